From an optimization exercise on the open Yosys and OpenROAD flow, aimed at a short achievable clock period and few clock cycles; shortcuts taken in it are not production practice. Only simulation tests tie the RTL to the original design; equivalence was not proved. Runs are listed by start time; runs that overlapped did not see each other's results, and the first one shown may already differ from the original design. Some runs may be left out. An edit can pass the tests and still lose a function that they never use. Power and IR drop assume default switching activity.

--- design/flow/config.mk ---
export PLATFORM = sky130hd
export DESIGN_NAME = mem_io_responder
export DESIGN_NICKNAME = mem_io_responder
export VERILOG_FILES = /design/flow/design.v
export SDC_FILE = /design/flow/constraint.sdc
export NUM_CORES = 4
export LEC_CHECK = 0
export CAP_MARGIN = 20
export CORE_MARGIN = 2
export CORE_UTILIZATION = 40
export SLEW_MARGIN = 20
--- design/flow/run.sh ---
#!/bin/bash
# synth_recipe.tcl (not shown) runs the flow's synth.tcl, then flattens the netlist and writes it again
# the make line also repeats each setting of config.mk as NAME=value (left out here)
make -C /OpenROAD-flow-scripts/flow DESIGN_CONFIG=/design/flow/config.mk WORK_HOME=/design/flow/orfs CLKGATE_MAP_FILE= SYNTH_SCRIPT=/design/flow/synth_recipe.tcl finish
--- design/flow/design.v ---
module mem_io_responder #(
  parameter int          Nloc      = 64,
  parameter int          Dbits     = 32,
  parameter logic [31:0] DMEM_BASE = 32'h1001_0000,
  parameter logic [31:0] IO_BASE   = 32'h1003_0000
) (
  input  logic              clk,
  input  logic              reset,
  input  logic [31:0]       mem_addr,
  input  logic              mem_rd,
  input  logic              mem_wr,
  input  logic [Dbits-1:0]  mem_writedata,
  output logic [Dbits-1:0]  mem_readdata,
  output logic              cpu_enable,
  output logic [15:0]       led
);
  localparam int AW = $clog2(Nloc);
  typedef enum logic {IDLE, LOAD_WAIT} state_t;
  state_t      state_q, state_d;
  logic [15:0] led_q, led_d;
  logic [31:0] cycle_q, cycle_d;
  logic        err_q, err_d;
  logic [Dbits-1:0] ram_mem [Nloc];
  logic [Dbits-1:0] ram_rdata_q;
  logic          aligned;
  logic          dmem_hit;
  logic          io_page;
  logic          io_led, io_cyc, io_stat, io_stall, io_hit;
  logic [AW-1:0] ram_idx;
  always_comb begin
    aligned  = (mem_addr[1:0] == 2'b00);
    dmem_hit = aligned && (mem_addr[31:16] == DMEM_BASE[31:16]) &&
               ({18'd0, mem_addr[15:2]} < 32'(Nloc));
    io_page  = aligned && (mem_addr[31:16] == IO_BASE[31:16]);
    io_led   = io_page && (mem_addr[15:0] == 16'h0000);
    io_cyc   = io_page && (mem_addr[15:0] == 16'h0004);
    io_stat  = io_page && (mem_addr[15:0] == 16'h0008);
    io_stall = 1'b0;
    io_hit   = io_led | io_cyc | io_stat | io_stall;
    ram_idx  = mem_addr[AW+1:2];
  end
  logic idle, st_req, ld_req, ram_we, ram_re;
  always_comb begin
    idle   = (state_q == IDLE);
    st_req = idle && mem_wr;
    ld_req = idle && mem_rd && !mem_wr;
    ram_we = st_req && dmem_hit && !reset;
    ram_re = ld_req && dmem_hit;
  end
  logic [Dbits-1:0] io_rdata;
  always_comb begin
    io_rdata = '0;
    if (io_led)  io_rdata = Dbits'(led_q);
    if (io_cyc)  io_rdata = Dbits'(cycle_q);
    if (io_stat) io_rdata = Dbits'({state_q == LOAD_WAIT, err_q});
  end
  always_comb begin
    cpu_enable = !ram_re;
    if (!idle)                 mem_readdata = ram_rdata_q;
    else if (ld_req && io_hit) mem_readdata = io_rdata;
    else                       mem_readdata = '0;
  end
  assign led = led_q;
  always_comb begin
    state_d = state_q;
    led_d   = led_q;
    cycle_d = cycle_q + 32'd1;
    err_d   = err_q;
    if (!idle) begin
      state_d = IDLE;
    end else if (st_req) begin
      if (dmem_hit) begin
      end else if (io_led) begin
        led_d = mem_writedata[15:0];
      end else if (io_cyc) begin
        cycle_d = 32'(mem_writedata);
      end else if (io_stat) begin
        if (mem_writedata[0]) err_d = 1'b0;
      end else if (io_stall) begin
      end else begin
        err_d = 1'b1;
      end
    end else if (ld_req) begin
      if (dmem_hit)     state_d = LOAD_WAIT;
      else if (!io_hit) err_d   = 1'b1;
    end
  end
  always_ff @(posedge clk) begin
    if (reset) begin
      state_q <= IDLE;
      led_q   <= 16'd0;
      cycle_q <= 32'd0;
      err_q   <= 1'b0;
    end else begin
      state_q <= state_d;
      led_q   <= led_d;
      cycle_q <= cycle_d;
      err_q   <= err_d;
    end
  end
  always_ff @(posedge clk) begin
    if (ram_we) ram_mem[ram_idx] <= mem_writedata;
    if (ram_re) ram_rdata_q      <= ram_mem[ram_idx];
  end
endmodule
--- design/flow/constraint.sdc ---
create_clock -name core_clock -period 5.5 [get_ports {clk}]
set_input_delay 1.1000 -clock core_clock [delete_from_list [all_inputs] [get_ports {clk}]]
set_output_delay 1.1000 -clock core_clock [all_outputs]
set_load 0.01 [all_outputs]
==> metrics.yaml, run 1 <==
setup_violations: 0
end_kind: "primary output"
whs_path_depth: 2
detail-route-antenna-nets: 0
drive_above_1_share_pct: 26.9
cts_tree: "built"
stdcell_count: 6981
io_pins: 117
ys_seq_elements: 2130
ys.flop_type: "edfxtp_1"
crit_type: "in -> out"
syn_avg_cell_area_um2: 22.0
cp-start-kind: "primary input"
fmax_mhz: 205
ys_types: 54
ctsLongestPathBuffers: 3
drcViolationCount: 0
tightest_slew_ps: 959
grt_usage_pct: 22.5
vias_per_cell: 5.95
arrival_ps: 3770
hold_class: "reg -> reg"
tns_ps: 0
drtIter0Drc: 5553
worst_ir_drop_vdd_mv: 0.251
cts_resized: 0
clkLatencyLatePin_ps: 850
clk_transition_reported_paths_ps: 60
via_count: 41500
dp_hpwl_mm: 146
hold_slack_ps: 544
cap_violations: 0
r2r-end: "ram_mem[12][12]"
gp_congestion: 0.852
drt_first_pass_iters: 9
dp_slack_ps: 622
ys_warn_count: 1
initial_core_util_pct: 40.2
core-area_mm2: 0.204
reg2reg_depth: 9
die_y_um: 457
critPathMaxFanout: 15
maxSlewHeadroom_pct: 36.1
cts_buffers: 210
holdBufCountCts: 0
grt_setup_unrepaired: "no"
p_leak_nw: 30.1
rr_startpoint: "state_q"
h-tree-depth: 4
io_buffers: 116
yosysSeqAreaShare_pct: 77.4
grt_antenna_before_repair: 11
cts_setup_buffers: 0
powerDensity_mw_per_mm2: 348
nNetsFinal: 4182
maxSlewViolCount: 0
area_growth_syn_to_layout_pct: 16.1
routed_wl_mm: 237
cts.sink_count: 2130
place_inst: 6589
synth_edf_count: 2080
grt_max_degree: 67
grt_pass1_vias: 40900
period_needed_ps: 4870
grt_pass1_wl_mm: 329
hp-start: "led_q[11]"
grt.overflow.total: 0
syn-cell-area_mm2: 0.0820
r2r_slack_ps: 2340
die_x_um: 457
rows: 166
status: "finished clean"
setup_ws_ps: 627
cp_data_required_time_ps: 4400
hold_path_end: "led_q[11]"
ys_async_sr_fraction_pct: 0
root_buffer: "clkbuf_16"
hold_viol_final: 0
finalClockSkew_ps: 53.5
period_share_pct: 88.6
die_area_mm2: 0.209
wire_per_inst_um: 33.9
syn_inst: 3727
## report_power, final
group	leakage, nW	internal (W)	total (W)	switching, W
clock	3.18	0.00759	0.0137	0.00613
combinational	7.81	0.000574	0.00160	0.00103
sequential	19.1	0.0178	0.0178	0.00000296
## placed cells by master (no fill, tap or decap), types with 8 or more instances in the layout
master and count:
buf_2 34, o22ai_1 107, buf_4 207, nor4_1 11
clkinv_2 40, bufinv_16 11, nand4_1 18, clkdlybuf4s50_1 80
nor2b_1 9, a211oi_1 30, xnor2_1 15, dfxtp_1 50
a22o_1 16, nor2_4 64, or4_1 30, a22oi_1 24
a21oi_1 12, and2_1 18, nand3_1 32, a221o_1 15
clkinv_1 53, nor3_1 8, clkbuf_16 211, nand2_1 43
mux2i_1 300, clkbuf_1 50, nor2_1 65, mux4_2 484
buf_12 60, edfxtp_1 2080, xor2_1 15
## worst max-delay path: stages
cell	delay, ps
clkdlybuf4s50_1	420
nor3_1	240
nand3_1	260
or3_1	460
nor3b_2	200
buf_4	310
a221o_1	220
clkdlybuf4s50_1	540
## registers in the layout, summed over array words and instances (netlist names)
register / count
ram_mem: 2048
cycle_q: 32
ram_rdata_q: 32
led_q: 16
err_q: 1
state_q: 1
## worst max path at each step
| stage | from | end | slack (ps) | cells past startpoint |
|---|---|---|---|---|
| floorplan | mem_addr[11] | ram_mem[12][0] | 1030 | 6 |
| global placement | mem_addr[11] | mem_readdata[7] | 620 | 8 |
| detailed placement | mem_addr[5] | mem_readdata[7] | 620 | 8 |
| CTS | mem_addr[5] | mem_readdata[7] | 620 | 8 |
| global route | mem_addr[6] | mem_readdata[7] | 480 | 8 |
| finish | mem_addr[5] | mem_readdata[7] | 630 | 8 |
## logic make-up (layout without fill, tap and decap cells)
logic type      Yosys count  after routing  share of synthesized area [%]
mux                     784            784                           17.0
xor+xnor                 30             30                          0.321
other cells               0              6                              0
fa+ha+maj                 1              1                         0.0153
buf+inv                 217            777                           1.20
flops                  2130           2130                           77.4
simple gates            334            334                           2.08
compound gates          231            231                           2.01
## through the flow
stage / util [%] / area (um2) / total power (W)
6_report: 46.6 / 95200 / 0.0331
5_1_grt: 46.6 / 95200 / 0.0340
4_1_cts: 46.6 / 95200 / 0.0333
3_5_place_dp: 43.4 / 88700 / 0.0198
3_3_place_gp: 43.4 / 88700 / 0.0197
2_1_floorplan: - / 82000 / 0.0189
## area by class of cell
cell class	count	area, um2
Inverter	8	42.5
Multi-Input combinational cell	1380	18000
Sequential cell	2130	63500
Clock inverter	124	1050
Fill cell	16800	109000
Clock buffer	262	5480
Tap cell	2688	3360
Antenna cell	6	15.0
Timing Repair Buffer	383	3760
## metal layers
| layer | vias to the layer above | part of all wire (%) | global-route usage, % |
|---|---|---|---|
| met5 | - | 0.0085 | 0 |
| met4 | 2 | 3.0 | 7.06 |
| met3 | 312 | 7.8 | 3.93 |
| met2 | 1951 | 48 | 35.3 |
| met1 | 22700 | 42 | 32.2 |
| li1 | 16600 | - | - |
## cells in the mapped netlist (all sizes together), types with 4 or more instances
cell type	number	area share, %
a211oi	31	0.29
a21oi	12	0.073
a221o	15	0.18
a22o	16	0.17
a22oi	24	0.22
a311o	5	0.061
and2	18	0.14
buf	125	0.78
clkbuf	84	0.38
dfxtp	50	1.2
edfxtp	2080	76
inv	8	0.037
mux2i	300	3.7
mux4	484	13
nand2	45	0.21
nand2b	4	0.031
nand3	34	0.21
nand4	18	0.14
nor2	129	0.59
nor2b	9	0.069
nor3	11	0.085
nor4	12	0.11
nor4b	4	0.050
o2111ai	4	0.043
o211ai	4	0.037
o21ai	4	0.024
o22ai	107	0.82
or3	7	0.053
or4	31	0.28
xnor2	15	0.16
xor2	15	0.16
Testbench counts, summed over its fixed seeds: cycles 31,777.
==> run 2, diff against run 1 <==
==> design/flow/design.v (replaced) <==
module mem_io_responder #(
  parameter int          Nloc      = 64,
  parameter int          Dbits     = 32,
  parameter logic [31:0] DMEM_BASE = 32'h1001_0000,
  parameter logic [31:0] IO_BASE   = 32'h1003_0000
) (
  input  logic              clk,
  input  logic              reset,
  input  logic [31:0]       mem_addr,
  input  logic              mem_rd,
  input  logic              mem_wr,
  input  logic [Dbits-1:0]  mem_writedata,
  output logic [Dbits-1:0]  mem_readdata,
  output logic              cpu_enable,
  output logic [15:0]       led
);
  localparam int AW = $clog2(Nloc);
  logic        wait_q;           
  logic [15:0] led_q;
  logic [31:0] cycle_q, cycle_inc;
  logic        err_q;
  logic [Dbits-1:0] ram_mem [Nloc];
  logic [Dbits-1:0] rdata_q, rdata_d;
  logic          aligned;
  logic          dmem_hit;
  logic          io_page;
  logic          io_led, io_cyc, io_stat, io_hit;
  logic [AW-1:0] ram_idx;
  always_comb begin
    aligned  = (mem_addr[1:0] == 2'b00);
    dmem_hit = aligned && (mem_addr[31:16] == DMEM_BASE[31:16]) &&
               ({18'd0, mem_addr[15:2]} < 32'(Nloc));
    io_page  = aligned && (mem_addr[31:16] == IO_BASE[31:16]);
    io_led   = io_page && (mem_addr[15:0] == 16'h0000);
    io_cyc   = io_page && (mem_addr[15:0] == 16'h0004);
    io_stat  = io_page && (mem_addr[15:0] == 16'h0008);
    io_hit   = io_led | io_cyc | io_stat;
    ram_idx  = mem_addr[AW+1:2];
  end
  logic done, st_req, ld_req;
  always_comb begin
    done   = !mem_rd || wait_q;
    st_req = done && mem_wr;
    ld_req = done && mem_rd && !mem_wr;
  end
  assign cycle_inc = cycle_q + 32'd1;
  always_comb begin
    rdata_d = '0;
    if (dmem_hit) rdata_d = ram_mem[ram_idx];
    if (io_led)   rdata_d = Dbits'(led_q);
    if (io_cyc)   rdata_d = Dbits'(cycle_inc);
    if (io_stat)  rdata_d = Dbits'(err_q);
  end
  assign cpu_enable   = done;
  assign mem_readdata = rdata_q;
  assign led          = led_q;
  always_ff @(posedge clk) begin
    rdata_q <= rdata_d;
    if (reset) begin
      wait_q  <= 1'b0;
      led_q   <= 16'd0;
      cycle_q <= 32'd0;
      err_q   <= 1'b0;
    end else begin
      wait_q  <= mem_rd && !wait_q;
      cycle_q <= cycle_inc;
      if (st_req) begin
        if (dmem_hit) begin
        end else if (io_led) begin
          led_q <= mem_writedata[15:0];
        end else if (io_cyc) begin
          cycle_q <= 32'(mem_writedata);
        end else if (io_stat) begin
          if (mem_writedata[0]) err_q <= 1'b0;
        end else begin
          err_q <= 1'b1;
        end
      end else if (ld_req) begin
        if (!dmem_hit && !io_hit) err_q <= 1'b1;
      end
    end
  end
  always_ff @(posedge clk) begin
    if (st_req && dmem_hit && !reset) ram_mem[ram_idx] <= mem_writedata;
  end
endmodule
--- a/design/flow/config.mk
+++ b/design/flow/config.mk
@@ -6,6 +6,9 @@
 export NUM_CORES = 4
 export LEC_CHECK = 0
+export ABC_CLOCK_PERIOD_IN_PS = 2500
 export CAP_MARGIN = 20
 export CORE_MARGIN = 2
 export CORE_UTILIZATION = 40
+export SETUP_SLACK_MARGIN = 3.0
 export SLEW_MARGIN = 20
+export TNS_END_PERCENT = 100
==> run 2 against run 1 <==
Effect of this change:
- clock power is 3% higher
- still clean
- hold slack worse by 110 ps
- synthesized area is 0.42% higher
- non-clock buffer count is 653 higher
- register-to-register slack better by 400 ps
- sequential share of layout area is 9.0 points lower
- critical path type is now in -> reg
- first-iteration DRC count is 51% higher
- combinational power is 42% higher
- sequential power hardly changed
- synthesized cell count is 5.2% higher
- via count is 18% higher
- critical path depth is 7 higher
==> metrics.yaml, run 2 <==
status: "finished clean"
layout_common_cells: "edfxtp_1, mux4_2, buf_4, clkbuf_16, buf_12"
gp_congestion: 0.956
io_buffers: 116
ys_types: 70
critPathMaxStageDelay_ps: 340
r2r_slack_ps: 2740
cts_tree: "built"
synth-xor-area-share_pct: 0.319
nNetsFinal: 5015
die_y_um: 458
arrival_ps: 3620
detail-route-antenna-nets: 0
cp-start-kind: "primary input"
maxSlewViolCount: 0
cts.sink_count: 2130
yosysTopAreaCell: "edfxtp_1"
grt_setup_unrepaired: "yes"
synth_simple_gate_area_share_pct: 2.69
wire_per_inst_um: 39.2
grt.overflow.total: 0
core-area_mm2: 0.205
grt_pass1_vias: 45400
initial_core_util_pct: 40.2
h-tree-depth: 4
clkPwrFrac_pct: 41.2
ys_warn_count: 1
tightest_slew_ps: 1120
rows: 166
powerDensity_mw_per_mm2: 311
tns_ps: 0
end_kind: "register"
clk_transition_reported_paths_ps: 60
grt_max_degree: 67
synth_fa_ha_area_share_pct: 0.0152
hold_class: "in -> reg"
ctsLongestPathBuffers: 3
synth_common_cells: "edfxtp_1, mux4_2, nor2_1, mux2i_1, nand2_1"
critPathMaxFanout: 8
clkLatencyLatePin_ps: 870
die_x_um: 458
dp_hpwl_mm: 154
synth_comb_area_leader: "multiplexers"
synth_edf_count: 2048
yosysSeqAreaShare_pct: 76.7
ys.flop_type: "edfxtp_1"
ys_async_sr_fraction_pct: 0
fmax_mhz: 328
regMostFlops: "ram_mem"
via_count: 49000
p_leak_nw: 36.1
worstPathCellList: "dlygate4sd2_1 > nor3_2 > nand3_2 > or2_4 > buf_6 > nor4b_4 > buf_4 > buf_6 > nand3_4 > buf_12 > buf_12 > nor2_4 > buf_6 > buf_12 > buf_16"
cts_buffers: 208
comb_power_share_pct: 6.7
synth_top_area_share_pct: 74.7
fillers: 15100
drtIter0Drc: 8396
die_area_mm2: 0.209
cp_data_required_time_ps: 6070
grt_pass1_wl_mm: 386
syn_avg_cell_area_um2: 21.0
io_pins: 117
cp_slowest_cell: "or2_4"
syn-cell-area_mm2: 0.0823
area_growth_syn_to_layout_pct: 33.3
syn_inst: 3920
worst_ir_drop_vdd_mv: 0.341
drive_above_1_share_pct: 43.2
period_share_pct: 55.4
crit_type: "in -> reg"
period_needed_ps: 3040
routed_wl_mm: 307
layout_commonest_cell: "edfxtp_1"
multi_input_area_mm2: 0.0203
hold_slack_ps: 435
seq_area_mm2: 0.0633
synth.most_common_cell: "edfxtp_1"
switching_share_pct: 22.7
p_sw_w: 0.00773
top_regs: "ram_mem: 2048 flops, cycle_q: 32 flops, rdata_q: 32 flops"
grt_antenna_before_repair: 20
drcViolationCount: 0
vias_per_cell: 6.26
seqPwrFrac_pct: 52.1
synthTopCellsByArea: "edfxtp_1, mux4_2, mux2i_1"
ys_seq_elements: 2130
largest_register_ff_count: 2048
maxSlewHeadroom_pct: 25.2
setup_violations: 0
hold_viol_final: 0
grt_usage_pct: 27.0
synth_compound_area_share_pct: 2.59
root_buffer: "clkbuf_16"
intPower_w: 0.0264
synth_mux_area_share_pct: 16.2
finalClockSkew_ps: 30.9
cap_violations: 0
drt_first_pass_iters: 5
-- run 2: cell types whose count changed in the layout (fill, tap and decap cells not counted), sizes merged, moves of 66 or more --
cell           delta
clkbuf           +68
nor2             +66
clkdlybuf4s50    -80
nand2           +100
buf             +648
mux2i           -118
-- run 2: area by class of cell --
class / instances / share of cell area (%)
multi-input combinational: 1563 / 18.5
sequential: 2130 / 57.7
timing repair inverter: 1 / 0.00798
inverter: 6 / 0.0479
tap: 2688 / 3.06
antenna: 6 / 0.0137
clock inverter: 120 / 0.959
timing repair buffer: 1036 / 14.7
clock buffer: 269 / 5.06
-- run 2: logic make-up (layout without fill, tap and decap cells) --
logic type      after synthesis  count (layout)
flops                      2130            2130
mux                         715             715
simple gates                499             499
fa+ha+maj                     1               1
buf+inv                     227            1432
xor+xnor                     30              30
other cells                   0               6
compound gates              318             318
-- run 2: path summary, 6_finish.rpt --
| path | start | endpoint | cells past startpoint |
|---|---|---|---|
| hold reg to reg | err_q | err_q | 2 |
| setup / recovery | mem_addr[31] | ram_mem[35][21] | 15 |
| setup reg to reg | wait_q | ram_mem[38][27] | 15 |
| hold / removal | mem_writedata[29] | ram_mem[8][29] | 1 |
-- run 2: repair_timing --
| action | CTS | global route |
|---|---|---|
| pin swaps | 66 | 92 |
| resized for setup | 1127 | 286 |
| gates cloned | 140 | 76 |
| hold buffers | 0 | 0 |
| setup buffers | 291 | 147 |
| endpoints found under the setup margin | 2178 | 2134 |
-- run 2: power groups by stage --
| stage | logic [W] | registers [W] | clock network, W |
|---|---|---|---|
| final | 0.00228 | 0.0177 | 0.0141 |
| after floorplan | 0.000923 | 0.0181 | 0 |
| after CTS | 0.00205 | 0.0177 | 0.0141 |
| after detailed placement | 0.00178 | 0.0181 | 0 |
| after global routing | 0.00231 | 0.0177 | 0.0147 |
| after global placement | 0.00176 | 0.0181 | 0 |
-- run 2: metal layers --
layer,wire length [um],vias to the layer above,GRT usage (%)
li1,-,18500,-
met1,108000,25900,35.3
met2,141000,3729,42.5
met3,38300,805,7.10
met4,19400,12,11.8
met5,89,-,0
-- run 2: metrics by stage --
step	power, W	setup slack (ps)	instance area, um2	util, %	std cells
finish	0.0341	2460	110000	53.6	7819
floorplan	0.0190	1810	84100	-	3920
global placement	0.0199	795	89000	43.5	6768
CTS	0.0339	2570	105000	51.5	7588
global route	0.0348	2400	110000	53.6	7813
detailed placement	0.0199	702	89000	43.5	6768
-- run 2: critical path, delay by kind of cell --
family / cells / cell delay, ps
simple gates: 6 / 1130
buf+inv: 9 / 1380
Testbench counts for the RTL of run 2, summed over its fixed seeds: cycles 32,650.
==> run 3, diff against run 2 <==
--- a/design/flow/design.v
+++ b/design/flow/design.v
@@ -21,8 +21,11 @@
   logic        err_q;
   logic [Dbits-1:0] ram_mem [Nloc];
-  logic [Dbits-1:0] rdata_q, rdata_d;
+  logic [Dbits-1:0] rdata_q, rdata_d, ram_rd;
+  logic             wb_vld_q;
+  logic [AW-1:0]    wb_idx_q;
+  logic [Dbits-1:0] wb_data_q;
   logic          aligned;
   logic          dmem_hit;
-  logic          io_page;
+  logic          io_base;
   logic          io_led, io_cyc, io_stat, io_hit;
   logic [AW-1:0] ram_idx;
@@ -30,9 +33,10 @@
     aligned  = (mem_addr[1:0] == 2'b00);
     dmem_hit = aligned && (mem_addr[31:16] == DMEM_BASE[31:16]) &&
-               ({18'd0, mem_addr[15:2]} < 32'(Nloc));
-    io_page  = aligned && (mem_addr[31:16] == IO_BASE[31:16]);
-    io_led   = io_page && (mem_addr[15:0] == 16'h0000);
-    io_cyc   = io_page && (mem_addr[15:0] == 16'h0004);
-    io_stat  = io_page && (mem_addr[15:0] == 16'h0008);
+               (mem_addr[15:AW+2] == '0);
+    io_base  = aligned && (mem_addr[31:16] == IO_BASE[31:16]) &&
+               (mem_addr[15:4] == 12'd0);
+    io_led   = io_base && (mem_addr[3:2] == 2'd0);
+    io_cyc   = io_base && (mem_addr[3:2] == 2'd1);
+    io_stat  = io_base && (mem_addr[3:2] == 2'd2);
     io_hit   = io_led | io_cyc | io_stat;
     ram_idx  = mem_addr[AW+1:2];
@@ -46,6 +50,8 @@
   assign cycle_inc = cycle_q + 32'd1;
   always_comb begin
+    if (wb_vld_q && wb_idx_q == ram_idx) ram_rd = wb_data_q;
+    else                                 ram_rd = ram_mem[ram_idx];
     rdata_d = '0;
-    if (dmem_hit) rdata_d = ram_mem[ram_idx];
+    if (dmem_hit) rdata_d = ram_rd;
     if (io_led)   rdata_d = Dbits'(led_q);
     if (io_cyc)   rdata_d = Dbits'(cycle_inc);
@@ -56,13 +62,17 @@
   assign led          = led_q;
   always_ff @(posedge clk) begin
-    rdata_q <= rdata_d;
+    rdata_q   <= rdata_d;
+    wb_idx_q  <= ram_idx;
+    wb_data_q <= mem_writedata;
     if (reset) begin
-      wait_q  <= 1'b0;
-      led_q   <= 16'd0;
-      cycle_q <= 32'd0;
-      err_q   <= 1'b0;
+      wait_q   <= 1'b0;
+      wb_vld_q <= 1'b0;
+      led_q    <= 16'd0;
+      cycle_q  <= 32'd0;
+      err_q    <= 1'b0;
     end else begin
-      wait_q  <= mem_rd && !wait_q;
-      cycle_q <= cycle_inc;
+      wait_q   <= mem_rd && !wait_q;
+      wb_vld_q <= st_req && dmem_hit;
+      cycle_q  <= cycle_inc;
       if (st_req) begin
         if (dmem_hit) begin
@@ -82,5 +92,5 @@
   end
   always_ff @(posedge clk) begin
-    if (st_req && dmem_hit && !reset) ram_mem[ram_idx] <= mem_writedata;
+    if (wb_vld_q) ram_mem[wb_idx_q] <= wb_data_q;
   end
 endmodule
--- a/design/flow/config.mk
+++ b/design/flow/config.mk
@@ -6,8 +6,8 @@
 export NUM_CORES = 4
 export LEC_CHECK = 0
-export ABC_CLOCK_PERIOD_IN_PS = 2500
+export ABC_CLOCK_PERIOD_IN_PS = 2000
 export CAP_MARGIN = 20
 export CORE_MARGIN = 2
-export CORE_UTILIZATION = 40
+export CORE_UTILIZATION = 50
 export SETUP_SLACK_MARGIN = 3.0
 export SLEW_MARGIN = 20
==> run 3 against run 2 <==
Effect of this change:
- setup slack gained 170 ps
- critical endpoint is now rdata_q[24]
- maximum frequency is 5.7% higher
- first-iteration DRC count is 17% lower
- clock skew is 8.5 ps higher
- sequential power grew 2%
- critical path type unchanged
- sequential cell count grew 39
- largest power group unchanged
- hold slack better by 75 ps
- clock power up 3%
- still clean
==> metrics.yaml, run 3 <==
holdBufCountCts: 0
layout_commonest_cell: "edfxtp_1"
grt_antenna_before_repair: 15
use_met2_pct: 45.6
drcViolationCount: 0
largest_register_ff_count: 2048
root_buffer: "clkbuf_16"
gp_congestion: 0.880
p_total_w: 0.0346
grt_usage_pct: 30.8
rr_startpoint: "cycle_q[3]"
crit_type: "in -> reg"
syn_inst: 3810
synth_compound_area_share_pct: 2.33
wire_per_inst_um: 38.1
vias_per_cell: 6.57
h-tree-depth: 4
final_core_util_pct: 61.4
synth.most_common_cell: "edfxtp_1"
layout_common_cells: "edfxtp_1, mux4_2, buf_4, clkbuf_16, nand2_1"
synth_fa_ha_area_share_pct: 0.0151
cp-start-kind: "primary input"
setup_violations: 0
tns_ps: 0
postPlaceCellArea_mm2: 0.0885
drt_first_pass_iters: 6
io_pins: 117
grt_pass1_wl_mm: 354
routed_wl_mm: 261
synth_mux_area_share_pct: 16.2
via_count: 44900
grt_max_degree: 66
cap_violations: 0
synth_simple_gate_area_share_pct: 2.80
maxSlewViolCount: 0
p_leak_nw: 32.6
hold_viol_final: 0
ys.flop_type: "edfxtp_1"
yosysTopAreaCell: "edfxtp_1"
syn_avg_cell_area_um2: 21.8
period_needed_ps: 2880
clk_transition_reported_paths_ps: 70
hp-start: "err_q"
synth_edf_count: 2048
r2r-end: "rdata_q[25]"
synth_comb_area_leader: "multiplexers"
syn-cell-area_mm2: 0.0831
fin_area_mm2: 0.101
critPathMaxFanout: 7
die_area_mm2: 0.169
arrival_ps: 3610
status: "finished clean"
cts.sink_count: 2169
place_inst: 6121
rows: 149
synth_common_cells: "edfxtp_1, mux4_2, nand2_1, nor2_1, dfxtp_1"
die_y_um: 412
finalClockSkew_ps: 39.4
detail-route-antenna-nets: 0
hold_path_end: "err_q"
grt.overflow.total: 0
met1_usage_pct: 43.2
cts_tree: "built"
synth_top_area_share_pct: 74.0
die_x_um: 412
fmax_mhz: 347
r2r_slack_ps: 2880
ys_seq_elements: 2169
drive_above_1_share_pct: 40.7
hold_class: "reg -> reg"
grt_util_met3_pct: 9.20
area_growth_syn_to_layout_pct: 21.9
maxSlewHeadroom_pct: 30.8
whs_path_depth: 2
ys_async_sr_fraction_pct: 0
initial_core_util_pct: 50.3
cts_buffers: 216
synthTopCellsByArea: "edfxtp_1, mux4_2, dfxtp_1"
nNetsFinal: 4524
synth-xor-area-share_pct: 0.380
dp_hpwl_mm: 147
ys_warn_count: 1
period_share_pct: 52.3
regMostFlops: "ram_mem"
worst_ir_drop_vdd_mv: 0.335
io_buffers: 116
stdcell_count: 6837
yosysSeqAreaShare_pct: 76.9
core-area_mm2: 0.165
powerDensity_mw_per_mm2: 341
end_kind: "register"
reg2reg_depth: 5
drtIter0Drc: 6985
top_usage_layer: "met2"
clkLatencyLatePin_ps: 870
ys_types: 79
cp_data_required_time_ps: 6230
ctsLongestPathBuffers: 3
tightest_slew_ps: 1040
grt_setup_unrepaired: "yes"
grt_pass1_vias: 43300
-- run 3: cell count changes after synthesis, moves of 12 or more --
cell      delta
buf_4       -16
dfxtp_1     +39
a22oi_1     +31
o221ai_1    +12
nor2_1      -43
mux2_2      -28
mux2i_1    -138
o21ai_0     -31
a21oi_1     -12
mux4_2      +79
o22ai_1     -34
-- run 3: what timing repair did --
item                                    4_1_cts  5_1_grt
resized for setup                           723      230
endpoints found under the setup margin     1746      711
gates cloned                                 23        9
setup buffers                               228       45
pin swaps                                   110       68
-- run 3: power breakdown --
part | internal, W | switching, W
clock network | 0.00815 | 0.00635
logic | 0.000814 | 0.00114
registers | 0.0180 | 0.0000649
total | 0.0270 | 0.00755
-- run 3: final cells by class --
type,instances,area [um2]
Clock inverter,125,1110
Fill cell,11400,63700
Tap cell,2189,2740
Timing Repair Buffer,632,7340
Sequential cell,2169,64200
Clock buffer,283,5840
Inverter,15,97.6
Multi-Input combinational cell,1421,20000
Antenna cell,3,7.51
-- run 3: routing by layer --
| layer | vias up | part of all wire [%] |
|---|---|---|
| met4 | 8 | 4.3 |
| met2 | 2981 | 45 |
| li1 | 17400 | - |
| met3 | 513 | 12 |
| met5 | - | 0.088 |
| met1 | 24000 | 38 |
-- run 3: per-stage QoR --
step | hold WS, ps | setup slack (ps)
floorplan | 437 | 2450
global placement | 451 | 379
detailed placement | 454 | 748
CTS | 463 | 2670
global route | 518 | 2640
finish | 510 | 2620
-- run 3: cell families after synthesis --
logic type / Yosys count
xor+xnor: 36
flops: 2169
compound gates: 271
mux: 628
fa+ha+maj: 1
buf+inv: 223
simple gates: 482
-- run 3: worst max-delay path: stages --
cell,delay (ps)
buf_16,120
buf_6,120
buf_6,110
buf_12,140
buf_4,140
buf_6,110
buf_12,130
mux4_2,420
a22oi_2,240
a21oi_2,130
o41a_1,500
a21oi_2,220
o22ai_1,120
-- run 3: worst max-delay path by stage --
stage	start	to	slack, ps	depth (start not counted)
floorplan	mem_addr[2]	rdata_q[17]	2450	8
global placement	mem_addr[4]	rdata_q[14]	380	7
detailed placement	mem_addr[22]	led_q[3]	750	7
CTS	mem_addr[2]	rdata_q[20]	2670	12
global route	mem_addr[2]	rdata_q[11]	2640	10
finish	mem_addr[2]	rdata_q[24]	2620	13
Testbench counts for the RTL of run 3, summed over its fixed seeds: cycles 32,650.
==> run 4, diff against run 3 <==
--- a/design/flow/design.v
+++ b/design/flow/design.v
@@ -20,9 +20,11 @@
   logic [31:0] cycle_q, cycle_inc;
   logic        err_q;
-  logic [Dbits-1:0] ram_mem [Nloc];
-  logic [Dbits-1:0] rdata_q, rdata_d, ram_rd;
+  logic [Nloc-1:0][Dbits-1:0] ram_q;
+  logic [Dbits-1:0]           rdata_q, rdata_d, ram_or, ram_rd;
   logic             wb_vld_q;
+  logic [Nloc-1:0]  wb_we_q;
   logic [AW-1:0]    wb_idx_q;
   logic [Dbits-1:0] wb_data_q;
+  logic             fwd;
   logic          aligned;
   logic          dmem_hit;
@@ -32,6 +34,4 @@
   always_comb begin
     aligned  = (mem_addr[1:0] == 2'b00);
-    dmem_hit = aligned && (mem_addr[31:16] == DMEM_BASE[31:16]) &&
-               (mem_addr[15:AW+2] == '0);
     io_base  = aligned && (mem_addr[31:16] == IO_BASE[31:16]) &&
                (mem_addr[15:4] == 12'd0);
@@ -42,14 +42,40 @@
     ram_idx  = mem_addr[AW+1:2];
   end
-  logic done, st_req, ld_req;
+  mio_hit #(.BASE(DMEM_BASE[31:16]), .AW(AW)) u_hit (.addr(mem_addr), .hit(dmem_hit));
+  logic done, st_req, ld_req, ram_st;
   always_comb begin
     done   = !mem_rd || wait_q;
     st_req = done && mem_wr;
     ld_req = done && mem_rd && !mem_wr;
+    ram_st = st_req && dmem_hit && !reset;
   end
+  localparam int NG = 4;
+  localparam int GW = Dbits / NG;
+  logic [NG-1:0][Nloc-1:0] rsel;
+  logic [Nloc-1:0]         wen;
+  for (genvar g = 0; g < NG; g++) begin : g_rdec
+    mio_dec #(.G(g)) u_dec (.idx(ram_idx), .en(1'b1), .mask(wb_we_q), .sel(rsel[g]));
+  end
+  mio_dec #(.G(NG)) u_wdec (.idx(ram_idx), .en(ram_st), .mask('0), .sel(wen));
+  for (genvar b = 0; b < Dbits; b++) begin : g_bit
+    logic [31:0] t1;
+    logic [7:0]  t2;
+    logic [3:0]  t3;
+    for (genvar k = 0; k < 32; k++) begin : g_l1
+      mio_aoi22 u (.a(ram_q[2*k][b]), .b(rsel[b / GW][2*k]), .c(ram_q[2*k+1][b]), .d(rsel[b / GW][2*k+1]),
+                   .y(t1[k]));
+    end
+    for (genvar m = 0; m < 8; m++) begin : g_l2
+      mio_nand4 u (.a(t1[4*m]), .b(t1[4*m+1]), .c(t1[4*m+2]), .d(t1[4*m+3]), .y(t2[m]));
+    end
+    for (genvar n = 0; n < 4; n++) begin : g_l3
+      mio_nor2 u (.a(t2[2*n]), .b(t2[2*n+1]), .y(t3[n]));
+    end
+    mio_nand4 u_l4 (.a(t3[0]), .b(t3[1]), .c(t3[2]), .d(t3[3]), .y(ram_or[b]));
+  end
+  assign fwd       = wb_vld_q && (wb_idx_q == ram_idx);
+  assign ram_rd    = ram_or | (wb_data_q & {Dbits{fwd}});
   assign cycle_inc = cycle_q + 32'd1;
   always_comb begin
-    if (wb_vld_q && wb_idx_q == ram_idx) ram_rd = wb_data_q;
-    else                                 ram_rd = ram_mem[ram_idx];
     rdata_d = '0;
     if (dmem_hit) rdata_d = ram_rd;
@@ -65,14 +91,14 @@
     wb_idx_q  <= ram_idx;
     wb_data_q <= mem_writedata;
+    wb_vld_q  <= ram_st;
+    wb_we_q   <= wen;
     if (reset) begin
-      wait_q   <= 1'b0;
-      wb_vld_q <= 1'b0;
-      led_q    <= 16'd0;
-      cycle_q  <= 32'd0;
-      err_q    <= 1'b0;
+      wait_q  <= 1'b0;
+      led_q   <= 16'd0;
+      cycle_q <= 32'd0;
+      err_q   <= 1'b0;
     end else begin
-      wait_q   <= mem_rd && !wait_q;
-      wb_vld_q <= st_req && dmem_hit;
-      cycle_q  <= cycle_inc;
+      wait_q  <= mem_rd && !wait_q;
+      cycle_q <= cycle_inc;
       if (st_req) begin
         if (dmem_hit) begin
@@ -92,5 +118,56 @@
   end
   always_ff @(posedge clk) begin
-    if (wb_vld_q) ram_mem[wb_idx_q] <= wb_data_q;
+    for (int i = 0; i < Nloc; i++)
+      if (wb_we_q[i]) ram_q[i] <= wb_data_q;
   end
 endmodule
+module mio_hit #(
+  parameter logic [15:0] BASE = 16'h1001,
+  parameter int          AW   = 6
+) (
+  input  logic [31:0] addr,
+  output logic        hit
+);
+  assign hit = (addr[1:0] == 2'b00) && (addr[31:16] == BASE) && (addr[15:AW+2] == '0);
+endmodule
+module mio_dec #(
+  parameter int G = 0
+) (
+  input  logic [5:0]  idx,
+  input  logic        en,
+  input  logic [63:0] mask,
+  output logic [63:0] sel
+);
+  logic [3:0] pd0, pd1, pd2, pd2e;
+  mio_pdec u_pd0 (.a(idx[0]), .b(idx[1]), .y(pd0));
+  mio_pdec u_pd1 (.a(idx[2]), .b(idx[3]), .y(pd1));
+  mio_pdec u_pd2 (.a(idx[4]), .b(idx[5]), .y(pd2));
+  for (genvar j = 0; j < 4; j++) begin : g_en
+    mio_and2 u (.a(pd2[j]), .b(en), .y(pd2e[j]));
+  end
+  for (genvar i = 0; i < 64; i++) begin : g_sel
+    mio_and3m u (.a(pd0[i % 4]), .b(pd1[(i / 4) % 4]), .c(pd2e[i / 16]), .m(mask[i]),
+                 .y(sel[i]));
+  end
+endmodule
+module mio_pdec (input logic a, b, output logic [3:0] y);
+  assign y[0] = ~a & ~b;
+  assign y[1] =  a & ~b;
+  assign y[2] = ~a &  b;
+  assign y[3] =  a &  b;
+endmodule
+module mio_and2 (input logic a, b, output logic y);
+  assign y = a & b;
+endmodule
+module mio_and3m (input logic a, b, c, m, output logic y);
+  assign y = a & b & c & ~m;
+endmodule
+module mio_aoi22 (input logic a, b, c, d, output logic y);
+  assign y = ~((a & b) | (c & d));
+endmodule
+module mio_nand4 (input logic a, b, c, d, output logic y);
+  assign y = ~(a & b & c & d);
+endmodule
+module mio_nor2 (input logic a, b, output logic y);
+  assign y = ~(a | b);
+endmodule
--- a/design/flow/config.mk
+++ b/design/flow/config.mk
@@ -10,5 +10,7 @@
 export CORE_MARGIN = 2
 export CORE_UTILIZATION = 50
-export SETUP_SLACK_MARGIN = 3.0
+export SETUP_SLACK_MARGIN = 2.9
 export SLEW_MARGIN = 20
+export SYNTH_HIERARCHICAL = 1
+export SYNTH_MINIMUM_KEEP_SIZE = 0
 export TNS_END_PERCENT = 100
==> run 4 against run 3 <==
Effect of this change:
- synthesized area increased by 3.9%
- via count increased by 8.9%
- synthesized cell count increased by 17%
- power decreased by 1.6%
- non-clock buffer count decreased by 244
- sequential power increased by 2%
- sequential cell count increased by 64
- critical endpoint is now rdata_q[30]
==> metrics.yaml, run 4 <==
clk_transition_reported_paths_ps: 60
nNetsFinal: 5178
grt_pass1_wl_mm: 361
via_count: 48900
grt_max_degree: 66
worst_ir_drop_vdd_mv: 0.342
grt_pass1_vias: 47400
fillers: 12700
ys.flop_type: "edfxtp_1"
period_share_pct: 50.5
p_sw_w: 0.00709
seq_area_mm2: 0.0655
yosysTopAreaCell: "edfxtp_1"
io_buffers: 116
powerDensity_mw_per_mm2: 334
syn_avg_cell_area_um2: 19.4
io_pins: 117
grt.overflow.total: 0
h-tree-depth: 4
cap_violations: 0
ctsLongestPathBuffers: 3
tns_ps: 0
grt_setup_unrepaired: "yes"
critPathMaxFanout: 8
layout_common_cells: "edfxtp_1, a22oi_2, nand4_1, clkbuf_16, buf_4"
ys_seq_elements: 2233
finalClockSkew_ps: 23.7
wire_per_inst_um: 34.0
fmax_mhz: 360
crit_type: "in -> reg"
rows: 152
multi_input_area_mm2: 0.0227
top_regs: "ram_q: 2048 flops, wb_we_q: 64 flops"
ys_types: 53
root_buffer: "clkbuf_16"
grt_usage_pct: 29.1
postPlaceCellArea_mm2: 0.0919
hold_class: "in -> reg"
arrival_ps: 3480
layout_commonest_cell: "edfxtp_1"
clkPwrFrac_pct: 42.7
clkLatencyLatePin_ps: 850
dp_hpwl_mm: 157
hold_viol_final: 0
detail-route-antenna-nets: 0
gp_congestion: 0.860
tightest_slew_ps: 1110
drt_first_pass_iters: 6
holdBufCountCts: 0
syn-cell-area_mm2: 0.0863
largest_register_ff_count: 2048
cp_data_required_time_ps: 6200
synth.most_common_cell: "edfxtp_1"
ys_warn_count: 7
cp-start-kind: "primary input"
die_area_mm2: 0.176
ys_async_sr_fraction_pct: 0
fin_area_mm2: 0.102
core-area_mm2: 0.172
cts_buffers: 220
syn_inst: 4444
drcViolationCount: 0
synth_edf_count: 2048
switching_share_pct: 20.9
comb_power_share_pct: 2.9
synth_top_area_share_pct: 71.2
drtIter0Drc: 6361
seqPwrFrac_pct: 54.4
end_kind: "register"
yosysSeqAreaShare_pct: 75.5
die_y_um: 420
synthTopCellsByArea: "edfxtp_1, a22oi_2, dfxtp_1"
die_x_um: 420
vias_per_cell: 6.41
routed_wl_mm: 259
period_needed_ps: 2780
setup_violations: 0
grt_antenna_before_repair: 21
p_leak_nw: 31.2
synth_common_cells: "edfxtp_1, a22oi_2, and4b_1, nand4_1, nor2_1"
cts.sink_count: 2233
area_growth_syn_to_layout_pct: 17.9
initial_core_util_pct: 50.3
drive_above_1_share_pct: 41.2
maxSlewViolCount: 0
regMostFlops: "ram_q"
intPower_w: 0.0269
cts_tree: "built"
maxSlewHeadroom_pct: 26.0
status: "finished clean"
## run 4: changes by cell type in the layout (fill, tap and decap cells not counted), moves of 80 or more
cell / before / now
conb_1: 0 / 80
and4b_4: 0 / 146
mux4_2: 569 / 0
and4b_2: 0 / 84
buf_4: 323 / 215
and4b_1: 0 / 91
nand2_1: 132 / 13
nand4_1: 18 / 305
a22oi_2: 16 / 1024
nor2_1: 43 / 131
## run 4: cell type report
| cell class | count | area share, % |
|---|---|---|
| timing repair buffer | 388 | 3.71 |
| tap | 2310 | 2.84 |
| multi-input combinational | 2260 | 22.3 |
| inverter | 6 | 0.0221 |
| sequential | 2233 | 64.3 |
| clock buffer | 306 | 5.95 |
| clock inverter | 102 | 0.844 |
| antenna | 17 | 0.0418 |
## run 4: worst max-delay path, stage by stage
cell and delay, ps:
buf_6 140, buf_12 190, buf_4 140, nor2b_4 60, buf_8 160, and4b_4 230, a22oi_2 290, nand4_1 150
nor2_2 200, nand4_1 280, a21oi_2 370, o22ai_4 160
## run 4: cells by family (layout without fill, tap and decap cells)
family                   Yosys count  after routing  synth area share (%)
AO/OA/AOI/OAI                   1127           1128                  15.6
XOR/XNOR                          36             36                 0.365
adder cells (fa/ha/maj)            1              1                0.0145
buffers and inverters             36            802                 0.162
flip-flops                      2233           2233                  75.5
multiplexers                      34             34                 0.396
other                              2             97               0.00870
AND/OR/NAND/NOR                  975            981                  7.95
## run 4: power by group through the flow
stage          Sequential, W  Clock (W)  Combinational (W)
2_1_floorplan         0.0190          0           0.000246
3_3_place_gp          0.0189          0           0.000843
3_5_place_dp          0.0189          0           0.000855
4_1_cts               0.0185     0.0147           0.000945
5_1_grt               0.0185     0.0154            0.00101
6_report              0.0185     0.0145           0.000980
## run 4: path summary, 6_finish.rpt
kind	start	endpoint	slack, ps	cells past startpoint
worst max-delay path	mem_addr[4]	rdata_q[30]	2720	12
worst min-delay path	mem_addr[2]	wb_idx_q[0]	510	1
worst max register to register	wb_we_q[28]	rdata_q[30]	2830	8
worst min register to register	led_q[10]	led_q[10]	510	2
## run 4: per-stage QoR
step	std cells	utilization, %	power, W	setup WS (ps)	hold slack (ps)
after floorplan	4522	-	0.0193	2510	482
after global placement	7059	53.6	0.0197	825	499
after detailed placement	7059	53.6	0.0198	809	516
after CTS	7572	59.0	0.0342	2840	489
after global routing	7612	59.3	0.0349	2810	469
final	7622	59.4	0.0340	2720	509
## run 4: what timing repair did
action / in CTS / in global routing
pin swaps: 48 / 29
gates cloned: 12 / 2
setup endpoints to repair: 193 / 133
setup buffers: 93 / 31
resized for setup: 761 / 109
## run 4: Yosys stat by module (local to each module, per instance), a selection
| module | area, um2 | flip-flops and latches | cells inside | copies in the design |
|---|---|---|---|---|
| mem_io_responder | 67500 | 2233 | 2594 | 1 |
| mio_and3m | 10.0 | 0 | 1 | 320 |
| mio_and2 | 6.26 | 0 | 1 | 20 |
| mio_aoi22 | 12.5 | 0 | 1 | 1024 |
| mio_pdec | 26.3 | 0 | 4 | 15 |
| mio_nand4 | 6.26 | 0 | 1 | 288 |
| mio_nor2 | 3.75 | 0 | 1 | 128 |
## run 4: layer usage
layer / GRT usage, % / vias to the layer above / routed length (um)
met4: 11.8 / 2 / 12400
met3: 5.32 / 517 / 21000
met2: 46.8 / 2340 / 123000
met1: 39.4 / 25400 / 102000
li1: - / 20600 / -
met5: 0 / - / 13
Testbench counts for the RTL of run 4, summed over its fixed seeds: cycles 32,650.
==> run 5, diff against run 4 <==
--- a/design/flow/config.mk
+++ b/design/flow/config.mk
@@ -9,5 +9,6 @@
 export CAP_MARGIN = 20
 export CORE_MARGIN = 2
-export CORE_UTILIZATION = 50
+export CORE_UTILIZATION = 65
+export PLACE_DENSITY = 0.75
 export SETUP_SLACK_MARGIN = 2.9
 export SLEW_MARGIN = 20
==> run 5 against run 4 <==
Effect of this change:
- still clean
- non-clock buffer count is 33 lower
- clock skew rose by 17 ps
- sequential cell count is the same
- clock power about the same
- synthesized cell count unchanged
- critical endpoint is now cycle_q[28]
- largest cell class unchanged
- largest power group unchanged
==> metrics.yaml, run 5 <==
status: "finished clean"
period_share_pct: 50.4
grt_antenna_before_repair: 13
place_inst: 6495
syn_inst: 4444
worstPathCellList: "buf_16 > buf_12 > or4_4 > or3_1 > or4_4 > or3_4 > a211oi_2"
grt_util_met3_pct: 8.96
ctsLongestPathBuffers: 3
drcViolationCount: 0
syn_avg_cell_area_um2: 19.4
p_leak_nw: 31.1
layout_common_cells: "edfxtp_1, a22oi_2, nand4_1, clkbuf_16, buf_4"
finalClockSkew_ps: 41.0
use_met2_pct: 54.2
via_count: 49900
met1_usage_pct: 49.6
maxSlewViolCount: 0
setup_violations: 0
cts.sink_count: 2233
crit_top_cell: "or4_4"
root_buffer: "clkbuf_16"
ys.flop_type: "edfxtp_1"
synth.most_common_cell: "edfxtp_1"
grt.overflow.total: 0
die_area_mm2: 0.136
maxSlewHeadroom_pct: 19.2
dp_hpwl_mm: 147
io_buffers: 116
cp_slowest_cell: "or4_4"
core-area_mm2: 0.132
powerDensity_mw_per_mm2: 337
io_pins: 117
grt_max_degree: 66
final_core_util_pct: 76.8
end_kind: "register"
layout_commonest_cell: "edfxtp_1"
synth_common_cells: "edfxtp_1, a22oi_2, and4b_1, nand4_1, nor2_1"
largest_register_ff_count: 2048
synth_edf_count: 2048
initial_core_util_pct: 65.6
vias_per_cell: 7.12
detail-route-antenna-nets: 0
top_regs: "ram_q: 2048 flops, wb_we_q: 64 flops"
rows: 133
fmax_mhz: 361
yosysTopAreaCell: "edfxtp_1"
critPathMaxStageDelay_ps: 540
tightest_slew_ps: 1210
die_y_um: 368
nNetsFinal: 5136
wire_per_inst_um: 34.9
syn-cell-area_mm2: 0.0863
arrival_ps: 3510
drt_first_pass_iters: 5
hold_viol_final: 0
worst_ir_drop_vdd_mv: 0.314
drive_above_1_share_pct: 41.1
synthTopCellsByArea: "edfxtp_1, a22oi_2, dfxtp_1"
crit_type: "in -> reg"
cap_violations: 0
clk_transition_reported_paths_ps: 60
grt_pass1_vias: 48400
die_x_um: 368
grt_usage_pct: 35.6
critPathMaxFanout: 5
ys_seq_elements: 2233
ys_types: 53
ys_warn_count: 7
period_needed_ps: 2770
yosysSeqAreaShare_pct: 75.5
drtIter0Drc: 7836
cts_tree: "built"
cts_buffers: 210
h-tree-depth: 4
routed_wl_mm: 244
grt_pass1_wl_mm: 345
tns_ps: 0
stdcell_count: 7005
area_growth_syn_to_layout_pct: 17.0
regMostFlops: "ram_q"
fillers: 7016
grt_setup_unrepaired: "yes"
hold_class: "reg -> reg"
gp_congestion: 0.898
clkLatencyLatePin_ps: 840
cp-start-kind: "primary input"
synth_top_area_share_pct: 71.2
top_usage_layer: "met2"
ys_async_sr_fraction_pct: 0
cp_data_required_time_ps: 6240
-- run 5: cell counts after synthesis --
No cell type changed its count.
-- run 5: metal layers --
metal  routed length, um  up-vias
met5                  13        -
met4               11700        2
met3               30200      592
met2              113000     3341
met1               90100    25500
li1                    -    20500
-- run 5: area by class of cell --
class                      count  area [um2]  area share [%]
inverter                       6        26.3          0.0260
clock inverter               111        1180            1.17
timing repair buffer         355        3590            3.55
clock buffer                 277        5750            5.69
multi-input combinational   2261       22700            22.5
antenna                        7        17.5          0.0173
tap                         1755        2200            2.17
sequential                  2233       65500            64.9
-- run 5: cells by family after synthesis --
kind of cell / Yosys count / synth area share, %
xor gates and xnor gates: 36 / 0.365
and+or+nand+nor: 975 / 7.95
AOI/OAI and AO/OA: 1127 / 15.6
muxes: 34 / 0.396
DFF: 2233 / 75.5
buffers and inverters: 36 / 0.162
other: 2 / 0.00870
adders and majority gates: 1 / 0.0145
-- run 5: worst max-delay path: cells and delay by family --
kind / cells / cell delay, ps
simple gates: 4 / 1860
buf+inv: 2 / 290
compound gates: 1 / 220
-- run 5: Yosys stat by module, one instance, submodules excluded, a selection --
| module | flip-flops and latches | cells inside |
|---|---|---|
| mio_aoi22 | 0 | 1 |
| mio_and2 | 0 | 1 |
| mio_nand4 | 0 | 1 |
| mio_nor2 | 0 | 1 |
| mio_pdec | 0 | 4 |
| mem_io_responder | 2233 | 2594 |
| mio_and3m | 0 | 1 |
-- run 5: path summary, 6_finish.rpt --
path                    start           to  slack (ps)  cells after the start
hold / removal       led_q[8]     led_q[8]         530                      2
setup reg to reg  wb_we_q[58]  rdata_q[11]        2840                      8
setup / recovery  mem_addr[6]  cycle_q[28]        2730                      7
hold reg to reg      led_q[8]     led_q[8]         530                      2
-- run 5: through the flow --
step	hold slack, ps	worst slack, ps	total power, W	cell area (um2)
finish	527	2730	0.0340	101000
global route	560	2740	0.0348	101000
CTS	530	2740	0.0340	99800
detailed placement	513	992	0.0197	91100
global placement	507	973	0.0197	91100
floorplan	482	2510	0.0193	86900
-- run 5: repair_timing --
action / 4_1_cts / 5_1_grt
gates resized for setup: 677 / 234
pin swaps: 44 / 62
endpoints found under the setup margin: 194 / 150
cloned: 8 / 8
hold buffers: 0 / 0
setup buffers: 41 / 58
-- run 5: report_power, final --
group / total [W] / switching (W) / internal (W)
Combinational: 0.000975 / 0.000731 / 0.000245
Sequential: 0.0185 / 0.00000838 / 0.0185
Clock: 0.0145 / 0.00624 / 0.00830
Total: 0.0340 / 0.00698 / 0.0270
==> run 6, diff against run 5 <==
--- a/design/flow/design.v
+++ b/design/flow/design.v
@@ -21,5 +21,5 @@
   logic        err_q;
   logic [Nloc-1:0][Dbits-1:0] ram_q;
-  logic [Dbits-1:0]           rdata_q, rdata_d, ram_or, ram_rd;
+  logic [Dbits-1:0]           rdata_q, rdata_d, io_rd, wb_rd;
   logic             wb_vld_q;
   logic [Nloc-1:0]  wb_we_q;
@@ -55,5 +55,5 @@
   logic [Nloc-1:0]         wen;
   for (genvar g = 0; g < NG; g++) begin : g_rdec
-    mio_dec #(.G(g)) u_dec (.idx(ram_idx), .en(1'b1), .mask(wb_we_q), .sel(rsel[g]));
+    mio_dec #(.G(g)) u_dec (.idx(ram_idx), .en(dmem_hit), .mask(wb_we_q), .sel(rsel[g]));
   end
   mio_dec #(.G(NG)) u_wdec (.idx(ram_idx), .en(ram_st), .mask('0), .sel(wen));
@@ -69,18 +69,19 @@
       mio_nand4 u (.a(t1[4*m]), .b(t1[4*m+1]), .c(t1[4*m+2]), .d(t1[4*m+3]), .y(t2[m]));
     end
-    for (genvar n = 0; n < 4; n++) begin : g_l3
+    for (genvar n = 0; n < 2; n++) begin : g_l3
       mio_nor2 u (.a(t2[2*n]), .b(t2[2*n+1]), .y(t3[n]));
     end
-    mio_nand4 u_l4 (.a(t3[0]), .b(t3[1]), .c(t3[2]), .d(t3[3]), .y(ram_or[b]));
+    mio_nor3 u_l3io (.a(t2[4]), .b(t2[5]), .c(io_rd[b]), .y(t3[2]));
+    mio_nor3 u_l3wb (.a(t2[6]), .b(t2[7]), .c(wb_rd[b]), .y(t3[3]));
+    mio_nand4 u_l4 (.a(t3[0]), .b(t3[1]), .c(t3[2]), .d(t3[3]), .y(rdata_d[b]));
   end
-  assign fwd       = wb_vld_q && (wb_idx_q == ram_idx);
-  assign ram_rd    = ram_or | (wb_data_q & {Dbits{fwd}});
   assign cycle_inc = cycle_q + 32'd1;
   always_comb begin
-    rdata_d = '0;
-    if (dmem_hit) rdata_d = ram_rd;
-    if (io_led)   rdata_d = Dbits'(led_q);
-    if (io_cyc)   rdata_d = Dbits'(cycle_inc);
-    if (io_stat)  rdata_d = Dbits'(err_q);
+    fwd   = dmem_hit && wb_vld_q && (wb_idx_q == ram_idx);
+    wb_rd = wb_data_q & {Dbits{fwd}};
+    io_rd = '0;
+    if (io_led)  io_rd = Dbits'(led_q);
+    if (io_cyc)  io_rd = Dbits'(cycle_inc);
+    if (io_stat) io_rd = Dbits'(err_q);
   end
   assign cpu_enable   = done;
@@ -172,2 +173,5 @@
   assign y = ~(a | b);
 endmodule
+module mio_nor3 (input logic a, b, c, output logic y);
+  assign y = ~(a | b | c);
+endmodule
--- a/design/flow/config.mk
+++ b/design/flow/config.mk
@@ -9,6 +9,5 @@
 export CAP_MARGIN = 20
 export CORE_MARGIN = 2
-export CORE_UTILIZATION = 65
-export PLACE_DENSITY = 0.75
+export CORE_UTILIZATION = 50
 export SETUP_SLACK_MARGIN = 2.9
 export SLEW_MARGIN = 20
==> run 6 against run 5 <==
Effect of this change:
- still clean
- via count fell by 2.1%
- wire length increased by 7.0%
- global-route usage decreased by 6.2 points
- synthesized cell count fell by 0.43%
- sequential share of layout area is 0.72 points lower
- largest power group unchanged
- highest routed layer unchanged
==> metrics.yaml, run 6 <==
setup_ws_ps: 2790
drtIter0Drc: 5878
endpoint: "rdata_q[8]"
io_pins: 117
ctsLongestPathBuffers: 3
routed_wl_mm: 262
r2r-end: "rdata_q[30]"
synthTopCellsByArea: "edfxtp_1, a22oi_2, dfxtp_1"
comb_power_share_pct: 1.8
tightest_slew_ps: 1130
seqPwrFrac_pct: 54.5
worst_ir_drop_vdd_mv: 0.329
end_kind: "register"
cp.depth: 12
cp-start-kind: "primary input"
grt_usage_pct: 29.4
ys_async_sr_fraction_pct: 0
grt_pass1_wl_mm: 365
postPlaceCellArea_mm2: 0.0926
ys_warn_count: 7
io_buffers: 116
crit_top_cell: "nand4_1"
layout_common_cells: "edfxtp_1, a22oi_2, nand4_1, clkbuf_16, and4b_4"
powerDensity_mw_per_mm2: 333
dp_hpwl_mm: 167
via_count: 48800
maxSlewViolCount: 0
fmax_mhz: 369
die_x_um: 420
synth-xor-area-share_pct: 0.344
ys_types: 50
syn_inst: 4425
area_growth_syn_to_layout_pct: 17.8
startpoint: "mem_addr[27]"
grt_setup_unrepaired: "yes"
hold_class: "reg -> reg"
rr_startpoint: "cycle_q[0]"
path_delay_family: "simple AND/OR/NAND/NOR gates"
cts_tree: "built"
core-area_mm2: 0.172
clkLatencyLatePin_ps: 860
critPathMaxFanout: 8
synth_compound_area_share_pct: 15.3
setup_violations: 0
grt.overflow.total: 0
synth_edf_count: 2048
clkPwrFrac_pct: 43.7
syn_avg_cell_area_um2: 19.6
cp_data_required_time_ps: 6150
largest_register_ff_count: 2048
cap_violations: 0
synth_top_area_share_pct: 71.0
r2r_slack_ps: 2900
synth_common_cells: "edfxtp_1, a22oi_2, and4b_1, nand4_1, dfxtp_1"
gp_congestion: 0.873
p_sw_w: 0.00697
rows: 152
die_y_um: 420
synth_mux_area_share_pct: 0.208
wire_per_inst_um: 34.5
drt_first_pass_iters: 5
status: "finished clean"
intPower_w: 0.0271
crit_type: "in -> reg"
tns_ps: 0
p_leak_nw: 31.1
synth_simple_gate_area_share_pct: 8.73
vias_per_cell: 6.44
grt_antenna_before_repair: 12
yosysTopAreaCell: "edfxtp_1"
switching_share_pct: 20.5
arrival_ps: 3360
detail-route-antenna-nets: 0
fillers: 12800
ys_seq_elements: 2233
drive_above_1_share_pct: 43.2
grt_pass1_vias: 48200
cp_slowest_cell: "nand4_1"
whs_path_depth: 2
worstPathCellList: "buf_4 > nor2_1 > nand4_1 > nor2_4 > buf_12 > buf_16 > and2_4 > and4b_4 > a22oi_2 > nand4_1 > nor2_4 > nand4_1"
yosysSeqAreaShare_pct: 75.2
hold_viol_final: 0
grt_max_degree: 66
nNetsFinal: 5138
dp_slack_ps: 199
synth.most_common_cell: "edfxtp_1"
period_share_pct: 49.3
critPathMaxStageDelay_ps: 290
synth_comb_area_leader: "compound AO/OA/AOI/OAI gates"
h-tree-depth: 4
finalClockSkew_ps: 29.2
root_buffer: "clkbuf_16"
hold_slack_ps: 480
cp_num_buf_inv: 3
holdBufCountCts: 0
maxSlewHeadroom_pct: 24.4
fin_area_mm2: 0.102
clk_transition_reported_paths_ps: 60
cts_buffers: 222
syn-cell-area_mm2: 0.0867
initial_core_util_pct: 50.4
die_area_mm2: 0.177
ys.flop_type: "edfxtp_1"
cts.sink_count: 2233
reg2reg_depth: 8
top_regs: "ram_q: 2048 flops, wb_we_q: 64 flops"
synth_fa_ha_area_share_pct: 0.0144
period_needed_ps: 2710
drcViolationCount: 0
regMostFlops: "ram_q"
layout_commonest_cell: "edfxtp_1"
==> run 6: cells by family after synthesis <==
family / Yosys count
AO/OA/AOI/OAI: 1078
XOR/XNOR: 34
adder cells (fa/ha/maj): 1
buffers and inverters: 29
flip-flops: 2233
multiplexers: 18
other: 1
AND/OR/NAND/NOR: 1031
==> run 6: layer usage <==
layer / GRT usage, % / wire (um) / vias to the layer above
met5: 0 / 89 / -
met4: 10.7 / 10500 / 12
met3: 5.27 / 21100 / 504
met2: 46.6 / 123000 / 2279
met1: 41.0 / 107000 / 25500
li1: - / - / 20500
==> run 6: through the flow <==
stage / total power (W) / util, % / instances
2_1_floorplan: 0.0191 / - / 4488
3_3_place_gp: 0.0195 / 53.9 / 7050
3_5_place_dp: 0.0195 / 53.9 / 7050
4_1_cts: 0.0342 / 59.0 / 7542
5_1_grt: 0.0349 / 59.4 / 7577
6_report: 0.0340 / 59.4 / 7580
==> run 6: worst reg2reg max path, stage by stage, from the launching register on <==
cell     delay (ps)
dfxtp_4         370
ha_4            150
nand3_2         100
or4_4           610
or4_4           470
a22oi_2         280
nor2_4           80
nor3_4          240
nand4_1         160
==> run 6: repair_timing <==
action / in CTS / in global routing
gates cloned: 15 / 4
setup buffers: 55 / 31
resized for setup: 700 / 91
endpoints found under the setup margin: 195 / 45
pin swaps: 73 / 80
==> run 6: layout make-up <==
| type | instances | area (um2) | share of cell area [%] |
|---|---|---|---|
| diodes | 3 | 7.51 | 0.00736 |
| clock buffers | 299 | 6080 | 5.96 |
| clock inverters | 123 | 1050 | 1.03 |
| inverters | 4 | 15.0 | 0.0147 |
| multi-input cells | 2239 | 23200 | 22.8 |
| flip-flops and latches | 2233 | 65500 | 64.1 |
| well taps | 2310 | 2890 | 2.83 |
| repair buffers | 369 | 3310 | 3.24 |
==> run 6: how the worst min path moves through the flow <==
| stage | from | slack, ps | to |
|---|---|---|---|
| after floorplan | err_q | 440 | err_q |
| after global placement | err_q | 450 | err_q |
| after detailed placement | err_q | 470 | err_q |
| after CTS | err_q | 480 | err_q |
| after global routing | err_q | 510 | err_q |
| final | err_q | 480 | err_q |
==> run 6: power by group through the flow <==
stage | Clock (W) | Combinational [W] | Sequential [W]
6_report | 0.0149 | 0.000620 | 0.0185
5_1_grt | 0.0157 | 0.000639 | 0.0185
4_1_cts | 0.0151 | 0.000601 | 0.0185
3_5_place_dp | 0 | 0.000569 | 0.0189
3_3_place_gp | 0 | 0.000561 | 0.0189
2_1_floorplan | 0 | 0.0000856 | 0.0190
==> run 6: modules after synthesis (local to each module, per instance), a selection <==
module            cells  times used  area [um2]
mem_io_responder   2575           1       67400
mio_pdec              4          15        26.3
mio_aoi22             1        1024        12.5
mio_and3m             1         320        10.0
mio_nor3              1          64        10.0
mio_and2              1          20        6.26
mio_nand4             1         288        6.26
mio_nor2              1          64        3.75
Testbench counts for the RTL of run 6, summed over its fixed seeds: cycles 32,650.
==> run 7, diff against run 6 <==
--- a/design/flow/config.mk
+++ b/design/flow/config.mk
@@ -9,5 +9,6 @@
 export CAP_MARGIN = 20
 export CORE_MARGIN = 2
-export CORE_UTILIZATION = 50
+export CORE_UTILIZATION = 65
+export PLACE_DENSITY = 0.75
 export SETUP_SLACK_MARGIN = 2.9
 export SLEW_MARGIN = 20
==> run 7 against run 6 <==
Effect of this change:
- sequential power about the same
- largest power group unchanged
- highest routed layer unchanged
- clock skew is 6.8 ps higher
- wire length shrank 7.6%
- still clean
- hold slack worse by 9.9 ps
- core utilization grew 17 points
==> metrics.yaml, run 7 <==
status: "finished clean"
cap_violations: 0
ys_types: 50
cts_tree: "built"
layout_common_cells: "edfxtp_1, a22oi_2, nand4_1, clkbuf_16, and4b_4"
die_y_um: 369
io_pins: 117
worst_ir_drop_vdd_mv: 0.442
detail-route-antenna-nets: 0
root_buffer: "clkbuf_16"
ys_seq_elements: 2233
fillers: 7257
synth_common_cells: "edfxtp_1, a22oi_2, and4b_1, nand4_1, dfxtp_1"
yosysSeqAreaShare_pct: 75.2
ys.flop_type: "edfxtp_1"
cts.sink_count: 2233
gp_congestion: 0.894
cp-start-kind: "primary input"
setup_violations: 0
area_growth_syn_to_layout_pct: 15.7
vias_per_cell: 7.12
largest_register_ff_count: 2048
top_regs: "ram_q: 2048 flops, wb_we_q: 64 flops"
drcViolationCount: 0
period_needed_ps: 2660
via_count: 49300
seq_area_mm2: 0.0655
maxSlewViolCount: 0
grt_pass1_wl_mm: 343
die_x_um: 369
synth.most_common_cell: "edfxtp_1"
synth_edf_count: 2048
synth_top_area_share_pct: 71.0
multi_input_area_mm2: 0.0230
dp_hpwl_mm: 151
finalClockSkew_ps: 35.9
rows: 133
clk_transition_reported_paths_ps: 60
grt_antenna_before_repair: 15
drt_first_pass_iters: 9
powerDensity_mw_per_mm2: 337
fmax_mhz: 376
io_buffers: 116
p_leak_nw: 30.5
cp_data_required_time_ps: 6160
drive_above_1_share_pct: 42.3
regMostFlops: "ram_q"
grt_usage_pct: 35.5
h-tree-depth: 4
hold_viol_final: 0
hold_class: "reg -> reg"
critPathMaxFanout: 16
grt.overflow.total: 0
core-area_mm2: 0.132
end_kind: "register"
drtIter0Drc: 6840
yosysTopAreaCell: "edfxtp_1"
holdBufCountCts: 0
routed_wl_mm: 242
initial_core_util_pct: 65.7
nNetsFinal: 5056
syn-cell-area_mm2: 0.0867
die_area_mm2: 0.136
r2r_slack_ps: 2900
synthTopCellsByArea: "edfxtp_1, a22oi_2, dfxtp_1"
ys_warn_count: 7
syn_inst: 4425
arrival_ps: 3320
ys_async_sr_fraction_pct: 0
crit_type: "in -> reg"
clkLatencyLatePin_ps: 830
cts_buffers: 210
ctsLongestPathBuffers: 3
period_share_pct: 48.3
tightest_slew_ps: 1090
grt_setup_unrepaired: "yes"
tns_ps: 0
grt_pass1_vias: 47900
final_core_util_pct: 76.0
layout_commonest_cell: "edfxtp_1"
wire_per_inst_um: 34.9
grt_max_degree: 66
syn_avg_cell_area_um2: 19.6
maxSlewHeadroom_pct: 27.5
-- run 7: cell count changes in the layout (fill, tap and decap cells not counted), sizes merged, moves of 2 or more --
cell           before  now
or4b                3    1
clkinv             94   72
bufinv             15   25
buf               298  222
diode               3    5
dlygate4sd2         6    3
inv                12    7
clkbuf            306  296
clkdlybuf4s15      24   33
-- run 7: report_power, final --
part | internal [W] | switching (W) | leakage, nW
clock | 0.00859 | 0.00611 | 3.44
sequential | 0.0185 | 0.0000182 | 20.0
combinational | 0.000107 | 0.000492 | 7.09
-- run 7: worst paths after layout --
kind	startpoint	to	cells past startpoint
max	mem_addr[7]	rdata_q[1]	9
min	err_q	err_q	2
max reg2reg	cycle_q[5]	rdata_q[30]	8
min reg2reg	err_q	err_q	2
-- run 7: stage by stage --
| step | total power, W | setup slack [ps] | instance area [um2] | std cells | hold slack, ps |
|---|---|---|---|---|---|
| 6_report | 0.0338 | 2840 | 100000 | 6928 | 470 |
| 5_1_grt | 0.0346 | 2850 | 100000 | 6924 | 500 |
| 4_1_cts | 0.0339 | 2880 | 99900 | 6908 | 470 |
| 3_5_place_dp | 0.0195 | 933 | 91900 | 6486 | 463 |
| 3_3_place_gp | 0.0194 | 888 | 91900 | 6486 | 453 |
| 2_1_floorplan | 0.0191 | 2730 | 87400 | 4488 | 438 |
-- run 7: critical path, stage by stage --
cell and delay (ps):
buf_2 250, bufbuf_16 360, and2b_2 220, and2_4 220, and4b_4 260, a22oi_2 200, nand4_1 160, nor2_1 320
nand4_1 200
-- run 7: timing repair --
item	4_1_cts	5_1_grt
pin swaps	41	40
cloned	13	2
setup buffers	16	13
endpoints found under the hold margin	0	0
setup endpoints to repair	195	104
resized for setup	553	127
-- run 7: cells by family (layout without fill, tap and decap cells) --
group                      Yosys count  after routing  share of synthesized area (%)
AOI/OAI and AO/OA                 1078           1078                           15.3
xor gates and xnor gates            34             34                          0.344
adders and majority gates            1              1                         0.0144
buffers and inverters               29            697                          0.153
DFF                               2233           2233                           75.2
muxes                               18             18                          0.208
other                                1             69                        0.00433
and+or+nand+nor                   1031           1043                           8.73
-- run 7: Yosys stat by module (local to each module, per instance), excerpt --
module	cells	cell area (um2)	times used
mio_nor3	1	10.0	64
mio_aoi22	1	12.5	1024
mio_nor2	1	3.75	64
mio_pdec	4	26.3	15
mem_io_responder	2575	67400	1
mio_and3m	1	10.0	320
mio_and2	1	6.26	20
mio_nand4	1	6.26	288
-- run 7: layout make-up --
type	count	share of cell area, %
timing repair buffer	300	2.59
inverter	4	0.0150
tap	1755	2.19
antenna	5	0.0125
sequential	2233	65.3
clock buffer	288	5.84
multi-input combinational	2238	22.9
clock inverter	105	1.16
-- run 7: metal layers --
metal,vias to the layer above,global-route usage [%],part of all wire [%]
li1,20300,-,-
met1,25300,49.6,37
met2,3188,54.7,47
met3,525,7.18,11
met4,14,16.2,5.0
met5,-,0,0.033
==> run 8, diff against run 7 <==
--- a/design/flow/design.v
+++ b/design/flow/design.v
@@ -27,20 +27,14 @@
   logic [Dbits-1:0] wb_data_q;
   logic             fwd;
-  logic          aligned;
   logic          dmem_hit;
-  logic          io_base;
   logic          io_led, io_cyc, io_stat, io_hit;
   logic [AW-1:0] ram_idx;
   always_comb begin
-    aligned  = (mem_addr[1:0] == 2'b00);
-    io_base  = aligned && (mem_addr[31:16] == IO_BASE[31:16]) &&
-               (mem_addr[15:4] == 12'd0);
-    io_led   = io_base && (mem_addr[3:2] == 2'd0);
-    io_cyc   = io_base && (mem_addr[3:2] == 2'd1);
-    io_stat  = io_base && (mem_addr[3:2] == 2'd2);
     io_hit   = io_led | io_cyc | io_stat;
     ram_idx  = mem_addr[AW+1:2];
   end
-  mio_hit #(.BASE(DMEM_BASE[31:16]), .AW(AW)) u_hit (.addr(mem_addr), .hit(dmem_hit));
+  mio_hit   #(.BASE(DMEM_BASE[31:16])) u_hit (.addr(mem_addr), .hit(dmem_hit));
+  mio_iodec #(.BASE(IO_BASE[31:16])) u_io (.addr(mem_addr), .led(io_led), .cyc(io_cyc),
+                                           .stat(io_stat));
   logic done, st_req, ld_req, ram_st;
   always_comb begin
@@ -124,11 +118,61 @@
 endmodule
 module mio_hit #(
-  parameter logic [15:0] BASE = 16'h1001,
-  parameter int          AW   = 6
+  parameter logic [15:0] BASE = 16'h1001
 ) (
   input  logic [31:0] addr,
   output logic        hit
 );
-  assign hit = (addr[1:0] == 2'b00) && (addr[31:16] == BASE) && (addr[15:AW+2] == '0);
+  logic [6:0] t;
+  logic [1:0] u;
+  mio_eq4 #(.V(BASE[15:12])) u_e0 (.x(addr[31:28]), .y(t[0]));
+  mio_eq4 #(.V(BASE[11:8]))  u_e1 (.x(addr[27:24]), .y(t[1]));
+  mio_eq4 #(.V(BASE[7:4]))   u_e2 (.x(addr[23:20]), .y(t[2]));
+  mio_eq4 #(.V(BASE[3:0]))   u_e3 (.x(addr[19:16]), .y(t[3]));
+  mio_eq4 #(.V(4'h0))        u_e4 (.x(addr[15:12]), .y(t[4]));
+  mio_eq4 #(.V(4'h0))        u_e5 (.x(addr[11:8]),  .y(t[5]));
+  mio_nor2                   u_e6 (.a(addr[1]), .b(addr[0]), .y(t[6]));
+  mio_and4 u_a0 (.a(t[0]), .b(t[1]), .c(t[2]), .d(t[3]), .y(u[0]));
+  mio_and3 u_a1 (.a(t[4]), .b(t[5]), .c(t[6]), .y(u[1]));
+  mio_and2 u_a2 (.a(u[0]), .b(u[1]), .y(hit));
+endmodule
+module mio_iodec #(
+  parameter logic [15:0] BASE = 16'h1003
+) (
+  input  logic [31:0] addr,
+  output logic        led,
+  output logic        cyc,
+  output logic        stat
+);
+  logic [7:0] t;
+  logic [1:0] u;
+  logic [3:0] off;
+  mio_eq4 #(.V(BASE[15:12])) u_e0 (.x(addr[31:28]), .y(t[0]));
+  mio_eq4 #(.V(BASE[11:8]))  u_e1 (.x(addr[27:24]), .y(t[1]));
+  mio_eq4 #(.V(BASE[7:4]))   u_e2 (.x(addr[23:20]), .y(t[2]));
+  mio_eq4 #(.V(BASE[3:0]))   u_e3 (.x(addr[19:16]), .y(t[3]));
+  mio_eq4 #(.V(4'h0))        u_e4 (.x(addr[15:12]), .y(t[4]));
+  mio_eq4 #(.V(4'h0))        u_e5 (.x(addr[11:8]),  .y(t[5]));
+  mio_eq4 #(.V(4'h0))        u_e6 (.x(addr[7:4]),   .y(t[6]));
+  mio_nor2                   u_e7 (.a(addr[1]), .b(addr[0]), .y(t[7]));
+  mio_and4 u_a0 (.a(t[0]), .b(t[1]), .c(t[2]), .d(t[3]), .y(u[0]));
+  mio_and4 u_a1 (.a(t[4]), .b(t[5]), .c(t[6]), .d(t[7]), .y(u[1]));
+  mio_pdec u_off (.a(addr[2]), .b(addr[3]), .y(off));
+  mio_and3 u_led  (.a(u[0]), .b(u[1]), .c(off[0]), .y(led));
+  mio_and3 u_cyc  (.a(u[0]), .b(u[1]), .c(off[1]), .y(cyc));
+  mio_and3 u_stat (.a(u[0]), .b(u[1]), .c(off[2]), .y(stat));
+endmodule
+module mio_eq4 #(
+  parameter logic [3:0] V = 4'h0
+) (
+  input  logic [3:0] x,
+  output logic       y
+);
+  assign y = (x == V);
+endmodule
+module mio_and4 (input logic a, b, c, d, output logic y);
+  assign y = a & b & c & d;
+endmodule
+module mio_and3 (input logic a, b, c, output logic y);
+  assign y = a & b & c;
 endmodule
 module mio_dec #(
--- a/design/flow/config.mk
+++ b/design/flow/config.mk
@@ -9,6 +9,5 @@
 export CAP_MARGIN = 20
 export CORE_MARGIN = 2
-export CORE_UTILIZATION = 65
-export PLACE_DENSITY = 0.75
+export CORE_UTILIZATION = 50
 export SETUP_SLACK_MARGIN = 2.9
 export SLEW_MARGIN = 20
==> run 8 against run 7 <==
Effect of this change:
- clock skew decreased by 7.0 ps
- sequential cell count unchanged
- count of clock-buffer cells in the layout increased by 6
- global-route usage decreased by 8.9 points
- via count decreased by 3.6%
- critical endpoint is now rdata_q[12]
- first-iteration DRC count decreased by 26%
- synthesized area increased by 0.12%
- final area increased by 1.4%
- core utilization decreased by 17 points
- sequential power about the same
==> metrics.yaml, run 8 <==
status: "finished clean"
layout_commonest_cell: "edfxtp_1"
rows: 152
drive_above_1_share_pct: 43.2
ys_warn_count: 7
initial_core_util_pct: 50.5
clkLatencyLatePin_ps: 840
cp_data_required_time_ps: 6190
arrival_ps: 3470
fillers: 12900
reg2reg_depth: 6
grt_setup_unrepaired: "yes"
h-tree-depth: 4
whs_path_depth: 2
period_needed_ps: 2780
critPathMaxFanout: 8
p_leak_nw: 30.9
io_buffers: 116
die_area_mm2: 0.177
syn-cell-area_mm2: 0.0868
grt_usage_pct: 26.6
hold_class: "reg -> reg"
cp-start-kind: "primary input"
grt_max_degree: 66
drtIter0Drc: 5065
nNetsFinal: 5150
vias_per_cell: 6.27
end_kind: "register"
tightest_slew_ps: 1110
via_count: 47500
drcViolationCount: 0
grt_pass1_vias: 47200
detail-route-antenna-nets: 0
met2_length_mm: 114
grt_pass1_wl_mm: 338
cts_buffers: 222
maxSlewHeadroom_pct: 25.9
worst_ir_drop_vdd_mv: 0.297
clk_transition_reported_paths_ps: 60
routed_wl_mm: 237
core-area_mm2: 0.172
dp_hpwl_mm: 151
setup_violations: 0
period_share_pct: 50.6
gp_congestion: 0.860
regMostFlops: "ram_q"
cts.sink_count: 2233
syn_inst: 4474
hold_viol_final: 0
grt.overflow.total: 0
tns_ps: 0
maxSlewViolCount: 0
cts_tree: "built"
die_y_um: 421
multi_input_area_mm2: 0.0232
largest_register_ff_count: 2048
wire_per_inst_um: 31.3
die_x_um: 421
cap_violations: 0
drt_first_pass_iters: 6
io_pins: 117
ctsLongestPathBuffers: 3
top_layer: "met4"
top_regs: "ram_q: 2048 flops, wb_we_q: 64 flops"
m1WireLength_mm: 98.9
root_buffer: "clkbuf_16"
crit_type: "in -> reg"
finalClockSkew_ps: 28.9
area_growth_syn_to_layout_pct: 17.2
met3WireLength_mm: 15.0
syn_avg_cell_area_um2: 19.4
layout_common_cells: "edfxtp_1, a22oi_2, nand4_1, clkbuf_16, and4b_4"
grt_antenna_before_repair: 7
hold_slack_ps: 472
seq_area_mm2: 0.0654
powerDensity_mw_per_mm2: 337
fmax_mhz: 359
run 8: cell types whose count changed in the layout (fill, tap and decap cells not counted), moves of 15 or more:
cell,change
and4b_4,+18
buf_4,+32
a211oi_2,-15
a21oi_1,+33
clkdlybuf4s15_1,-15
and4b_2,-18
mux2i_1,-18
nand2_1,+40
buf_2,+28
a211oi_1,-15
nor2_1,-55
run 8: repair_timing:
action / in CTS / in global routing
setup buffers: 44 / 40
hold endpoints to repair: 0 / 0
setup endpoints to repair: 194 / 94
gates resized for setup: 585 / 175
hold buffers: 0 / 0
pin swaps: 42 / 30
gates cloned: 4 / 7
run 8: area by class of cell:
cell class / instances / area share [%]
Tap cell: 2310 / 2.84
Antenna cell: 2 / 0.00492
Inverter: 7 / 0.0258
Multi-Input combinational cell: 2274 / 22.8
Clock inverter: 121 / 1.13
Clock buffer: 294 / 6.05
Timing Repair Buffer: 343 / 2.78
Sequential cell: 2233 / 64.3
run 8: stage by stage:
stage / worst slack [ps] / cell area (um2) / util, % / std cells / power, W
floorplan: 2780 / 87400 / - / 4537 / 0.0191
global route: 2800 / 102000 / 59.2 / 7582 / 0.0351
CTS: 2790 / 101000 / 58.7 / 7535 / 0.0345
global placement: 326 / 92500 / 53.8 / 7072 / 0.0194
detailed placement: 373 / 92500 / 53.8 / 7072 / 0.0194
finish: 2720 / 102000 / 59.2 / 7584 / 0.0342
run 8: path summary, 6_finish.rpt:
check | slack [ps] | end | from
setup reg to reg | 2860 | rdata_q[27] | wb_we_q[14]
setup / recovery | 2720 | rdata_q[12] | mem_addr[28]
hold / removal | 470 | led_q[12] | led_q[12]
hold reg to reg | 470 | led_q[12] | led_q[12]
run 8: worst max-delay path, stage by stage:
cell	delay (ps)
buf_6	90
nor4b_4	120
and4_4	200
and2_4	200
buf_12	160
and2_4	200
and4b_4	230
a22oi_2	200
nand4_1	240
nor3_4	540
nand4_1	160
run 8: power breakdown:
group | internal (W) | switching (W)
clock network | 0.00884 | 0.00632
logic | 0.0000927 | 0.000437
registers | 0.0185 | 0.0000348
total | 0.0274 | 0.00679
run 8: per-layer routing:
layer,up-vias,track usage [%]
met5,-,0
li1,20600,-
met2,1793,42.9
met3,368,3.67
met4,0,9.84
met1,24800,37.0
Testbench counts for the RTL of run 8, summed over its fixed seeds: cycles 32,650.
==> run 9, diff against run 8 <==
--- a/design/flow/config.mk
+++ b/design/flow/config.mk
@@ -9,5 +9,6 @@
 export CAP_MARGIN = 20
 export CORE_MARGIN = 2
-export CORE_UTILIZATION = 50
+export CORE_UTILIZATION = 65
+export PLACE_DENSITY = 0.75
 export SETUP_SLACK_MARGIN = 2.9
 export SLEW_MARGIN = 20
==> run 9 against run 8 <==
Effect of this change:
- first-iteration DRC count rose by 29%
- cell count fell by 8.1%
- via count rose by 1.5%
- combinational power barely moved
- power fell by 1.2%
- largest power group unchanged
==> metrics.yaml, run 9 <==
status: "finished clean"
seq_area_mm2: 0.0654
critPathMaxFanout: 8
finalClockSkew_ps: 32.5
drive_above_1_share_pct: 41.4
die_y_um: 369
fillers: 7371
maxSlewViolCount: 0
grt_antenna_before_repair: 7
critPathMaxStageDelay_ps: 480
p_sw_w: 0.00653
cts_tree: "built"
cap_violations: 0
cts.sink_count: 2233
seqPwrFrac_pct: 54.8
vias_per_cell: 6.92
tightest_slew_ps: 1100
clk_transition_reported_paths_ps: 60
drtIter0Drc: 6540
dp_hpwl_mm: 137
io_buffers: 116
comb_power_share_pct: 1.6
period_share_pct: 49.4
grt_setup_unrepaired: "yes"
clkPwrFrac_pct: 43.6
io_pins: 117
cts_buffers: 210
ctsLongestPathBuffers: 3
layout_common_cells: "edfxtp_1, a22oi_2, nand4_1, clkbuf_16, buf_4"
core-area_mm2: 0.133
hold_class: "reg -> reg"
regMostFlops: "ram_q"
period_needed_ps: 2720
hold_viol_final: 0
rows: 134
syn_inst: 4474
initial_core_util_pct: 65.3
whs_path_depth: 2
crit_type: "in -> reg"
h-tree-depth: 4
wire_per_inst_um: 31.5
cp_slowest_cell: "nor3_4"
antennaDiodeCount: 0
cp_data_required_time_ps: 6190
nNetsFinal: 5089
ys_warn_count: 7
die_x_um: 369
grt_pass1_wl_mm: 319
intPower_w: 0.0273
syn_avg_cell_area_um2: 19.4
drt_first_pass_iters: 8
largest_register_ff_count: 2048
end_kind: "register"
drcViolationCount: 0
postPlaceCellArea_mm2: 0.0917
reg2reg_depth: 6
routed_wl_mm: 219
p_total_w: 0.0338
grt_max_degree: 66
multi_input_area_mm2: 0.0229
powerDensity_mw_per_mm2: 338
detail-route-antenna-nets: 0
setup_violations: 0
hold_slack_ps: 481
worst_ir_drop_vdd_mv: 0.337
grt_pass1_vias: 47100
grt_usage_pct: 32.1
top_regs: "ram_q: 2048 flops, wb_we_q: 64 flops"
layout_commonest_cell: "edfxtp_1"
tns_ps: 0
syn-cell-area_mm2: 0.0868
fmax_mhz: 368
gp_congestion: 0.880
final_core_util_pct: 75.3
worstPathCellList: "buf_6 > nor4b_4 > and4_4 > and2_4 > buf_12 > and2_4 > and4b_4 > a22oi_2 > nand4_1 > nor3_4 > nand4_1"
fin_area_mm2: 0.100
area_growth_syn_to_layout_pct: 15.4
clkLatencyLatePin_ps: 830
root_buffer: "clkbuf_16"
cp-start-kind: "primary input"
grt.overflow.total: 0
arrival_ps: 3410
via_count: 48200
die_area_mm2: 0.136
switching_share_pct: 19.3
p_leak_nw: 30.6
maxSlewHeadroom_pct: 26.1
[run 9: layer usage]
layer	share of wire, %	up-vias	GRT usage (%)
met5	0	-	0
met1	39	24700	45.6
met4	4.4	0	13.3
met2	48	2630	50.3
met3	9.1	439	4.97
li1	-	20500	-
[run 9: critical path: cells and delay by family]
| kind | cells | cell delay (ps) |
|---|---|---|
| compound gates | 1 | 220 |
| buf+inv | 2 | 240 |
| simple gates | 8 | 1830 |
[run 9: final timing paths]
kind              slack (ps)           to    startpoint
setup / recovery        2780  rdata_q[11]  mem_addr[16]
hold reg to reg          480     led_q[3]      led_q[3]
setup reg to reg        2870  rdata_q[31]    cycle_q[5]
hold / removal           480     led_q[3]      led_q[3]
[run 9: metrics by stage]
step	instances	worst slack, ps
after floorplan	4537	2780
after global placement	6511	946
after detailed placement	6511	878
after CTS	6942	2850
after global routing	6966	2820
final	6966	2780
[run 9: area by class of cell]
cell class / count / area share [%]
clock buffer: 294 / 5.91
clock inverter: 96 / 1.13
inverter: 7 / 0.0262
multi-input combinational: 2275 / 22.9
sequential: 2233 / 65.3
tap: 1768 / 2.21
timing repair buffer: 293 / 2.52
[run 9: what timing repair did]
item | in CTS | in global routing
setup buffers | 33 | 18
endpoints found under the hold margin | 0 | 0
cloned | 8 | 6
resized for setup | 519 | 86
pin swaps | 42 | 33
hold buffers | 0 | 0
setup endpoints to repair | 194 | 73
[run 9: power by group through the flow]
| stage | Clock, W | Combinational, W | Sequential, W |
|---|---|---|---|
| 3_3_place_gp | 0 | 0.000494 | 0.0189 |
| 6_report | 0.0148 | 0.000529 | 0.0185 |
| 5_1_grt | 0.0155 | 0.000548 | 0.0185 |
| 4_1_cts | 0.0149 | 0.000511 | 0.0185 |
| 3_5_place_dp | 0 | 0.000508 | 0.0189 |
| 2_1_floorplan | 0 | 0.0000780 | 0.0190 |
==> run 10, diff against run 9 <==
--- a/design/flow/design.v
+++ b/design/flow/design.v
@@ -28,4 +28,5 @@
   logic             fwd;
   logic          dmem_hit;
+  logic [1:0]    dmem_hit_part;    
   logic          io_led, io_cyc, io_stat, io_hit;
   logic [AW-1:0] ram_idx;
@@ -34,5 +35,6 @@
     ram_idx  = mem_addr[AW+1:2];
   end
-  mio_hit   #(.BASE(DMEM_BASE[31:16])) u_hit (.addr(mem_addr), .hit(dmem_hit));
+  mio_hit   #(.BASE(DMEM_BASE[31:16])) u_hit (.addr(mem_addr), .part(dmem_hit_part),
+                                           .hit(dmem_hit));
   mio_iodec #(.BASE(IO_BASE[31:16])) u_io (.addr(mem_addr), .led(io_led), .cyc(io_cyc),
                                            .stat(io_stat));
@@ -49,7 +51,7 @@
   logic [Nloc-1:0]         wen;
   for (genvar g = 0; g < NG; g++) begin : g_rdec
-    mio_dec #(.G(g)) u_dec (.idx(ram_idx), .en(dmem_hit), .mask(wb_we_q), .sel(rsel[g]));
-  end
-  mio_dec #(.G(NG)) u_wdec (.idx(ram_idx), .en(ram_st), .mask('0), .sel(wen));
+    mio_dec #(.G(g)) u_dec (.idx(ram_idx), .en(dmem_hit_part), .mask(wb_we_q), .sel(rsel[g]));
+  end
+  mio_dec #(.G(NG)) u_wdec (.idx(ram_idx), .en({1'b1, ram_st}), .mask('0), .sel(wen));
   for (genvar b = 0; b < Dbits; b++) begin : g_bit
     logic [31:0] t1;
@@ -121,8 +123,10 @@
 ) (
   input  logic [31:0] addr,
+  output logic [1:0]  part,
   output logic        hit
 );
   logic [6:0] t;
   logic [1:0] u;
+  assign part = u;
   mio_eq4 #(.V(BASE[15:12])) u_e0 (.x(addr[31:28]), .y(t[0]));
   mio_eq4 #(.V(BASE[11:8]))  u_e1 (.x(addr[27:24]), .y(t[1]));
@@ -180,15 +184,12 @@
 ) (
   input  logic [5:0]  idx,
-  input  logic        en,
+  input  logic [1:0]  en,
   input  logic [63:0] mask,
   output logic [63:0] sel
 );
-  logic [3:0] pd0, pd1, pd2, pd2e;
+  logic [3:0] pd0, pd1, pd2e;
   mio_pdec u_pd0 (.a(idx[0]), .b(idx[1]), .y(pd0));
   mio_pdec u_pd1 (.a(idx[2]), .b(idx[3]), .y(pd1));
-  mio_pdec u_pd2 (.a(idx[4]), .b(idx[5]), .y(pd2));
-  for (genvar j = 0; j < 4; j++) begin : g_en
-    mio_and2 u (.a(pd2[j]), .b(en), .y(pd2e[j]));
-  end
+  mio_pdec_en u_pd2 (.a(idx[4]), .b(idx[5]), .e(en), .y(pd2e));
   for (genvar i = 0; i < 64; i++) begin : g_sel
     mio_and3m u (.a(pd0[i % 4]), .b(pd1[(i / 4) % 4]), .c(pd2e[i / 16]), .m(mask[i]),
@@ -202,4 +203,10 @@
   assign y[3] =  a &  b;
 endmodule
+module mio_pdec_en (input logic a, b, input logic [1:0] e, output logic [3:0] y);
+  assign y[0] = ~a & ~b & e[0] & e[1];
+  assign y[1] =  a & ~b & e[0] & e[1];
+  assign y[2] = ~a &  b & e[0] & e[1];
+  assign y[3] =  a &  b & e[0] & e[1];
+endmodule
 module mio_and2 (input logic a, b, output logic y);
   assign y = a & b;
==> run 10 against run 9 <==
Effect of this change:
- still clean
- sequential share of layout area decreased by 0.69 points
- maximum frequency is 4.9% lower
- combinational power increased by 17%
- via count is 4.8% higher
- first-iteration DRC count rose by 15%
- cell count rose by 1.1%
- critical path depth is 2 lower
- count of clock-buffer cells in the layout shrank 8
- critical path type unchanged
- largest cell class unchanged
- largest power group unchanged
==> metrics.yaml, run 10 <==
status: "finished clean"
end_kind: "register"
drcViolationCount: 0
grt.overflow.total: 0
clk_transition_reported_paths_ps: 70
reg2reg_depth: 6
gp_congestion: 0.911
hold_class: "reg -> reg"
drive_above_1_share_pct: 42.3
ctsLongestPathBuffers: 3
cts_tree: "built"
grt_antenna_before_repair: 13
finalClockSkew_ps: 44.6
grt_pass1_vias: 48700
grt_pass1_wl_mm: 350
dp_hpwl_mm: 149
place_inst: 6516
drt_first_pass_iters: 6
io_buffers: 116
whs_path_depth: 0
comb_power_share_pct: 1.9
clkPwrFrac_pct: 41.8
grt_max_degree: 66
hold_viol_final: 0
syn_inst: 4455
p_leak_nw: 30.8
cts.sink_count: 2233
tns_ps: 0
final_core_util_pct: 76.2
nNetsFinal: 5164
ys_warn_count: 7
seqPwrFrac_pct: 56.4
period_share_pct: 52.0
syn_avg_cell_area_um2: 19.5
detail-route-antenna-nets: 0
regMostFlops: "ram_q"
die_area_mm2: 0.136
hold_slack_ps: 462
grt_setup_unrepaired: "yes"
routed_wl_mm: 248
switching_share_pct: 20.5
h-tree-depth: 4
tightest_slew_ps: 1120
arrival_ps: 3550
rows: 134
die_y_um: 369
syn-cell-area_mm2: 0.0867
worst_ir_drop_vdd_mv: 0.336
cp-start-kind: "primary input"
die_x_um: 369
crit_type: "in -> reg"
cts_buffers: 209
top_regs: "ram_q: 2048 flops, wb_we_q: 64 flops"
drtIter0Drc: 7498
io_pins: 117
wire_per_inst_um: 35.1
powerDensity_mw_per_mm2: 325
grt_usage_pct: 36.2
layout_common_cells: "edfxtp_1, a22oi_2, nand4_1, and4b_4, clkbuf_16"
cap_violations: 0
critPathMaxFanout: 7
largest_register_ff_count: 2048
period_needed_ps: 2860
root_buffer: "clkbuf_16"
p_sw_w: 0.00674
cp_data_required_time_ps: 6190
setup_violations: 0
maxSlewHeadroom_pct: 25.5
core-area_mm2: 0.133
clkLatencyLatePin_ps: 860
initial_core_util_pct: 65.2
layout_commonest_cell: "edfxtp_1"
intPower_w: 0.0262
fmax_mhz: 350
maxSlewViolCount: 0
area_growth_syn_to_layout_pct: 16.7
stdcell_count: 7045
vias_per_cell: 7.17
via_count: 50500
-- run 10: cell types whose count changed in the layout (fill, tap and decap cells not counted), moves of 23 or more --
cell / previous run / this run
buf_4: 155 / 202
buf_6: 9 / 40
buf_2: 40 / 17
and4b_2: 111 / 42
and4b_4: 145 / 231
-- run 10: critical path, cell delays in order --
cell      delay [ps]
buf_6            120
nor4_4           640
and4_4           330
and3_4           260
nand2b_4         220
buf_16           130
a21oi_1           80
nor3_4           480
nand4_1          170
-- run 10: timing repair --
item,CTS,global route
pin swaps,149,90
cloned,25,3
hold buffers,0,0
endpoints found under the setup margin,194,128
setup buffers,76,32
resized for setup,720,81
-- run 10: cell type report --
| type | instances | area, um2 |
|---|---|---|
| antenna | 1 | 2.50 |
| clock buffer | 286 | 5670 |
| clock inverter | 106 | 807 |
| fill | 7123 | 31700 |
| inverter | 7 | 26.3 |
| multi-input combinational | 2265 | 23400 |
| sequential | 2233 | 65400 |
| tap | 1768 | 2210 |
| timing repair buffer | 379 | 3730 |
-- run 10: per-stage QoR --
stage | area (um2) | power [W] | worst slack, ps
4_1_cts | 101000 | 0.0329 | 2710
3_5_place_dp | 91800 | 0.0195 | 320
2_1_floorplan | 87400 | 0.0191 | 2770
6_report | 101000 | 0.0329 | 2640
5_1_grt | 101000 | 0.0336 | 2690
3_3_place_gp | 91800 | 0.0194 | 382
-- run 10: worst paths after layout --
check,from,endpoint,slack [ps]
setup / recovery,mem_addr[4],rdata_q[21],2640
hold / removal,wb_we_q[30],ram_q[972],460
setup reg to reg,cycle_q[8],rdata_q[21],2760
hold reg to reg,wb_we_q[30],ram_q[972],460
-- run 10: power by group through the flow --
stage               logic [W]  registers, W  clock network (W)
floorplan           0.0000748        0.0190                  0
global placement     0.000529        0.0189                  0
detailed placement   0.000546        0.0189                  0
CTS                  0.000588        0.0185             0.0138
global route         0.000628        0.0185             0.0145
finish               0.000620        0.0185             0.0137
-- run 10: per-layer routing --
layer / GRT usage (%) / vias to the layer above / routed length [um] / part of all wire, %
met5: 0 / - / 47 / 0.019
met4: 18.7 / 8 / 14400 / 5.8
met3: 7.72 / 611 / 27900 / 11
met2: 56.4 / 3447 / 116000 / 47
met1: 48.7 / 25800 / 89000 / 36
li1: - / 20700 / - / -
Testbench counts for the RTL of run 10, summed over its fixed seeds: cycles 32,650.
==> run 11, diff against run 10 <==
--- a/design/flow/design.v
+++ b/design/flow/design.v
@@ -21,5 +21,5 @@
   logic        err_q;
   logic [Nloc-1:0][Dbits-1:0] ram_q;
-  logic [Dbits-1:0]           rdata_q, rdata_d, io_rd, wb_rd;
+  logic [Dbits-1:0]           rdata_q, rdata_d, io_rd_n, wb_rd, led_rd, err_rd;
   logic             wb_vld_q;
   logic [Nloc-1:0]  wb_we_q;
@@ -37,6 +37,6 @@
   mio_hit   #(.BASE(DMEM_BASE[31:16])) u_hit (.addr(mem_addr), .part(dmem_hit_part),
                                            .hit(dmem_hit));
-  mio_iodec #(.BASE(IO_BASE[31:16])) u_io (.addr(mem_addr), .led(io_led), .cyc(io_cyc),
-                                           .stat(io_stat));
+  mio_iodec #(.BASE(IO_BASE[31:16]), .G(NG)) u_io (.addr(mem_addr), .led(io_led),
+                                                   .cyc(io_cyc), .stat(io_stat));
   logic done, st_req, ld_req, ram_st;
   always_comb begin
@@ -54,4 +54,15 @@
   end
   mio_dec #(.G(NG)) u_wdec (.idx(ram_idx), .en({1'b1, ram_st}), .mask('0), .sel(wen));
+  logic [NG-1:0] gio_led, gio_cyc, gio_stat;
+  assign led_rd = Dbits'(led_q);
+  assign err_rd = Dbits'(err_q);
+  for (genvar g = 0; g < NG; g++) begin : g_iodec
+    mio_iodec #(.BASE(IO_BASE[31:16]), .G(g)) u_io (.addr(mem_addr), .led(gio_led[g]),
+                                                    .cyc(gio_cyc[g]), .stat(gio_stat[g]));
+  end
+  for (genvar b = 0; b < Dbits; b++) begin : g_iord
+    mio_aoi222 u (.a(gio_led[b / GW]), .b(led_rd[b]), .c(gio_cyc[b / GW]), .d(cycle_inc[b]),
+                  .e(gio_stat[b / GW]), .f(err_rd[b]), .y(io_rd_n[b]));
+  end
   for (genvar b = 0; b < Dbits; b++) begin : g_bit
     logic [31:0] t1;
@@ -68,5 +79,5 @@
       mio_nor2 u (.a(t2[2*n]), .b(t2[2*n+1]), .y(t3[n]));
     end
-    mio_nor3 u_l3io (.a(t2[4]), .b(t2[5]), .c(io_rd[b]), .y(t3[2]));
+    mio_nor3b u_l3io (.a(t2[4]), .b(t2[5]), .cn(io_rd_n[b]), .y(t3[2]));
     mio_nor3 u_l3wb (.a(t2[6]), .b(t2[7]), .c(wb_rd[b]), .y(t3[3]));
     mio_nand4 u_l4 (.a(t3[0]), .b(t3[1]), .c(t3[2]), .d(t3[3]), .y(rdata_d[b]));
@@ -76,8 +87,4 @@
     fwd   = dmem_hit && wb_vld_q && (wb_idx_q == ram_idx);
     wb_rd = wb_data_q & {Dbits{fwd}};
-    io_rd = '0;
-    if (io_led)  io_rd = Dbits'(led_q);
-    if (io_cyc)  io_rd = Dbits'(cycle_inc);
-    if (io_stat) io_rd = Dbits'(err_q);
   end
   assign cpu_enable   = done;
@@ -141,5 +148,6 @@
 endmodule
 module mio_iodec #(
-  parameter logic [15:0] BASE = 16'h1003
+  parameter logic [15:0] BASE = 16'h1003,
+  parameter int          G    = 0          
 ) (
   input  logic [31:0] addr,
@@ -227,2 +235,8 @@
   assign y = ~(a | b | c);
 endmodule
+module mio_nor3b (input logic a, b, cn, output logic y);
+  assign y = ~(a | b | ~cn);
+endmodule
+module mio_aoi222 (input logic a, b, c, d, e, f, output logic y);
+  assign y = ~((a & b) | (c & d) | (e & f));
+endmodule
==> run 11 against run 10 <==
Effect of this change:
- combinational power is 5.0% higher
- setup slack worse by 10 ps
- sequential share of layout area is 0.97 points lower
- register-to-register slack worse by 60 ps
- count of clock-buffer cells in the layout is 2 lower
- via count is 2.6% higher
- global-route usage is 0.53 points higher
- power is 0.23% higher
- largest cell class unchanged
==> metrics.yaml, run 11 <==
hold_viol_final: 0
status: "finished clean"
multi_input_area_mm2: 0.0246
grt_max_degree: 66
ctsLongestPathBuffers: 3
root_buffer: "clkbuf_16"
cp_slowest_cell: "and4b_4"
tns_ps: 0
grt_usage_pct: 36.7
cts_tree: "built"
regMostFlops: "ram_q"
critPathMaxFanout: 9
ys_warn_count: 7
syn-cell-area_mm2: 0.0876
period_needed_ps: 2870
seq_area_mm2: 0.0654
hold_class: "reg -> reg"
syn_avg_cell_area_um2: 19.5
initial_core_util_pct: 65.6
io_buffers: 116
period_share_pct: 52.2
drive_above_1_share_pct: 43.3
tightest_slew_ps: 1050
grt_antenna_before_repair: 22
cap_violations: 0
drcViolationCount: 0
gp_congestion: 0.918
io_pins: 117
grt_setup_unrepaired: "yes"
holdBufCountCts: 0
critPathMaxStageDelay_ps: 400
largest_register_ff_count: 2048
grt.overflow.total: 0
hold_slack_ps: 500
worstPathCellList: "buf_12 > nor4_4 > buf_4 > and4_4 > buf_12 > buf_4 > and4b_4 > and4b_4 > a22oi_2 > nand4_1 > nor2_2 > nand4_1"
wire_per_inst_um: 35.5
powerDensity_mw_per_mm2: 321
fmax_mhz: 348
fillers: 7143
maxSlewViolCount: 0
drt_first_pass_iters: 9
top_regs: "ram_q: 2048 flops, wb_we_q: 64 flops"
die_x_um: 371
h-tree-depth: 4
reg2reg_depth: 8
worst_ir_drop_vdd_mv: 0.320
routed_wl_mm: 256
clkLatencyLatePin_ps: 830
die_y_um: 371
setup_ws_ps: 2630
cts.sink_count: 2233
cp_data_required_time_ps: 6250
die_area_mm2: 0.138
nNetsFinal: 5310
via_count: 51900
arrival_ps: 3620
grt_pass1_vias: 50100
rows: 134
layout_common_cells: "edfxtp_1, a22oi_2, nand4_1, buf_4, and4b_4"
end_kind: "register"
vias_per_cell: 7.20
area_growth_syn_to_layout_pct: 17.4
clk_transition_reported_paths_ps: 60
finalClockSkew_ps: 31.7
drtIter0Drc: 8009
dp_hpwl_mm: 157
crit_type: "in -> reg"
grt_pass1_wl_mm: 357
cp-start-kind: "primary input"
whs_path_depth: 0
maxSlewHeadroom_pct: 30.0
cts_buffers: 211
core-area_mm2: 0.134
setup_violations: 0
detail-route-antenna-nets: 0
p_leak_nw: 31.9
layout_commonest_cell: "edfxtp_1"
dp_slack_ps: 888
syn_inst: 4492
run 11: repair_timing:
| item | 4_1_cts | 5_1_grt |
|---|---|---|
| pin swaps | 94 | 63 |
| setup buffers | 87 | 60 |
| setup endpoints to repair | 195 | 106 |
| resized for setup | 766 | 77 |
| gates cloned | 19 | 8 |
run 11: worst paths after layout:
path / from / to / slack, ps
max reg2reg: cycle_q[0] / rdata_q[27] / 2700
max: mem_addr[22] / rdata_q[24] / 2630
min reg2reg: wb_we_q[13] / ram_q[418] / 500
min: wb_we_q[13] / ram_q[418] / 500
run 11: per-stage QoR:
step           utilization, %  area, um2  instances  power [W]
2_1_floorplan               -      88500       4605     0.0191
3_3_place_gp             69.6      93000       6620     0.0195
3_5_place_dp             69.6      93000       6622     0.0195
4_1_cts                  76.3     102000       7121     0.0330
5_1_grt                  76.9     103000       7193     0.0337
6_report                 77.0     103000       7207     0.0330
run 11: cell type report:
class	instances	area share (%)
Inverter	9	0.0328
Antenna cell	18	0.0438
Sequential cell	2233	63.6
Multi-Input combinational cell	2356	23.9
Clock buffer	284	5.64
Timing Repair Buffer	430	3.93
Tap cell	1768	2.15
Clock inverter	109	0.676
run 11: critical path, delay by kind of cell:
family | cells | cell delay (ps)
and+or+nand+nor | 7 | 1700
AOI/OAI and AO/OA | 1 | 110
buffers and inverters | 4 | 680
run 11: routing by layer:
layer | global-route usage (%) | wire (um) | vias up | part of all wire (%)
li1 | - | - | 21200 | -
met1 | 49.4 | 89900 | 26300 | 35
met4 | 19.6 | 15100 | 14 | 5.9
met5 | 0 | 126 | - | 0.049
met3 | 8.53 | 30800 | 770 | 12
met2 | 56.4 | 120000 | 3579 | 47
run 11: power breakdown:
part,total (W),leakage [nW],switching [W],internal (W)
sequential,0.0186,20.0,0.0000644,0.0185
combinational,0.000651,8.75,0.000494,0.000157
clock,0.0137,3.20,0.00609,0.00765
Testbench counts for the RTL of run 11, summed over its fixed seeds: cycles 32,650.
==> run 12, diff against run 11 <==
--- a/design/flow/config.mk
+++ b/design/flow/config.mk
@@ -9,6 +9,5 @@
 export CAP_MARGIN = 20
 export CORE_MARGIN = 2
-export CORE_UTILIZATION = 65
-export PLACE_DENSITY = 0.75
+export CORE_UTILIZATION = 50
 export SETUP_SLACK_MARGIN = 2.9
 export SLEW_MARGIN = 20
==> run 12 against run 11 <==
Effect of this change:
- core utilization decreased by 17 points
- non-clock buffer count increased by 13
- synthesized area unchanged
- synthesized cell count unchanged
- first-iteration DRC count decreased by 31%
- register-to-register slack got worse by 40 ps
- via count decreased by 5.3%
- sequential cell count unchanged
- critical endpoint is now rdata_q[20]
==> metrics.yaml, run 12 <==
grt_pass1_wl_mm: 352
via_count: 49100
status: "finished clean"
routed_wl_mm: 244
maxSlewHeadroom_pct: 26.9
tns_ps: 0
drcViolationCount: 0
rows: 153
grt_max_degree: 66
gp_congestion: 0.871
top_regs: "ram_q: 2048 flops, wb_we_q: 64 flops"
ys_warn_count: 7
layout_common_cells: "edfxtp_1, a22oi_2, nand4_1, buf_4, and4b_4"
hold_viol_final: 0
nNetsFinal: 5332
detail-route-antenna-nets: 0
die_area_mm2: 0.179
cp.depth: 11
dp_hpwl_mm: 151
area_growth_syn_to_layout_pct: 19.4
rr_startpoint: "cycle_q[11]"
clkPwrFrac_pct: 44.0
end_kind: "register"
wire_per_inst_um: 31.4
clk_transition_reported_paths_ps: 60
worstPathCellList: "buf_8 > nor4b_4 > buf_6 > and4_4 > buf_12 > and4b_2 > and4b_4 > a22oi_2 > nand4_1 > nor3b_4 > nand4_1"
core-area_mm2: 0.174
cp-start-kind: "primary input"
regMostFlops: "ram_q"
maxSlewViolCount: 0
crit_type: "in -> reg"
critPathMaxStageDelay_ps: 410
syn_avg_cell_area_um2: 19.5
fmax_mhz: 348
cts_tree: "built"
die_y_um: 423
cp_num_buf_inv: 3
period_needed_ps: 2880
h-tree-depth: 4
die_x_um: 423
syn_inst: 4492
intPower_w: 0.0275
startpoint: "mem_addr[16]"
comb_power_share_pct: 2.0
path_delay_family: "simple AND/OR/NAND/NOR gates"
vias_per_cell: 6.32
layout_commonest_cell: "edfxtp_1"
io_buffers: 116
p_sw_w: 0.00681
cts_buffers: 221
period_share_pct: 52.3
root_buffer: "clkbuf_16"
ctsLongestPathBuffers: 3
initial_core_util_pct: 50.3
critPathMaxFanout: 10
switching_share_pct: 19.9
hold_class: "reg -> reg"
grt_pass1_vias: 48700
drt_first_pass_iters: 6
clkLatencyLatePin_ps: 840
io_pins: 117
cp_slowest_cell: "nor3b_4"
grt_antenna_before_repair: 15
p_leak_nw: 32.4
cts.sink_count: 2233
worst_ir_drop_vdd_mv: 0.328
tightest_slew_ps: 1100
drtIter0Drc: 5535
grt.overflow.total: 0
r2r_slack_ps: 2660
grt_usage_pct: 27.1
largest_register_ff_count: 2048
setup_violations: 0
final_core_util_pct: 60.1
multi_input_area_mm2: 0.0246
syn-cell-area_mm2: 0.0876
endpoint: "rdata_q[20]"
cap_violations: 0
drive_above_1_share_pct: 44.3
crit_top_cell: "nand4_1"
arrival_ps: 3510
r2r-end: "rdata_q[26]"
reg2reg_depth: 7
fillers: 12500
cp_data_required_time_ps: 6140
powerDensity_mw_per_mm2: 328
finalClockSkew_ps: 31.8
seq_area_mm2: 0.0655
grt_setup_unrepaired: "yes"
seqPwrFrac_pct: 54.0
[run 12: cell type report]
type	count	area share (%)
diodes	4	0.00957
clock buffers	306	6.05
clock inverters	101	0.908
inverters	9	0.0323
multi-input cells	2355	23.6
flip-flops and latches	2233	62.6
well taps	2325	2.78
repair buffers	443	4.10
[run 12: worst min path at each step]
stage            startpoint          end  slack, ps  depth (start not counted)
2_1_floorplan         err_q        err_q        450                          2
3_3_place_gp   wb_data_q[6]  ram_q[1286]        430                          0
3_5_place_dp   wb_data_q[6]  ram_q[1286]        430                          0
4_1_cts        wb_data_q[6]  ram_q[1286]        430                          0
5_1_grt        wb_data_q[6]  ram_q[1286]        440                          0
6_report       wb_data_q[6]  ram_q[1286]        440                          0
[run 12: power groups by stage]
stage | Sequential [W] | Combinational [W] | Clock, W
finish | 0.0185 | 0.000682 | 0.0151
detailed placement | 0.0189 | 0.000597 | 0
global route | 0.0185 | 0.000715 | 0.0160
global placement | 0.0189 | 0.000581 | 0
floorplan | 0.0190 | 0.0000902 | 0
CTS | 0.0185 | 0.000665 | 0.0153
[run 12: what timing repair did]
| item | CTS | global route |
|---|---|---|
| hold buffers | 0 | 0 |
| pin swaps | 117 | 77 |
| cloned | 21 | 1 |
| setup buffers | 130 | 59 |
| endpoints found under the setup margin | 195 | 120 |
| resized for setup | 822 | 84 |
[run 12: per-layer routing]
metal  track usage (%)  vias up  share of wire [%]
met5                 0        -                  0
met4              9.86        0                3.7
met3              4.33      388                7.0
met2              42.3     1993                 47
met1              38.5    25500                 43
li1                  -    21200                  -
[run 12: worst reg2reg max path: cells and delay by family, from the launching register on]
kind / cells / cell delay (ps)
AO/OA/AOI/OAI: 2 / 930
AND/OR/NAND/NOR: 5 / 1400
flip-flops: 1 / 350
[run 12: stage by stage]
stage / power (W) / hold WS [ps] / cells / setup WS, ps / area, um2
finish: 0.0343 / 441 / 7776 / 2620 / 105000
global route: 0.0352 / 441 / 7774 / 2670 / 105000
CTS: 0.0345 / 429 / 7712 / 2710 / 104000
detailed placement: 0.0195 / 426 / 7154 / 667 / 93500
global placement: 0.0195 / 428 / 7154 / 728 / 93500
floorplan: 0.0191 / 455 / 4605 / 2780 / 88500
==> run 13, diff against run 12 <==
==> design/flow/design.v: back to that of run 6 <==
--- a/design/flow/config.mk
+++ b/design/flow/config.mk
@@ -9,6 +9,7 @@
 export CAP_MARGIN = 20
 export CORE_MARGIN = 2
-export CORE_UTILIZATION = 50
-export SETUP_SLACK_MARGIN = 2.9
+export CORE_UTILIZATION = 65
+export PLACE_DENSITY = 0.75
+export SETUP_SLACK_MARGIN = 3.1
 export SLEW_MARGIN = 20
 export SYNTH_HIERARCHICAL = 1
==> run 13 against run 12 <==
Effect of this change:
- still clean
- synthesized cell count down 1.5%
- final area shrank 3.4%
- critical path depth is 2 higher
- synthesized area decreased by 1.1%
- first-iteration DRC count rose by 24%
- die area shrank 24%
- maximum frequency increased by 10%
- critical path type unchanged
==> metrics.yaml, run 13 <==
detail-route-antenna-nets: 0
yosysSeqAreaShare_pct: 75.2
synthTopCellsByArea: "edfxtp_1, a22oi_2, dfxtp_1"
clkLatencyLatePin_ps: 840
gp_congestion: 0.884
drtIter0Drc: 6861
synth_edf_count: 2048
top_regs: "ram_q: 2048 flops, wb_we_q: 64 flops"
yosysTopAreaCell: "edfxtp_1"
ys.flop_type: "edfxtp_1"
rows: 133
initial_core_util_pct: 65.7
die_y_um: 369
maxSlewViolCount: 0
period_needed_ps: 2610
drt_first_pass_iters: 8
tightest_slew_ps: 926
crit_type: "in -> reg"
hold_viol_final: 0
clk_transition_reported_paths_ps: 60
layout_commonest_cell: "edfxtp_1"
wire_per_inst_um: 34.9
worst_ir_drop_vdd_mv: 0.351
cts.sink_count: 2233
synth_top_area_share_pct: 71.0
cp_data_required_time_ps: 6180
rr_startpoint: "cycle_q[1]"
regMostFlops: "ram_q"
grt_setup_unrepaired: "yes"
synth_comb_area_leader: "compound AO/OA/AOI/OAI gates"
synth_mux_area_share_pct: 0.208
fin_area_mm2: 0.101
end_kind: "register"
arrival_ps: 3290
synth.most_common_cell: "edfxtp_1"
synth_common_cells: "edfxtp_1, a22oi_2, and4b_1, nand4_1, dfxtp_1"
via_count: 49400
syn_avg_cell_area_um2: 19.6
cts_buffers: 211
nNetsFinal: 5096
routed_wl_mm: 243
dp_hpwl_mm: 151
root_buffer: "clkbuf_16"
io_pins: 117
hold_class: "reg -> reg"
drive_above_1_share_pct: 44.2
synth-xor-area-share_pct: 0.344
area_growth_syn_to_layout_pct: 16.6
ys_warn_count: 7
cap_violations: 0
p_leak_nw: 30.7
ctsLongestPathBuffers: 3
die_area_mm2: 0.136
syn-cell-area_mm2: 0.0867
startpoint: "mem_addr[16]"
die_x_um: 369
setup_violations: 0
synth_fa_ha_area_share_pct: 0.0144
postPlaceCellArea_mm2: 0.0918
maxSlewHeadroom_pct: 38.3
finalClockSkew_ps: 28.6
synth_compound_area_share_pct: 15.3
layout_common_cells: "edfxtp_1, a22oi_2, nand4_1, and4b_4, clkbuf_16"
synth_simple_gate_area_share_pct: 8.73
core-area_mm2: 0.132
ys_types: 50
period_share_pct: 47.4
ys_seq_elements: 2233
cp-start-kind: "primary input"
hp-start: "err_q"
status: "finished clean"
io_buffers: 116
syn_inst: 4425
vias_per_cell: 7.09
tns_ps: 0
grt_max_degree: 66
ys_async_sr_fraction_pct: 0
holdBufCountCts: 0
critPathMaxFanout: 8
drcViolationCount: 0
cts_tree: "built"
grt_pass1_vias: 48200
grt_antenna_before_repair: 10
grt.overflow.total: 0
h-tree-depth: 4
powerDensity_mw_per_mm2: 330
fmax_mhz: 383
grt_usage_pct: 35.6
grt_pass1_wl_mm: 344
largest_register_ff_count: 2048
[run 13: cell types whose count changed in the layout (fill, tap and decap cells not counted), moves of 34 or more]
cell,before,now
conb_1,115,64
nor2_2,19,55
dfxtp_2,123,87
dfxtp_4,27,62
buf_4,267,185
buf_6,37,71
and2_4,2,44
[run 13: per-module statistics from Yosys (local to each module, per instance), excerpt]
| module | area, um2 | copies in the design |
|---|---|---|
| mem_io_responder | 67400 | 1 |
| mio_pdec | 26.3 | 15 |
| mio_aoi22 | 12.5 | 1024 |
| mio_and3m | 10.0 | 320 |
| mio_nor3 | 10.0 | 64 |
| mio_and2 | 6.26 | 20 |
| mio_nand4 | 6.26 | 288 |
| mio_nor2 | 3.75 | 64 |
[run 13: timing repair]
action | 4_1_cts | 5_1_grt
cloned | 21 | 2
pin swaps | 112 | 58
setup buffers | 53 | 18
gates resized for setup | 891 | 68
endpoints found under the setup margin | 195 | 132
[run 13: layer usage]
metal  track usage [%]  vias up  share of wire [%]
li1                  -    20400                  -
met1              49.7    25300                 37
met2              54.5     3208                 47
met3              7.65      534                 11
met4              16.5        6                5.0
met5                 0        -              0.016
[run 13: where the power goes]
group          total, W  internal, W  leakage [nW]  switching, W
Sequential       0.0185       0.0185          20.0     0.0000201
Clock            0.0143      0.00813          3.33       0.00614
Combinational  0.000611     0.000109          7.43      0.000501
[run 13: path summary, 6_finish.rpt]
path / cells after the start / slack (ps) / to
setup / recovery: 13 / 2890 / rdata_q[0]
hold / removal: 2 / 520 / err_q
setup reg to reg: 8 / 2980 / rdata_q[30]
hold reg to reg: 2 / 520 / err_q
[run 13: logic make-up (layout without fill, tap and decap cells)]
kind of cell	count (synthesis)	count (layout)
muxes	18	18
and+or+nand+nor	1031	1049
other	1	68
buffers and inverters	29	735
xor gates and xnor gates	34	34
DFF	2233	2233
adders and majority gates	1	1
AOI/OAI and AO/OA	1078	1078
[run 13: layout make-up]
class,instances,area (um2)
flip-flops and latches,2233,65500
fillers,7089,30900
multi-input cells,2244,23400
clock buffers,298,5860
repair buffers,333,3120
well taps,1755,2200
clock inverters,100,927
inverters,4,20.0
diodes,4,10.0
[run 13: per-stage QoR]
stage / total power [W] / cells / hold WS [ps] / setup WS [ps] / utilization, %
after floorplan: 0.0191 / 4488 / 438 / 2730 / -
final: 0.0334 / 6971 / 520 / 2890 / 76.6
after detailed placement: 0.0195 / 6475 / 489 / 1030 / 69.6
after global placement: 0.0194 / 6475 / 452 / 1030 / 69.6
after global routing: 0.0342 / 6968 / 520 / 2880 / 76.6
after CTS: 0.0334 / 6947 / 496 / 2950 / 76.3
[run 13: worst max-delay path: stages]
cell and delay [ps]:
buf_6 90, nor4b_4 120, nand4_1 120, nor2_4 50, buf_12 130, buf_12 130, buf_16 150, and2_4 210
and4b_4 250, a22oi_2 200, nand4_1 240, nor3_4 330, nand4_1 130
Testbench counts for the RTL of run 13, summed over its fixed seeds: cycles 32,650.
==> run 14, diff against run 13 <==
--- a/design/flow/config.mk
+++ b/design/flow/config.mk
@@ -9,7 +9,7 @@
 export CAP_MARGIN = 20
 export CORE_MARGIN = 2
-export CORE_UTILIZATION = 65
-export PLACE_DENSITY = 0.75
-export SETUP_SLACK_MARGIN = 3.1
+export CORE_UTILIZATION = 70
+export PLACE_DENSITY = 0.8
+export SETUP_SLACK_MARGIN = 2.9
 export SLEW_MARGIN = 20
 export SYNTH_HIERARCHICAL = 1
==> run 14 against run 13 <==
Effect of this change:
- still clean
- non-clock buffer count fell by 8
- synthesized area unchanged
- clock power is essentially flat
- sequential power about the same
- clock skew up 1.1 ps
- final area shrank 0.63%
- sequential cell count is the same
- setup slack got worse by 190 ps
==> metrics.yaml, run 14 <==
status: "finished clean"
yosysTopAreaCell: "edfxtp_1"
synth_mux_area_share_pct: 0.208
via_count: 50000
intPower_w: 0.0270
synth_compound_area_share_pct: 15.3
synthTopCellsByArea: "edfxtp_1, a22oi_2, dfxtp_1"
whs_path_depth: 2
hp-start: "err_q"
routed_wl_mm: 240
tns_ps: 0
clkPwrFrac_pct: 43.0
dp_slack_ps: 752
synth.most_common_cell: "edfxtp_1"
synth_simple_gate_area_share_pct: 8.73
io_buffers: 116
cp-start-kind: "primary input"
startpoint: "mem_addr[19]"
root_buffer: "clkbuf_16"
drt_first_pass_iters: 6
dp_hpwl_mm: 146
ys_seq_elements: 2233
synth_edf_count: 2048
clk_transition_reported_paths_ps: 60
stdcell_count: 6828
seqPwrFrac_pct: 55.2
grt_antenna_before_repair: 7
detail-route-antenna-nets: 0
die_x_um: 356
io_pins: 117
h-tree-depth: 4
crit_top_cell: "nand4_1"
core-area_mm2: 0.123
drcViolationCount: 0
comb_power_share_pct: 1.8
synth_comb_area_leader: "compound AO/OA/AOI/OAI gates"
p_sw_w: 0.00661
synth_top_area_share_pct: 71.0
cp_data_required_time_ps: 6260
die_area_mm2: 0.127
yosysSeqAreaShare_pct: 75.2
drtIter0Drc: 7677
syn_avg_cell_area_um2: 19.6
drive_above_1_share_pct: 42.3
maxSlewViolCount: 0
clkLatencyLatePin_ps: 840
place_inst: 6349
cts_buffers: 206
critPathMaxFanout: 8
ys.flop_type: "edfxtp_1"
area_growth_syn_to_layout_pct: 15.9
largest_register_ff_count: 2048
initial_core_util_pct: 70.3
worstPathCellList: "buf_8 > nor4b_4 > nand4_1 > buf_4 > nor2_4 > buf_12 > buf_16 > and2_4 > and4b_4 > a22oi_2 > nand4_1 > nor3_2 > nand4_1"
grt_max_degree: 66
crit_type: "in -> reg"
end_kind: "register"
regMostFlops: "ram_q"
layout_commonest_cell: "edfxtp_1"
rr_startpoint: "cycle_q[0]"
hold_class: "reg -> reg"
grt_setup_unrepaired: "yes"
cts_tree: "built"
nNetsFinal: 5081
vias_per_cell: 7.33
arrival_ps: 3560
fmax_mhz: 357
rows: 129
synth_common_cells: "edfxtp_1, a22oi_2, and4b_1, nand4_1, dfxtp_1"
setup_ws_ps: 2700
tightest_slew_ps: 1180
layout_common_cells: "edfxtp_1, a22oi_2, nand4_1, and4b_4, clkbuf_16"
wire_per_inst_um: 35.2
cap_violations: 0
ys_warn_count: 7
grt_usage_pct: 37.9
final_core_util_pct: 81.4
ys_types: 50
ctsLongestPathBuffers: 3
cp_slowest_cell: "and4b_4"
reg2reg_depth: 8
synth_fa_ha_area_share_pct: 0.0144
worst_ir_drop_vdd_mv: 0.358
synth-xor-area-share_pct: 0.344
top_regs: "ram_q: 2048 flops, wb_we_q: 64 flops"
cts.sink_count: 2233
critPathMaxStageDelay_ps: 400
syn_inst: 4425
grt_pass1_vias: 49000
hold_viol_final: 0
powerDensity_mw_per_mm2: 335
p_leak_nw: 30.6
finalClockSkew_ps: 29.7
grt.overflow.total: 0
holdBufCountCts: 0
hold_slack_ps: 497
r2r_slack_ps: 2820
period_share_pct: 50.9
ys_async_sr_fraction_pct: 0
syn-cell-area_mm2: 0.0867
grt_pass1_wl_mm: 341
period_needed_ps: 2800
gp_congestion: 0.902
setup_violations: 0
maxSlewHeadroom_pct: 20.8
die_y_um: 356
switching_share_pct: 19.7
## run 14: cell counts after synthesis
No cell type changed its count.
## run 14: repair_timing
item                                    in CTS  in global routing
gates resized for setup                    618                 88
gates cloned                                19                  5
pin swaps                                   60                 80
endpoints found under the setup margin     194                128
setup buffers                               50                 18
## run 14: per-module statistics from Yosys, one instance, submodules excluded, a selection
module | times used | cell area (um2) | flops+latches | cells inside
mem_io_responder | 1 | 67400 | 2233 | 2575
mio_and2 | 20 | 6.26 | 0 | 1
mio_and3m | 320 | 10.0 | 0 | 1
mio_aoi22 | 1024 | 12.5 | 0 | 1
mio_nand4 | 288 | 6.26 | 0 | 1
mio_nor2 | 64 | 3.75 | 0 | 1
mio_nor3 | 64 | 10.0 | 0 | 1
mio_pdec | 15 | 26.3 | 0 | 4
## run 14: critical path: cells and delay by family
kind	cells	cell delay, ps
and+or+nand+nor	8	1680
buffers and inverters	4	620
AOI/OAI and AO/OA	1	120
## run 14: power groups by stage
stage                     sequential, W  clock, W  combinational, W
final                            0.0185    0.0145          0.000608
after global routing             0.0185    0.0152          0.000619
after CTS                        0.0185    0.0145          0.000574
after detailed placement         0.0189         0          0.000543
after global placement           0.0189         0          0.000517
after floorplan                  0.0190         0         0.0000856
## run 14: through the flow
step	cell area, um2	power [W]
finish	100000	0.0336
global route	100000	0.0343
CTS	100000	0.0336
detailed placement	91600	0.0194
global placement	91600	0.0194
floorplan	87400	0.0191
## run 14: cell families (layout without fill, tap and decap cells)
family,after synthesis,after routing
AO/OA/AOI/OAI,1078,1078
XOR/XNOR,34,34
adder cells (fa/ha/maj),1,1
buffers and inverters,29,714
flip-flops,2233,2233
multiplexers,18,18
other,1,66
AND/OR/NAND/NOR,1031,1047
## run 14: metal layers
metal	wire length, um	GRT usage [%]
met2	109000	56.3
met1	85700	52.3
met4	13600	19.5
met5	24	0
met3	31800	10.1
## run 14: worst paths after layout
check                endpoint
hold / removal          err_q
setup reg to reg  rdata_q[30]
setup / recovery  rdata_q[26]
hold reg to reg         err_q
## run 14: layout make-up
| class | count | area (um2) |
|---|---|---|
| flip-flops and latches | 2233 | 65400 |
| multi-input cells | 2242 | 23100 |
| fillers | 5797 | 22900 |
| clock buffers | 280 | 5660 |
| repair buffers | 325 | 2990 |
| well taps | 1637 | 2050 |
| clock inverters | 105 | 1150 |
| inverters | 4 | 15.0 |
| diodes | 2 | 5.00 |
==> run 15, diff against run 14 <==
--- a/design/flow/config.mk
+++ b/design/flow/config.mk
@@ -9,7 +9,7 @@
 export CAP_MARGIN = 20
 export CORE_MARGIN = 2
-export CORE_UTILIZATION = 70
-export PLACE_DENSITY = 0.8
-export SETUP_SLACK_MARGIN = 2.9
+export CORE_UTILIZATION = 65
+export PLACE_DENSITY = 0.75
+export SETUP_SLACK_MARGIN = 3.3
 export SLEW_MARGIN = 20
 export SYNTH_HIERARCHICAL = 1
==> run 15 against run 14 <==
Effect of this change:
- still clean on timing, DRC and antenna
- synthesized area is the same
- register-to-register slack about the same
- synthesized cell count unchanged
- count of clock-buffer cells in the layout rose by 1
- hold slack got worse by 17 ps
- via count decreased by 0.10%
- sequential cell count unchanged
- die area grew 7.6%
- clock skew decreased by 7.4 ps
- combinational power is 1% lower
- sequential share of layout area shrank 0.59 points
- global-route usage fell by 1.8 points
- critical path type unchanged
==> metrics.yaml, run 15 <==
status: "finished clean"
tns_ps: 0
whs_path_depth: 1
clkPwrFrac_pct: 43.4
ys_types: 50
seqPwrFrac_pct: 54.8
synth_edf_count: 2048
p_sw_w: 0.00669
yosysSeqAreaShare_pct: 75.2
ys_seq_elements: 2233
critPathMaxStageDelay_ps: 370
hold_viol_final: 0
cts_tree: "built"
dp_slack_ps: 908
grt_setup_unrepaired: "yes"
top_regs: "ram_q: 2048 flops, wb_we_q: 64 flops"
worstPathCellList: "buf_2 > nor4b_4 > nand3_2 > nor2_4 > buf_12 > buf_16 > buf_4 > and2_4 > and4b_4 > a22oi_2 > nand4_1 > nor3_2 > nand4_1"
r2r_slack_ps: 2820
synth_mux_area_share_pct: 0.208
critPathMaxFanout: 8
io_pins: 117
arrival_ps: 3400
cts_buffers: 209
synthTopCellsByArea: "edfxtp_1, a22oi_2, dfxtp_1"
synth_common_cells: "edfxtp_1, a22oi_2, and4b_1, nand4_1, dfxtp_1"
clk_transition_reported_paths_ps: 60
core-area_mm2: 0.132
comb_power_share_pct: 1.8
die_area_mm2: 0.136
maxSlewViolCount: 0
ys_async_sr_fraction_pct: 0
drcViolationCount: 0
p_leak_nw: 31.1
die_y_um: 369
regMostFlops: "ram_q"
cp_slowest_cell: "nor3_2"
routed_wl_mm: 247
synth_top_area_share_pct: 71.0
r2r-end: "rdata_q[23]"
switching_share_pct: 19.8
h-tree-depth: 4
reg2reg_depth: 6
powerDensity_mw_per_mm2: 333
die_x_um: 369
detail-route-antenna-nets: 0
synth.most_common_cell: "edfxtp_1"
cts.sink_count: 2233
gp_congestion: 0.930
tightest_slew_ps: 1100
synth_compound_area_share_pct: 15.3
multi_input_area_mm2: 0.0233
path_delay_family: "simple AND/OR/NAND/NOR gates"
intPower_w: 0.0271
cp.depth: 13
synth_comb_area_leader: "compound AO/OA/AOI/OAI gates"
grt_antenna_before_repair: 10
ctsLongestPathBuffers: 3
setup_violations: 0
end_kind: "register"
clkLatencyLatePin_ps: 830
ys_warn_count: 7
nNetsFinal: 5140
fillers: 7079
ys.flop_type: "edfxtp_1"
cp_data_required_time_ps: 6120
cp_num_buf_inv: 4
drive_above_1_share_pct: 44.6
drt_first_pass_iters: 6
grt_max_degree: 66
period_share_pct: 50.6
grt_pass1_vias: 48600
crit_type: "in -> reg"
grt_usage_pct: 36.1
via_count: 50000
rr_startpoint: "wb_we_q[37]"
synth_simple_gate_area_share_pct: 8.73
hold_path_end: "cycle_q[0]"
syn-cell-area_mm2: 0.0867
hold_class: "reg -> reg"
seq_area_mm2: 0.0655
syn_inst: 4425
cp-start-kind: "primary input"
finalClockSkew_ps: 22.3
hp-start: "cycle_q[0]"
initial_core_util_pct: 65.7
vias_per_cell: 7.12
drtIter0Drc: 7213
area_growth_syn_to_layout_pct: 17.1
grt.overflow.total: 0
fmax_mhz: 359
yosysTopAreaCell: "edfxtp_1"
root_buffer: "clkbuf_16"
worst_ir_drop_vdd_mv: 0.376
period_needed_ps: 2780
layout_common_cells: "edfxtp_1, a22oi_2, nand4_1, buf_4, clkbuf_16"
setup_ws_ps: 2720
crit_top_cell: "nand4_1"
syn_avg_cell_area_um2: 19.6
wire_per_inst_um: 35.2
maxSlewHeadroom_pct: 26.5
layout_commonest_cell: "edfxtp_1"
rows: 133
synth_fa_ha_area_share_pct: 0.0144
synth-xor-area-share_pct: 0.344
cap_violations: 0
grt_pass1_wl_mm: 349
io_buffers: 116
largest_register_ff_count: 2048
dp_hpwl_mm: 154
## run 15: cell counts after synthesis
No cell type changed its count.
## run 15: cells by family (layout without fill, tap and decap cells)
kind of cell	count (synthesis)	in the layout
other	1	69
AND/OR/NAND/NOR	1031	1047
AO/OA/AOI/OAI	1078	1078
buffers and inverters	29	779
flip-flops	2233	2233
adder cells (fa/ha/maj)	1	1
multiplexers	18	18
XOR/XNOR	34	34
## run 15: final cells by class
cell class                 count  share of cell area [%]
sequential                  2233                    64.5
multi-input combinational   2242                    22.9
clock buffer                 281                    5.82
timing repair buffer         381                    3.45
tap                         1755                    2.16
clock inverter               113                    1.07
inverter                       4                  0.0173
antenna                        5                  0.0123
## run 15: worst max-delay path by stage
stage | startpoint | end | slack, ps
after floorplan | mem_addr[18] | rdata_q[13] | 2730
after CTS | mem_addr[23] | rdata_q[23] | 2860
after global placement | mem_addr[7] | cycle_q[1] | 950
after detailed placement | mem_addr[7] | cycle_q[1] | 910
after global routing | mem_addr[1] | rdata_q[16] | 2740
final | mem_addr[28] | rdata_q[13] | 2720
## run 15: Yosys stat by module, one instance, submodules excluded, excerpt
module	cells inside	copies in the design	flops+latches
mio_aoi22	1	1024	0
mio_nor2	1	64	0
mio_nor3	1	64	0
mio_pdec	4	15	0
mio_and3m	1	320	0
mem_io_responder	2575	1	2233
mio_nand4	1	288	0
## run 15: power groups by stage
stage	Sequential (W)	Combinational (W)	Clock (W)
after global routing	0.0185	0.000618	0.0154
after floorplan	0.0190	0.0000863	0
final	0.0185	0.000602	0.0147
after CTS	0.0185	0.000569	0.0147
after detailed placement	0.0189	0.000549	0
after global placement	0.0189	0.000532	0
## run 15: metal layers
layer	routed length (um)	global-route usage [%]	vias to the layer above
met2	114000	54.7	3350
met5	34	0	-
met3	28400	7.63	528
met1	92200	51.2	25600
li1	-	-	20400
met4	12300	16.1	4
## run 15: worst reg2reg max path: cells and delay by family, from the launching register on
kind                   cells  cell delay (ps)
flip-flops                 1              870
AO/OA/AOI/OAI              1              130
AND/OR/NAND/NOR            4             1090
buffers and inverters      1              450
## run 15: repair_timing
| item | 4_1_cts | 5_1_grt |
|---|---|---|
| gates cloned | 16 | 5 |
| resized for setup | 800 | 102 |
| hold buffers | 0 | 0 |
| setup buffers | 78 | 31 |
| setup endpoints to repair | 194 | 165 |
| pin swaps | 48 | 57 |
## run 15: per-stage QoR
stage / total power [W] / hold slack [ps] / utilization [%] / std cells / area [um2]
after floorplan: 0.0191 / 438 / - / 4488 / 87400
after detailed placement: 0.0195 / 461 / 69.6 / 6485 / 91900
final: 0.0338 / 480 / 76.9 / 7014 / 101000
after CTS: 0.0338 / 478 / 76.4 / 6973 / 101000
after global placement: 0.0194 / 457 / 69.6 / 6485 / 91900
after global routing: 0.0345 / 493 / 76.9 / 7009 / 101000
==> run 16, diff against run 15 <==
==> design/flow/design.v: back to that of run 8 <==
--- a/design/flow/config.mk
+++ b/design/flow/config.mk
@@ -11,5 +11,5 @@
 export CORE_UTILIZATION = 65
 export PLACE_DENSITY = 0.75
-export SETUP_SLACK_MARGIN = 3.3
+export SETUP_SLACK_MARGIN = 3.1
 export SLEW_MARGIN = 20
 export SYNTH_HIERARCHICAL = 1
==> run 16 against run 15 <==
Effect of this change:
- still clean
- combinational power is 12% lower
- register-to-register slack better by 20 ps
- highest routed layer unchanged
- final area is 0.52% lower
==> metrics.yaml, run 16 <==
tns_ps: 0
cts_buffers: 210
hold_path_end: "ram_q[834]"
comb_power_share_pct: 1.6
r2r_slack_ps: 2840
area_growth_syn_to_layout_pct: 16.4
critPathMaxFanout: 5
cts.sink_count: 2233
dp_slack_ps: 1010
seqPwrFrac_pct: 55.9
largest_register_ff_count: 2048
fmax_mhz: 361
p_sw_w: 0.00653
grt.overflow.total: 0
vias_per_cell: 6.98
p_leak_nw: 30.9
grt_pass1_vias: 48200
core-area_mm2: 0.133
layout_commonest_cell: "edfxtp_1"
routed_wl_mm: 226
grt_usage_pct: 32.7
die_y_um: 369
hold_class: "reg -> reg"
grt_pass1_wl_mm: 324
finalClockSkew_ps: 27.6
io_pins: 117
intPower_w: 0.0267
clkLatencyLatePin_ps: 830
h-tree-depth: 4
reg2reg_depth: 7
period_share_pct: 50.4
via_count: 49000
drcViolationCount: 0
top_regs: "ram_q: 2048 flops, wb_we_q: 64 flops"
syn-cell-area_mm2: 0.0868
tightest_slew_ps: 1230
cts_tree: "built"
hold_viol_final: 0
grt_setup_unrepaired: "yes"
status: "finished clean"
gp_congestion: 0.868
io_buffers: 116
wire_per_inst_um: 32.1
root_buffer: "clkbuf_16"
r2r-end: "rdata_q[17]"
drive_above_1_share_pct: 43.7
initial_core_util_pct: 65.3
rows: 134
hp-start: "wb_we_q[26]"
layout_common_cells: "edfxtp_1, a22oi_2, nand4_1, clkbuf_16, buf_4"
drt_first_pass_iters: 5
maxSlewHeadroom_pct: 17.8
ctsLongestPathBuffers: 3
grt_max_degree: 66
holdBufCountCts: 0
setup_violations: 0
syn_avg_cell_area_um2: 19.4
powerDensity_mw_per_mm2: 329
maxSlewViolCount: 0
end_kind: "register"
crit_type: "in -> reg"
detail-route-antenna-nets: 0
die_x_um: 369
clk_transition_reported_paths_ps: 60
grt_antenna_before_repair: 6
cp-start-kind: "primary input"
arrival_ps: 3450
dp_hpwl_mm: 137
hold_slack_ps: 510
cap_violations: 0
whs_path_depth: 0
die_area_mm2: 0.136
switching_share_pct: 19.7
ys_warn_count: 7
rr_startpoint: "cycle_q[8]"
regMostFlops: "ram_q"
setup_ws_ps: 2730
syn_inst: 4474
nNetsFinal: 5147
period_needed_ps: 2770
cp_data_required_time_ps: 6180
worst_ir_drop_vdd_mv: 0.363
drtIter0Drc: 6307
clkPwrFrac_pct: 42.5
## run 16: what timing repair did
action                     in CTS  in global routing
gates cloned                   17                 11
pin swaps                      90                 77
resized for setup             753                120
setup endpoints to repair     195                179
setup buffers                  70                 25
## run 16: layout make-up
class | count | area, um2
sequential | 2233 | 65400
fill | 7332 | 32000
multi-input combinational | 2282 | 23400
clock buffer | 300 | 5950
timing repair buffer | 344 | 3190
tap | 1768 | 2210
clock inverter | 84 | 727
inverter | 7 | 26.3
antenna | 3 | 7.51
## run 16: worst max-delay path by stage
stage / startpoint / end / slack (ps) / cells after the start
after global routing: mem_addr[18] / rdata_q[0] / 2790 / 12
after detailed placement: mem_addr[5] / rdata_q[10] / 1010 / 9
after floorplan: mem_addr[22] / cycle_q[23] / 2780 / 8
after CTS: mem_addr[28] / rdata_q[10] / 2850 / 10
final: mem_addr[4] / rdata_q[7] / 2730 / 9
after global placement: mem_addr[5] / rdata_q[10] / 990 / 9
## run 16: routing by layer
layer  vias up  global-route usage (%)  routed length [um]
met2      2740                    51.8              109000
li1      20600                       -                   -
met1     25100                    44.9               84600
met3       507                    5.71               21400
met5         -                       0                  34
met4         6                    14.6               10800
## run 16: per-stage QoR
step / instance area, um2 / instances / power (W) / util [%]
after global routing: 101000 / 7018 / 0.0339 / 75.9
after CTS: 100000 / 6982 / 0.0333 / 75.4
after floorplan: 87500 / 4537 / 0.0191 / -
after global placement: 91700 / 6511 / 0.0194 / 69.0
after detailed placement: 91700 / 6511 / 0.0194 / 69.0
final: 101000 / 7021 / 0.0332 / 75.9
## run 16: worst max-delay path, stage by stage
cell and delay (ps):
buf_8 100, nor4_4 560, and4_4 360, and3_4 200, nand2b_4 210, bufbuf_16 300, o21ai_1 170, nor3_4 320
nand4_1 120
## run 16: power by group through the flow
stage | sequential [W] | clock (W) | combinational (W)
6_report | 0.0186 | 0.0141 | 0.000531
5_1_grt | 0.0186 | 0.0148 | 0.000553
4_1_cts | 0.0186 | 0.0142 | 0.000506
3_5_place_dp | 0.0189 | 0 | 0.000494
3_3_place_gp | 0.0189 | 0 | 0.000477
2_1_floorplan | 0.0190 | 0 | 0.0000790
Testbench counts for the RTL of run 16, summed over its fixed seeds: cycles 32,650.

afterwards: timing with drivers on the ports:
Ports are ideal in the flow. The routed layouts listed here were re-timed in OpenROAD.
Step 1 (the two cells are an assumption about what drives the block):
set clk [get_ports {clk}]
set_driving_cell -lib_cell sky130_fd_sc_hd__clkbuf_16 $clk
set_driving_cell -lib_cell sky130_fd_sc_hd__buf_2 [delete_from_list [all_inputs] $clk]
Step 2, shift: input delay + t, output delay - t, t = (earliest + latest rising clock arrival at the registers) / 2. This alone moves slack from input paths to output paths.
a / b / c = ideal ports / drivers / drivers and shift; a / b = the first two.
run	t (ns)	setup WS [ns]	hold WS [ns]	worst setup path after step 2	slew at the worst register clock pin (ns)
run 1	0.917	0.627 / 0.598 / 0.598	0.544 / 0.544 / 0.544	input to output	0.07 / 0.07
run 2	0.945	2.455 / 2.332 / 1.387	0.435 / 0.373 / 0.497	input to register	0.07 / 0.07
run 3	0.941	2.621 / 2.412 / 1.471	0.510 / 0.510 / 0.510	input to register	0.07 / 0.07
run 4	0.921	2.723 / 2.695 / 1.774	0.509 / 0.490 / 0.512	input to register	0.06 / 0.06
run 5	0.911	2.730 / 2.750 / 1.839	0.527 / 0.527 / 0.527	input to register	0.07 / 0.07
run 6	0.937	2.790 / 2.811 / 1.874	0.480 / 0.480 / 0.480	input to register	0.07 / 0.07
run 7	0.893	2.843 / 2.864 / 2.005	0.470 / 0.470 / 0.470	input to register	0.07 / 0.07
run 8	0.909	2.716 / 2.768 / 1.858	0.472 / 0.472 / 0.472	input to register	0.07 / 0.07
run 9	0.892	2.781 / 2.823 / 1.931	0.481 / 0.481 / 0.481	input to register	0.07 / 0.07
run 10	0.914	2.640 / 2.578 / 1.664	0.462 / 0.462 / 0.462	input to register	0.07 / 0.07
run 11	0.902	2.630 / 2.665 / 1.763	0.500 / 0.500 / 0.500	input to register	0.07 / 0.07
run 12	0.911	2.623 / 2.663 / 1.755	0.441 / 0.441 / 0.441	input to register	0.07 / 0.07
run 13	0.909	2.891 / 2.895 / 1.995	0.520 / 0.520 / 0.520	input to register	0.07 / 0.07
run 14	0.909	2.698 / 2.739 / 1.830	0.497 / 0.497 / 0.497	input to register	0.07 / 0.07
run 15	0.914	2.716 / 2.774 / 1.860	0.480 / 0.480 / 0.480	input to register	0.07 / 0.07
run 16	0.906	2.728 / 2.778 / 1.872	0.510 / 0.510 / 0.510	input to register	0.07 / 0.07
After both steps every run listed still meets setup and hold. The setup slack of run 3, which loses most, moves by -0.209 ns with the drivers and by -1.150 ns with both steps.
